This design comes from an exercise in tuning for small area and a short achievable clock period on the open sky130 flow, not from production work. Where RTL was checked, it was by simulation tests only, not by an equivalence proof against the original. Order is by start time. A run may have started before the one above it ended, and the first run may already hold edits. Some runs may be left out. An edit can pass the tests and still lose a function that they never use. Function not checked in runs 1, 4 to 7, 10, 14 and 15: the RTL went through the layout flow alone.

==> flow/design.v <==
`timescale 1ns / 1ps
package icp_pkg;
  typedef logic [0:0] reg_idx_t;
  typedef logic [2:0] color_mode_t;
  typedef logic [1:0] rot_t;
  localparam reg_idx_t REG_MAX_ITER   = 1'b0;
  localparam reg_idx_t REG_COLOR_MODE = 1'b1;
  localparam int CNT_FIELD_W = 16;
  localparam int CHAN_W      = 8;
  localparam int SCALED_W    = 12;
  localparam logic [SCALED_W-1:0] K_OUTER_SCALED = 12'd2295;
  localparam logic [SCALED_W-1:0] K_MID_SCALED   = 12'd3825;
  localparam logic [SCALED_W-1:0] CHAN_MAX       = 12'd255;
  localparam color_mode_t MODE_SWAP_BASE = 3'd3;
  localparam rot_t ROT_RED   = 2'd0;
  localparam rot_t ROT_GREEN = 2'd1;
  localparam rot_t ROT_BLUE  = 2'd2;
  function automatic rot_t mode_rotation(input color_mode_t mode);
    rot_t r;
    r = ROT_RED;
    case (mode)
      3'd0, 3'd3, 3'd6: r = ROT_RED;
      3'd1, 3'd4, 3'd7: r = ROT_GREEN;
      default:          r = ROT_BLUE;
    endcase
    mode_rotation = r;
  endfunction
  function automatic logic [CHAN_W-1:0] saturate(input logic [SCALED_W-1:0] v);
    logic [CHAN_W-1:0] b;
    b = (v > CHAN_MAX) ? CHAN_MAX[CHAN_W-1:0] : v[CHAN_W-1:0];
    saturate = b;
  endfunction
endpackage
`timescale 1ns / 1ps
module icp_div #(
  parameter int CNT_W     = 16,
  parameter int FRAC_BITS = 16
) (
  input  logic                 clk,
  input  logic                 rst,
  input  logic                 in_valid,
  input  logic [CNT_W-1:0]     in_cnt,
  input  logic                 in_full,
  input  logic [CNT_W-1:0]     mx,
  output logic                 out_valid,
  output logic [FRAC_BITS:0]   out_t
);
  logic                 valid [0:FRAC_BITS];
  logic                 full  [0:FRAC_BITS];
  logic [CNT_W-1:0]     rem   [0:FRAC_BITS];
  logic [FRAC_BITS-1:0] quo   [0:FRAC_BITS];
  logic                 mx_nz;
  assign mx_nz = (mx != '0);
  always_ff @(posedge clk) begin
    if (rst) begin
      valid[0] <= 1'b0;
    end else begin
      valid[0] <= in_valid;
    end
    full[0] <= in_full;
    rem[0]  <= in_full ? '0 : in_cnt;
    quo[0]  <= '0;
  end
  for (genvar k = 0; k < FRAC_BITS; k++) begin : g_step
    logic [CNT_W:0] shl;
    logic [CNT_W:0] diff;
    logic           geq;
    assign shl  = {rem[k], 1'b0};
    assign diff = shl - {1'b0, mx};
    assign geq  = mx_nz && (shl >= {1'b0, mx});
    always_ff @(posedge clk) begin
      if (rst) begin
        valid[k+1] <= 1'b0;
      end else begin
        valid[k+1] <= valid[k];
      end
      full[k+1] <= full[k];
      rem[k+1]  <= geq ? diff[CNT_W-1:0] : shl[CNT_W-1:0];
      quo[k+1]  <= {quo[k][FRAC_BITS-2:0], geq};
    end
  end
  assign out_valid = valid[FRAC_BITS];
  assign out_t     = {full[FRAC_BITS], quo[FRAC_BITS]};
endmodule
`timescale 1ns / 1ps
module iteration_count_palette_top #(
  parameter int COUNT_WIDTH = 16,
  parameter int FRAC_BITS   = 16
) (
  input  logic        clk,
  input  logic        rst,
  input  logic        start,
  output logic        busy,
  input  logic [15:0] iter_count,
  output logic        done,
  output logic [7:0]  red,
  output logic [7:0]  green,
  output logic [7:0]  blue,
  input  logic        psel,
  input  logic        penable,
  input  logic        pwrite,
  input  logic [2:0]  paddr,
  input  logic [31:0] pwdata,
  output logic [31:0] prdata,
  output logic        pready
);
  localparam int CNT_W = (COUNT_WIDTH < icp_pkg::CNT_FIELD_W) ?
                         COUNT_WIDTH : icp_pkg::CNT_FIELD_W;
  localparam int FX_W  = FRAC_BITS + 1;
  localparam int PR_W  = 2 * FX_W;
  localparam int SC_W  = FX_W + icp_pkg::SCALED_W;
  localparam int LAT   = FRAC_BITS + 6;
  localparam logic [FX_W-1:0] ONE_FX = {1'b1, {FRAC_BITS{1'b0}}};
  logic [CNT_W-1:0]          max_iterations;
  icp_pkg::color_mode_t      color_mode;
  logic                      wr_en;
  icp_pkg::reg_idx_t         reg_idx;
  assign pready  = 1'b1;
  assign wr_en   = psel && penable && pwrite && pready;
  assign reg_idx = paddr[2];
  always_ff @(posedge clk) begin
    if (rst) begin
      max_iterations <= CNT_W'(100);
      color_mode     <= '0;
    end else if (wr_en) begin
      unique case (reg_idx)
        icp_pkg::REG_MAX_ITER:   max_iterations <= pwdata[CNT_W-1:0];
        icp_pkg::REG_COLOR_MODE: color_mode     <= pwdata[2:0];
        default: ;
      endcase
    end
  end
  always_comb begin
    prdata = '0;
    unique case (reg_idx)
      icp_pkg::REG_MAX_ITER:   prdata = 32'(max_iterations);
      icp_pkg::REG_COLOR_MODE: prdata = 32'(color_mode);
      default:                 prdata = '0;
    endcase
  end
  always_ff @(posedge clk) begin
    if (rst) begin
      busy <= 1'b1;
    end else begin
      busy <= 1'b0;
    end
  end
  logic             accept;
  logic [CNT_W-1:0] cnt;
  logic             cnt_full;
  logic             dv_valid;
  logic [FX_W-1:0]  dv_t;
  assign accept   = start && !busy;
  assign cnt      = iter_count[CNT_W-1:0];
  assign cnt_full = (max_iterations != '0) && (cnt >= max_iterations);
  icp_div #(
    .CNT_W     (CNT_W),
    .FRAC_BITS (FRAC_BITS)
  ) u_div (
    .clk       (clk),
    .rst       (rst),
    .in_valid  (accept),
    .in_cnt    (cnt),
    .in_full   (cnt_full),
    .mx        (max_iterations),
    .out_valid (dv_valid),
    .out_t     (dv_t)
  );
  logic            m1_valid;
  logic [FX_W-1:0] m1_t, m1_u, m1_tt, m1_uu;
  logic [FX_W-1:0] u_next;
  logic [PR_W-1:0] tt_prod, uu_prod;
  assign u_next  = ONE_FX - dv_t;
  assign tt_prod = {{FX_W{1'b0}}, dv_t} * {{FX_W{1'b0}}, dv_t};
  assign uu_prod = {{FX_W{1'b0}}, u_next} * {{FX_W{1'b0}}, u_next};
  always_ff @(posedge clk) begin
    if (rst) begin
      m1_valid <= 1'b0;
    end else begin
      m1_valid <= dv_valid;
    end
    m1_t  <= dv_t;
    m1_u  <= u_next;
    m1_tt <= tt_prod[FRAC_BITS +: FX_W];
    m1_uu <= uu_prod[FRAC_BITS +: FX_W];
  end
  logic            m2_valid;
  logic [FX_W-1:0] m2_t, m2_u, m2_ttt, m2_uuu, m2_uutt;
  logic [PR_W-1:0] ttt_prod, uuu_prod, uutt_prod;
  assign ttt_prod  = {{FX_W{1'b0}}, m1_tt} * {{FX_W{1'b0}}, m1_t};
  assign uuu_prod  = {{FX_W{1'b0}}, m1_uu} * {{FX_W{1'b0}}, m1_u};
  assign uutt_prod = {{FX_W{1'b0}}, m1_uu} * {{FX_W{1'b0}}, m1_tt};
  always_ff @(posedge clk) begin
    if (rst) begin
      m2_valid <= 1'b0;
    end else begin
      m2_valid <= m1_valid;
    end
    m2_t    <= m1_t;
    m2_u    <= m1_u;
    m2_ttt  <= ttt_prod[FRAC_BITS +: FX_W];
    m2_uuu  <= uuu_prod[FRAC_BITS +: FX_W];
    m2_uutt <= uutt_prod[FRAC_BITS +: FX_W];
  end
  logic            m3_valid;
  logic [FX_W-1:0] m3_pa, m3_pb, m3_pc;
  logic [PR_W-1:0] pa_prod, pc_prod;
  assign pa_prod = {{FX_W{1'b0}}, m2_ttt} * {{FX_W{1'b0}}, m2_u};
  assign pc_prod = {{FX_W{1'b0}}, m2_uuu} * {{FX_W{1'b0}}, m2_t};
  always_ff @(posedge clk) begin
    if (rst) begin
      m3_valid <= 1'b0;
    end else begin
      m3_valid <= m2_valid;
    end
    m3_pa <= pa_prod[FRAC_BITS +: FX_W];
    m3_pb <= m2_uutt;
    m3_pc <= pc_prod[FRAC_BITS +: FX_W];
  end
  logic                          m4_valid;
  logic [icp_pkg::SCALED_W-1:0]  m4_va, m4_vb, m4_vc;
  logic [SC_W-1:0]               va_prod, vb_prod, vc_prod;
  assign va_prod = {{icp_pkg::SCALED_W{1'b0}}, m3_pa} *
                   {{FX_W{1'b0}}, icp_pkg::K_OUTER_SCALED};
  assign vb_prod = {{icp_pkg::SCALED_W{1'b0}}, m3_pb} *
                   {{FX_W{1'b0}}, icp_pkg::K_MID_SCALED};
  assign vc_prod = {{icp_pkg::SCALED_W{1'b0}}, m3_pc} *
                   {{FX_W{1'b0}}, icp_pkg::K_OUTER_SCALED};
  always_ff @(posedge clk) begin
    if (rst) begin
      m4_valid <= 1'b0;
    end else begin
      m4_valid <= m3_valid;
    end
    m4_va <= va_prod[FRAC_BITS +: icp_pkg::SCALED_W];
    m4_vb <= vb_prod[FRAC_BITS +: icp_pkg::SCALED_W];
    m4_vc <= vc_prod[FRAC_BITS +: icp_pkg::SCALED_W];
  end
  logic [7:0]    ba, bb, bc, first, last;
  logic [7:0]    red_next, green_next, blue_next;
  icp_pkg::rot_t rot;
  logic          swap;
  assign ba   = icp_pkg::saturate(m4_va);
  assign bb   = icp_pkg::saturate(m4_vb);
  assign bc   = icp_pkg::saturate(m4_vc);
  assign swap = (color_mode >= icp_pkg::MODE_SWAP_BASE);
  assign rot  = icp_pkg::mode_rotation(color_mode);
  assign first = swap ? bc : ba;
  assign last  = swap ? ba : bc;
  always_comb begin
    red_next   = first;
    green_next = bb;
    blue_next  = last;
    unique case (rot)
      icp_pkg::ROT_RED: begin
        red_next   = first;
        green_next = bb;
        blue_next  = last;
      end
      icp_pkg::ROT_GREEN: begin
        green_next = first;
        blue_next  = bb;
        red_next   = last;
      end
      icp_pkg::ROT_BLUE: begin
        blue_next  = first;
        red_next   = bb;
        green_next = last;
      end
      default: begin
        red_next   = first;
        green_next = bb;
        blue_next  = last;
      end
    endcase
  end
  always_ff @(posedge clk) begin
    if (rst) begin
      done <= 1'b0;
    end else begin
      done <= m4_valid;
    end
    red   <= red_next;
    green <= green_next;
    blue  <= blue_next;
  end
endmodule
==> flow/run.sh <==
#!/bin/bash
# synth_recipe.tcl (not shown) runs the flow's synth.tcl, then flattens the netlist and writes it again
# the make line also repeats each setting of config.mk as NAME=value (left out here)
make -C /OpenROAD-flow-scripts/flow DESIGN_CONFIG=/design/flow/config.mk WORK_HOME=/design/flow/orfs CLKGATE_MAP_FILE= SYNTH_SCRIPT=/design/flow/synth_recipe.tcl finish
==> flow/config.mk <==
export PLATFORM = sky130hd
export DESIGN_NAME = iteration_count_palette_top
export DESIGN_NICKNAME = iteration_count_palette_top
export VERILOG_FILES = /design/flow/design.v
export SDC_FILE = /design/flow/constraint.sdc
export NUM_CORES = 4
export LEC_CHECK = 0
export CAP_MARGIN = 20
export CORE_MARGIN = 2
export CORE_UTILIZATION = 40
export SLEW_MARGIN = 20
==> flow/constraint.sdc <==
create_clock -name core_clock -period 8.5 [get_ports {clk}]
set_input_delay 1.7000 -clock core_clock [delete_from_list [all_inputs] [get_ports {clk}]]
set_output_delay 1.7000 -clock core_clock [all_outputs]
set_load 0.01 [all_outputs]
==> flow_summary.yaml, run 1 <==
sta:
  hold_viol: 0
  drv_slew: 0
  finalCritPeriodShare_pct: 95.0
  tightestPinTransition_ns: 1.06
  slew_headroom_pct: 29.1
  hold_slack_ns: 0.274
  finalCriticalPeriod_ns: 8.07
  finClkSkew_ns: 0.0649
  setup_viol: 0
  tns_ns: 0
  fmax_ghz: 0.124
synthesis:
  synth_comb_area_leader: "adder cells"
  synth-compound-area-share_pct: 6.03
  async_reset_ff_share_pct: 0
  synth_edf_count: 0
  synth_seq_cells: 713
  synth_fa_ha_area_share_pct: 50.9
  synth_flop_cell: "dfxtp_1"
  ys_seq_area_share_pct: 14.4
  synth_xor_area_share_pct: 3.29
  yosys.area_share.simple_pct: 13.1
  syn-instance-count: 10500
  syn_area_per_cell_um2: 9.40
  yosys_warnings: 6
  synth.distinct_cells: 84
  syn_area_um2: 98800
  synthMuxAreaShare_pct: 2.28
placement:
  dp_hpwl_mm: 194
  placed_cell_area_um2: 104000
  finalWeightedCongestion: 0.885
  port_buffers: 80
drt:
  totalWireLength_mm: 243
  routed.top_layer: "met5"
  via_per_inst: 5.03
  drtIter0Drc: 3488
  ant_nets: 0
  wl_per_cell_um: 17.6
  wl_met3_mm: 12.4
  met1_length_mm: 104
  drc: 0
  drt_first_pass_iters: 5
  met2WireLength_mm: 120
  vias: 69500
clock_network:
  cts-root-buf: "clkbuf_16"
  cts_buffers: 84
  clk_latency_ns: 0.74
  clk_pin_slew_ns: 0.06
  clock_sinks: 713
  htree_levels: 3
  cts_tree: "done"
  hold_buffers: 0
  clk_path_buf_depth: 3
final_layout:
  nets: 13500
  fin_util_pct: 43.4
  stdcell_area_um2: 107000
  syn2layout_area_growth_pct: 7.90
  layout-drive-gt1-share_pct: 5.44
  layout_commonest_cell: "inv_1"
  most-common-layout-cells: "inv_1 (2208), fa_1 (1749), nand2_1 (1334)"
floorplan:
  core_um2: 246000
  die_h_um: 501
  initial_utilization_pct: 40.2
  design.die.area_um2: 251000
  io_pins: 116
  die_w_um: 501
  row_count: 182
setup_path:
  worst_setup_path_end_kind: "register"
  path_class: "reg -> reg"
  required_ns: 9.13
  critPathLaunchType: "register"
  cp_data_arrival_time_ns: 8.70
  worst-path-max-fanout: 7
worst_hold_path:
  hp-class: "reg -> reg"
grt:
  antenna_found_initial: 6
  grt_start_max_net_pins: 41
  grtUsageTotal_pct: 19.9
  grt_pass1_vias: 76400
  gr-total-overflow: 0
  grt_pass1_wl_mm: 403
status:
  outcome: "complete, no violations"
job:
  maxCapViolations: 0
[flip-flops by register name (all words and copies together), names as in the netlist, 17 cells and up]
name and flops:
m2_u 17, m2_uutt 17, u_div.valid 17, u_div.rem 256, m3_pc 17, u_div.full 17
m2_ttt 17, m1_u 17, m1_tt 17, m3_pb 17, u_div.quo 136, m2_uuu 17
m1_uu 17, m3_pa 17
[routing by layer]
layer | track usage [%] | vias to the layer above
met2 | 35.3 | 1636
met3 | 2.48 | 396
li1 | - | 32300
met4 | 5.58 | 2
met1 | 25.5 | 35100
met5 | 0 | -
[cell usage after synthesis, types with 25 or more instances]
master / count / share of area, %
nand2b_1: 52 / 0.33
xnor2_1: 249 / 2.2
mux2_2: 179 / 2.0
and2_1: 556 / 3.5
a31oi_1: 30 / 0.19
nor2_1: 348 / 1.3
nand2_1: 1334 / 5.1
nor3_1: 88 / 0.45
and3_1: 25 / 0.16
a21o_1: 140 / 1.1
o21a_1: 52 / 0.39
clkbuf_1: 324 / 1.2
xor2_1: 117 / 1.0
nand4_1: 71 / 0.45
a21oi_1: 285 / 1.4
nand3_1: 90 / 0.46
fa_1: 1749 / 35
nor2b_1: 87 / 0.55
dfxtp_1: 713 / 14
nor4_1: 30 / 0.19
ha_1: 1223 / 15
o21ai_0: 139 / 0.70
inv_1: 2215 / 8.4
[worst max-delay path, cell delays in order, from the launching register on]
cell and delay (ns):
dfxtp_1 0.33, inv_1 0.10, ha_1 0.30, nor3b_1 0.19, xnor2_1 0.64, inv_1 0.38, nor2_1 0.30, fa_1 0.43
inv_1 0.09, fa_1 0.41, fa_1 0.51, inv_1 0.05, fa_1 0.48, fa_1 0.49, inv_1 0.05, fa_1 0.48
inv_1 0.05, ha_1 0.31, and4_1 0.22, a2111oi_1 0.42, o21a_1 0.20, and3b_1 0.22, o31ai_4 0.30, o211ai_4 0.16
a2111oi_4 0.41, o21bai_2 0.15, a21oi_2 0.16, xnor2_1 0.12
[area by class of cell]
class | instances | area (µm²)
fillers | 23700 | 139000
multi-input cells | 7229 | 74900
diodes | 3 | 7.51
clock inverters | 45 | 581
clock buffers | 107 | 2330
repair buffers | 261 | 2180
inverters | 2221 | 8340
flip-flops and latches | 713 | 14300
well taps | 3220 | 4030
[logic make-up after synthesis]
logic type | count (synthesis)
adders and majority gates | 2972
and+or+nand+nor | 2763
buffers and inverters | 2582
AOI/OAI and AO/OA | 905
DFF | 713
xor gates and xnor gates | 369
muxes | 203
other | 2
[final timing paths]
path                    start             end  slack (ns)  cells after the start
max          u_div.quo[16][1]       m1_uu[16]        0.43                     27
min reg2reg    u_div.full[11]  u_div.full[12]        0.27                      0
min            u_div.full[11]  u_div.full[12]        0.27                      0
max reg2reg  u_div.quo[16][1]       m1_uu[16]        0.43                     27
[per-stage QoR]
step                worst slack, ns  instances
detailed placement            0.369      13600
global placement              0.366      13600
CTS                           0.297      13800
floorplan                     0.508      10500
finish                        0.426      13800
global route                -0.0513      13800
[repair_timing]
item | in CTS | in global routing
resized for setup | 0 | 6
setup endpoints to repair | 0 | 4
setup buffers | 0 | 1
Power of run 1 is not shown: default switching activity piles up to over one toggle a cycle in this logic, so the estimate is an artifact.
==> run 2: too many edits to list; what changed since run 1 <==
flow/design.v: 287 -> 8620 lines; modules unchanged: 0
  iteration_count_palette_top: edited, 202 -> 8586 lines, shown in part
  removed: icp_div
  code outside the modules changed too, not shown
==> module iteration_count_palette_top, changes in run 2, first 50 of 8734 lines <==
@@ -20,183 +20,8567 @@
   output logic        pready
 );
-  localparam int CNT_W = (COUNT_WIDTH < icp_pkg::CNT_FIELD_W) ?
-                         COUNT_WIDTH : icp_pkg::CNT_FIELD_W;
-  localparam int FX_W  = FRAC_BITS + 1;
-  localparam int PR_W  = 2 * FX_W;
-  localparam int SC_W  = FX_W + icp_pkg::SCALED_W;
-  localparam int LAT   = FRAC_BITS + 6;
-  localparam logic [FX_W-1:0] ONE_FX = {1'b1, {FRAC_BITS{1'b0}}};
-  logic [CNT_W-1:0]          max_iterations;
-  icp_pkg::color_mode_t      color_mode;
-  logic                      wr_en;
-  icp_pkg::reg_idx_t         reg_idx;
-  assign pready  = 1'b1;
-  assign wr_en   = psel && penable && pwrite && pready;
-  assign reg_idx = paddr[2];
-  always_ff @(posedge clk) begin
+  logic [15:0] max_iterations, max_next;
+  logic [2:0]  color_mode, mode_next;
+  logic [15:0] rd_q;
+  logic        wr_en;
+  assign pready = 1'b1;
+  assign wr_en  = psel && penable && pwrite;
+  always_comb begin
+    max_next  = max_iterations;
+    mode_next = color_mode;
     if (rst) begin
-      max_iterations <= CNT_W'(100);
-      color_mode     <= '0;
+      max_next  = 16'd100;
+      mode_next = 3'd0;
     end else if (wr_en) begin
-      unique case (reg_idx)
-        icp_pkg::REG_MAX_ITER:   max_iterations <= pwdata[CNT_W-1:0];
-        icp_pkg::REG_COLOR_MODE: color_mode     <= pwdata[2:0];
-        default: ;
-      endcase
+      if (paddr[2]) mode_next = pwdata[2:0];
+      else          max_next  = pwdata[15:0];
     end
   end
-  always_comb begin
-    prdata = '0;
-    unique case (reg_idx)
-      icp_pkg::REG_MAX_ITER:   prdata = 32'(max_iterations);
-      icp_pkg::REG_COLOR_MODE: prdata = 32'(color_mode);
-      default:                 prdata = '0;
-    endcase
+  always_ff @(posedge clk) begin
==> run 2 against run 1 <==
First-iteration DRC count down 40%. Via count down 30%. Cell area down 14%. Synthesized cell count down 29%. Non-clock buffer count down 136. Final cell count down 24%. Critical path type unchanged. Largest cell class unchanged.
==> flow_summary.yaml, run 2 <==
status:
  outcome: "complete, no violations"
setup_path:
  crit_path_cell_trace: "buf_4 -> inv_1 -> buf_4 -> ha_1 -> a21oi_1 -> o22ai_1 -> a22oi_1 -> o21ai_0 -> a31oi_1 -> o21ai_2 -> mux2_2 -> ha_1 -> inv_1"
  required_ns: 9.20
  worst-path-max-fanout: 22
  r2r_slack_ns: 4.48
  slowest_stage: "o21ai_2"
  reg2reg_from: "max_iterations[8]"
  path_class: "reg -> reg"
  cp_data_arrival_time_ns: 4.72
  critPathLaunchType: "register"
  crit_end: "p13[31]"
  cpPeakStageDelay_ns: 0.76
  worst_setup_path_end_kind: "register"
  reg2reg_to: "p13[31]"
  critPathLaunch: "max_iterations[8]"
  worst_r2r_path_depth: 13
sta:
  rsz0062_at_grt: "no"
  hold_viol: 0
  setup_viol: 0
  drv_slew: 0
  finClkSkew_ns: 0.0361
  finalCritPeriodShare_pct: 47.3
  finalCriticalPeriod_ns: 4.02
  tightestPinTransition_ns: 1.03
  slew_headroom_pct: 31.0
  fin_ws_ns: 4.48
  tns_ns: 0
  fmax_ghz: 0.249
synthesis:
  synth_common_cells: "dfxtp_1 (1648), inv_1 (1255), fa_1 (954)"
  yosys_warnings: 1
  ys_top_cells_by_area: "dfxtp_1 (41%), fa_1 (23%), ha_1 (6.5%)"
  synth_seq_cells: 1648
  synth_top_area_share_pct: 40.6
  syn-instance-count: 7474
  syn_area_per_cell_um2: 10.9
  synth_edf_count: 0
  synth.distinct_cells: 87
  synth_flop_cell: "dfxtp_1"
  ys_seq_area_share_pct: 40.6
  syn_area_um2: 81300
  synth_largest_area_cell: "dfxtp_1"
  async_reset_ff_share_pct: 0
  synthMostInstantiatedCell: "dfxtp_1"
final_layout:
  n_fill_cell: 18700
  stdcell_area_um2: 91400
  largest-register: "p29"
  largest_reg_flops: 135
  layout_commonest_cell: "dfxtp_1"
  syn2layout_area_growth_pct: 12.4
  multiInputGateArea_um2: 42900
  final_cell_count_no_fill: 10400
  nets: 9053
  regArea_um2: 33000
  layout-drive-gt1-share_pct: 6.39
  largest_registers: "p29 (135), p28 (104), p26 (103)"
  most-common-layout-cells: "dfxtp_1 (1647), inv_1 (1255), fa_1 (954)"
drt:
  drc: 0
  drtIter0Drc: 2090
  wl_per_cell_um: 16.2
  via_per_inst: 4.66
  drt_first_pass_iters: 5
  ant_nets: 0
  totalWireLength_mm: 169
  vias: 48700
placement:
  dp_hpwl_mm: 127
  finalWeightedCongestion: 0.815
  dpl.cell_count: 10100
  port_buffers: 80
  placed_cell_area_um2: 85100
  dp_slack_ns: 4.18
clock_network:
  clock_sinks: 1648
  cts_buffers: 175
  htree_levels: 4
  post_cts_buffers: 0
  clk_pin_slew_ns: 0.06
  cts-root-buf: "clkbuf_16"
  clk_latency_ns: 0.81
  cts_resized: 0
  clk_path_buf_depth: 3
  cts_tree: "done"
  hold_buffers: 0
job:
  maxCapViolations: 0
grt:
  antenna_found_initial: 3
  grtUsageTotal_pct: 17.0
  gr-total-overflow: 0
  grt_pass1_vias: 53200
  grt_start_max_net_pins: 55
  grt_pass1_wl_mm: 280
floorplan:
  io_pins: 116
  die_h_um: 455
  row_count: 165
  design.die.area_um2: 207000
  core_um2: 202000
  initial_utilization_pct: 40.2
  die_w_um: 455
worst_hold_path:
  hp-class: "reg -> reg"
## run 2: cell count changes in the layout (fill, tap and decap cells not counted), sizes merged, moves of 50 or more
cell,change
a21oi,-81
fa,-795
nor2,-93
nand2,-743
ha,-798
o21ai,-51
mux2,-76
nand3,-54
nand4,-50
a21o,-55
dfxtp,+935
clkbuf,+136
inv,-950
buf,-135
## run 2: critical path: cells and delay by family (launching register included)
family / cells / cell delay (ns)
AOI/OAI and AO/OA: 6 / 1.69
adders and majority gates: 2 / 0.60
buffers and inverters: 4 / 0.87
DFF: 1 / 0.30
muxes: 1 / 0.43
## run 2: area by class of cell
class,instances,share of cell area (%)
clock inverter,78,1.35
inverter,1262,5.18
timing repair buffer,125,1.24
multi-input combinational,4405,46.9
sequential,1648,36.1
clock buffer,243,5.53
tap,2672,3.66
antenna,4,0.0110
## run 2: logic make-up (layout without fill, tap and decap cells)
group / Yosys count / count (layout) / synth area share [%]
compound gates: 653 / 653 / 5.26
flops: 1648 / 1648 / 40.6
mux: 146 / 146 / 1.97
xor+xnor: 335 / 335 / 3.61
other cells: 2 / 21 / 0.00924
simple gates: 1873 / 1873 / 11.7
fa+ha+maj: 1381 / 1381 / 30.1
buf+inv: 1436 / 1708 / 6.77
## run 2: routing by layer
metal	share of wire, %	track usage, %	vias to the layer above
li1	-	-	23300
met1	44	21.4	24200
met2	50	30.3	810
met3	3.8	2.41	272
met4	2.3	5.00	0
met5	0	0	-
## run 2: worst min-delay path by stage
stage,from,to,slack (ns),cells after the start
after global placement,p9[1],p10[1],0.31,0
after detailed placement,p10[3],p11[3],0.31,0
after global routing,p16[10],p17[10],0.32,0
final,p16[10],p17[10],0.31,0
after CTS,p16[10],p17[10],0.31,0
after floorplan,p9[0],p10[0],0.31,0
## run 2: metrics by stage
stage                     util, %  hold slack, ns
after floorplan                 -           0.310
after global placement       42.1           0.310
after detailed placement     42.1           0.312
after CTS                    45.2           0.309
after global routing         45.2           0.318
final                        45.2           0.306
Power of run 2 is left out for the same reason.
==> run 3: changes to the inputs <==
--- a/flow/config.mk
+++ b/flow/config.mk
@@ -9,3 +9,4 @@
 export CORE_MARGIN = 2
 export CORE_UTILIZATION = 40
+export SETUP_SLACK_MARGIN = 5
 export SLEW_MARGIN = 20
==> run 3 against run 2 <==
Clock skew rose by 0.025 ns. Largest cell class unchanged. Register-to-register slack better by 0.61 ns. Core utilization increased by 0.33 points. Non-clock buffer count rose by 46. Still clean on timing, DRC and antenna. First-iteration DRC count down 5.0%. Via count increased by 0.75%. Flip-flop and latch count is the same. Critical endpoint is now prdata[0]. Count of clock-buffer cells in the layout fell by 3.
==> flow_summary.yaml, run 3 <==
placement:
  dp_slack_ns: 4.00
  placed_cell_area_um2: 85000
  dp_hpwl_mm: 127
  finalWeightedCongestion: 0.816
  port_buffers: 80
sta:
  rsz0062_at_grt: "no"
  tightestPinTransition_ns: 0.977
  hold_viol: 0
  fmax_ghz: 0.292
  finalCritPeriodShare_pct: 40.3
  tns_ns: 0
  finalCriticalPeriod_ns: 3.42
  fin_ws_ns: 5.08
  drv_slew: 0
  slew_headroom_pct: 34.8
  finClkSkew_ns: 0.0609
  setup_viol: 0
synthesis:
  ys_top_cells_by_area: "dfxtp_1 (41%), fa_1 (23%), ha_1 (6.5%)"
  synth_largest_area_cell: "dfxtp_1"
  syn_area_per_cell_um2: 10.9
  async_reset_ff_share_pct: 0
  synth_top_area_share_pct: 40.6
  syn_area_um2: 81300
  synth_seq_cells: 1648
  yosys_warnings: 1
  synth_edf_count: 0
  syn-instance-count: 7474
  synth.distinct_cells: 87
  ys_seq_area_share_pct: 40.6
  synthMostInstantiatedCell: "dfxtp_1"
  synth_flop_cell: "dfxtp_1"
  synth_common_cells: "dfxtp_1 (1648), inv_1 (1255), fa_1 (954)"
final_layout:
  most-common-layout-cells: "dfxtp_1 (1558), inv_1 (1252), fa_1 (954)"
  largest-register: "p29"
  nets: 9099
  syn2layout_area_growth_pct: 13.2
  largest_registers: "p29 (135), p28 (104), p26 (103)"
  layout_commonest_cell: "dfxtp_1"
  largest_reg_flops: 135
  stdcell_area_um2: 92000
  n_fill_cell: 18500
  layout-drive-gt1-share_pct: 8.43
drt:
  met2WireLength_mm: 84.1
  wl_per_cell_um: 16.2
  totalWireLength_mm: 169
  met1_length_mm: 73.1
  drtIter0Drc: 1986
  wl_met3_mm: 6.79
  drt_first_pass_iters: 7
  ant_nets: 0
  routed.top_layer: "met4"
  drc: 0
  via_per_inst: 4.67
  vias: 49000
setup_path:
  cp_top_family: "buffers and inverters"
  crit_path_cell_trace: "clkdlybuf4s50_1"
  crit_buf_inv: 1
  worst-path-max-fanout: 1
  slowest_stage: "clkdlybuf4s50_1"
  path_class: "reg -> out"
  critPathLaunchType: "register"
  required_ns: 6.80
  cpPeakStageDelay_ns: 0.58
  cp_data_arrival_time_ns: 1.72
  worst_setup_path_end_kind: "output pin"
worst_hold_path:
  hp-class: "reg -> reg"
floorplan:
  core_um2: 202000
  die_h_um: 455
  row_count: 165
  design.die.area_um2: 207000
  io_pins: 116
  die_w_um: 455
  initial_utilization_pct: 40.2
grt:
  grt_start_max_net_pins: 55
  antenna_found_initial: 5
  grt_pass1_wl_mm: 276
  grt_pass1_vias: 53300
  gr-total-overflow: 0
  grtUsageTotal_pct: 16.9
clock_network:
  cts_buffers: 173
  clk_pin_slew_ns: 0.06
  cts_tree: "done"
  htree_levels: 4
  hold_buffers: 0
  clock_sinks: 1648
  cts-root-buf: "clkbuf_16"
  clk_path_buf_depth: 3
  clk_latency_ns: 0.83
job:
  maxCapViolations: 0
status:
  outcome: "complete, no violations"
run 3: per-layer routing:
layer | vias to the layer above | GRT usage, %
met2 | 798 | 29.8
met1 | 24500 | 20.5
met4 | 0 | 6.15
met3 | 315 | 2.91
met5 | - | 0
li1 | 23400 | -
run 3: through the flow:
| step | util, % | std cells | hold slack [ns] |
|---|---|---|---|
| floorplan | - | 7489 | 0.310 |
| CTS | 45.3 | 10400 | 0.295 |
| finish | 45.5 | 10500 | 0.297 |
| global route | 45.5 | 10500 | 0.300 |
| global placement | 42.1 | 10100 | 0.310 |
| detailed placement | 42.1 | 10100 | 0.312 |
run 3: cell families (layout without fill, tap and decap cells):
| family | count (synthesis) | count (layout) | share of synthesized area, % |
|---|---|---|---|
| AND/OR/NAND/NOR | 1873 | 1874 | 11.7 |
| flip-flops | 1648 | 1648 | 40.6 |
| buffers and inverters | 1436 | 1755 | 6.77 |
| adder cells (fa/ha/maj) | 1381 | 1381 | 30.1 |
| AO/OA/AOI/OAI | 653 | 654 | 5.26 |
| XOR/XNOR | 335 | 335 | 3.61 |
| multiplexers | 146 | 146 | 1.97 |
| other | 2 | 22 | 0.00924 |
run 3: cell type report:
type | count | area, µm² | area share (%)
repair buffers | 171 | 1510 | 1.65
inverters | 1262 | 4750 | 5.17
multi-input cells | 4407 | 43000 | 46.7
clock buffers | 240 | 4990 | 5.43
diodes | 5 | 12.5 | 0.0136
flip-flops and latches | 1648 | 33200 | 36.1
well taps | 2672 | 3340 | 3.63
clock inverters | 82 | 1210 | 1.31
run 3: worst paths after layout:
kind	from	endpoint	slack [ns]	depth (start not counted)
worst max-delay path	rd_q[0]	prdata[0]	5.08	1
worst min-delay path	p19[6]	p20[6]	0.30	0
worst max register to register	p26[30]	p27[50]	5.09	8
worst min register to register	p19[6]	p20[6]	0.30	0
run 3: what timing repair did:
| action | in CTS | in global routing |
|---|---|---|
| pin swaps | 3 | 3 |
| resized for setup | 89 | 67 |
| setup buffers | 9 | 41 |
| endpoints found under the setup margin | 188 | 108 |
| gates cloned | 2 | 0 |
Power of run 3 is left out for the same reason.
==> run 4: too many edits to list; what changed since run 3 <==
flow/design.v: 8620 -> 8134 lines; modules unchanged: 0
  iteration_count_palette_top: edited, 8586 -> 8100 lines, shown in part
==> module iteration_count_palette_top, changes in run 4, first 52 of 16174 lines <==
@@ -21,4 +21,5 @@
 );
   logic [15:0] max_iterations, max_next;
+  logic [15:0] max_n;    
   logic [2:0]  color_mode, mode_next;
   logic [15:0] rd_q;
@@ -39,4 +40,5 @@
   always_ff @(posedge clk) begin
     max_iterations <= max_next;
+    max_n          <= ~max_next;
     color_mode     <= mode_next;
     rd_q           <= paddr[2] ? {13'd0, mode_next} : max_next;
@@ -47,137 +49,122 @@
   end
   logic [15:0] cnt_q;
-  logic [32:0] vld;
+  logic [27:0] vld;
   always_ff @(posedge clk) begin
     cnt_q <= iter_count;
     vld[0] <= start && !busy && !rst;
-    for (int k = 1; k < 33; k++) vld[k] <= vld[k-1] && !rst;
-    done <= vld[32] && !rst;
+    for (int k = 1; k < 28; k++) vld[k] <= vld[k-1] && !rst;
+    done <= vld[27] && !rst;
   end
-  wire n37 = max_iterations[0] | max_iterations[1];
-  wire n38 = max_iterations[2] | n37;
-  wire n39 = max_iterations[3] | n38;
-  wire n40 = max_iterations[4] | n39;
-  wire n41 = max_iterations[5] | n40;
-  wire n42 = max_iterations[6] | n41;
-  wire n43 = max_iterations[7] | n42;
-  wire n44 = max_iterations[8] | n43;
-  wire n45 = max_iterations[9] | n44;
-  wire n46 = max_iterations[10] | n45;
-  wire n47 = max_iterations[11] | n46;
-  wire n48 = max_iterations[12] | n47;
-  wire n49 = max_iterations[13] | n48;
-  wire n50 = max_iterations[14] | n49;
-  wire n51 = max_iterations[15] | n50;
-  wire n52 = ~max_iterations[0];
-  wire n53 = ~max_iterations[1];
-  wire n54 = ~max_iterations[2];
-  wire n55 = ~max_iterations[3];
-  wire n56 = ~max_iterations[4];
-  wire n57 = ~max_iterations[5];
-  wire n58 = ~max_iterations[6];
-  wire n59 = ~max_iterations[7];
-  wire n60 = ~max_iterations[8];
-  wire n61 = ~max_iterations[9];
-  wire n62 = ~max_iterations[10];
-  wire n63 = ~max_iterations[11];
==> run 4 against run 3 <==
Still clean on timing, DRC and antenna. Die area shrank 5.4%. Core utilization grew 0.12 points. Global-route usage decreased by 0.44 points. Critical endpoint is now p13[42].
==> flow_summary.yaml, run 4 <==
status:
  outcome: "complete, no violations"
setup_path:
  worst_setup_path_end_kind: "register"
  required_ns: 9.19
  path_class: "reg -> reg"
  critPathLaunchType: "register"
  slowest_stage: "a2111oi_4"
  worst_path_most_repeated_cell: "a21o_1"
  cpPeakStageDelay_ns: 0.43
  cp_top_family: "compound AO/OA/AOI/OAI gates"
  cp_data_arrival_time_ns: 4.39
  crit_buf_inv: 3
  worst-path-max-fanout: 7
  crit_path_cell_trace: "a21o_1 -> a21o_1 -> a21o_4 -> a211oi_2 -> buf_6 -> clkinvlp_4 -> buf_6 -> nor2_4 -> a21oi_2 -> ha_1 -> a2111oi_4 -> o21ai_2 -> a21o_1 -> a21o_1 -> a21o_1 -> a21o_1 -> a21o_1"
clock_network:
  clk_pin_slew_ns: 0.06
  clk_path_buf_depth: 3
  htree_levels: 4
  hold_buffers: 0
  cts_tree: "done"
  clk_latency_ns: 0.82
  clock_sinks: 1433
  cts_buffers: 158
  cts-root-buf: "clkbuf_16"
placement:
  dp_hpwl_mm: 118
  finalWeightedCongestion: 0.823
  port_buffers: 80
synthesis:
  ys_seq_area_share_pct: 37.3
  synth_largest_area_cell: "dfxtp_1"
  synth_top_area_share_pct: 37.3
  synth_common_cells: "dfxtp_1 (1433), inv_1 (1203), fa_1 (962)"
  syn-instance-count: 7169
  yosys.area_share.simple_pct: 12.1
  syn_area_per_cell_um2: 10.7
  ys_top_cells_by_area: "dfxtp_1 (37%), fa_1 (25%), ha_1 (7.2%)"
  synthMostInstantiatedCell: "dfxtp_1"
  synth.distinct_cells: 80
  synth-compound-area-share_pct: 5.84
  async_reset_ff_share_pct: 0
  synth_fa_ha_area_share_pct: 32.3
  synthMuxAreaShare_pct: 1.73
  syn_area_um2: 76800
  synth_xor_area_share_pct: 3.73
  synth_seq_cells: 1433
  synth_flop_cell: "dfxtp_1"
  synth_edf_count: 0
  synth_comb_area_leader: "adder cells"
  yosys_warnings: 1
final_layout:
  layout_commonest_cell: "dfxtp_1"
  largest_registers: "p24 (135), p23 (107), p25 (100)"
  nets: 8800
  layout-drive-gt1-share_pct: 8.65
  largest_reg_flops: 135
  largest-register: "p24"
  most-common-layout-cells: "dfxtp_1 (1362), inv_1 (1194), fa_1 (961)"
  syn2layout_area_growth_pct: 13.2
floorplan:
  initial_utilization_pct: 40.3
  design.die.area_um2: 196000
  io_pins: 116
  core_um2: 191000
  die_h_um: 442
  row_count: 160
  die_w_um: 442
sta:
  rsz0062_at_grt: "yes"
  drv_slew: 0
  hold_viol: 0
  tns_ns: 0
  finClkSkew_ns: 0.0768
  setup_viol: 0
  tightestPinTransition_ns: 1.08
  finalCritPeriodShare_pct: 43.5
  slew_headroom_pct: 27.5
  finalCriticalPeriod_ns: 3.70
  fmax_ghz: 0.270
drt:
  wl_per_cell_um: 15.9
  totalWireLength_mm: 159
  drtIter0Drc: 1890
  via_per_inst: 4.70
  drt_first_pass_iters: 5
  ant_nets: 0
  vias: 46900
  drc: 0
grt:
  gr-total-overflow: 0
  grt_start_max_net_pins: 50
  grt_pass1_vias: 50400
  grt_pass1_wl_mm: 260
  antenna_found_initial: 5
  grtUsageTotal_pct: 16.4
job:
  maxCapViolations: 0
worst_hold_path:
  hp-class: "reg -> reg"
run 4: stage by stage:
| step | cell area (µm²) | util (%) | setup WS (ns) | hold WS [ns] | cells |
|---|---|---|---|---|---|
| global route | 87000 | 45.7 | 4.63 | 0.291 | 9979 |
| CTS | 86500 | 45.4 | 4.82 | 0.291 | 9946 |
| global placement | 80400 | 42.2 | 3.81 | 0.310 | 9627 |
| floorplan | 76900 | - | 4.88 | 0.310 | 7184 |
| detailed placement | 80400 | 42.2 | 3.80 | 0.312 | 9627 |
| finish | 87000 | 45.7 | 4.80 | 0.298 | 9980 |
run 4: layout make-up:
class / instances / area [µm²]
Antenna cell: 2 / 5.00
Clock buffer: 201 / 4280
Clock inverter: 86 / 1290
Fill cell: 17700 / 104000
Inverter: 1204 / 4550
Multi-Input combinational cell: 4355 / 43300
Sequential cell: 1433 / 28800
Tap cell: 2511 / 3140
Timing Repair Buffer: 187 / 1690
Timing Repair inverter: 1 / 7.51
run 4: per-layer routing:
metal,up-vias,share of wire [%],GRT usage [%]
met2,792,51,29.5
met3,282,3.9,2.75
li1,22500,-,-
met1,23300,42,19.7
met5,-,0.0050,0
met4,2,3.0,5.63
run 4: timing repair:
item                                   4_1_cts  5_1_grt
setup endpoints to repair                  265      157
gates resized for setup                     82       78
cloned                                       3        3
pin swaps                                   19       18
setup buffers                               29       29
endpoints found under the hold margin        0        0
run 4: worst paths after layout:
kind | startpoint | to | slack, ns | depth (start not counted)
max | p12[57] | p13[42] | 4.80 | 17
min | p12[10] | p13[10] | 0.30 | 0
max reg2reg | p12[57] | p13[42] | 4.80 | 17
min reg2reg | p12[10] | p13[10] | 0.30 | 0
run 4: cells by family after synthesis:
logic type / Yosys count
AO/OA/AOI/OAI: 684
XOR/XNOR: 327
adder cells (fa/ha/maj): 1407
buffers and inverters: 1397
flip-flops: 1433
multiplexers: 118
other: 2
AND/OR/NAND/NOR: 1801
Power of run 4 is left out for the same reason.
==> run 5: too many edits to list; what changed since run 4 <==
flow/design.v: 8134 -> 8429 lines; modules unchanged: 0
  iteration_count_palette_top: edited, 8100 -> 8395 lines, shown in part
==> module iteration_count_palette_top, changes in run 5, first 56 of 15880 lines <==
@@ -49,10 +49,10 @@
   end
   logic [15:0] cnt_q;
-  logic [27:0] vld;
+  logic [30:0] vld;
   always_ff @(posedge clk) begin
     cnt_q <= iter_count;
     vld[0] <= start && !busy && !rst;
-    for (int k = 1; k < 28; k++) vld[k] <= vld[k-1] && !rst;
-    done <= vld[27] && !rst;
+    for (int k = 1; k < 31; k++) vld[k] <= vld[k-1] && !rst;
+    done <= vld[30] && !rst;
   end
   wire n53 = max_iterations[0] | max_iterations[1];
@@ -87,36 +87,35 @@
   wire n82 = ~max_iterations[14];
   wire n83 = ~max_iterations[15];
-  wire n166 = ~n67;
-  wire n266 = ~max_n[0];
-  wire n7037 = ~color_mode[0];
-  wire n7038 = ~color_mode[1];
-  wire n7039 = n7037 & n7038;
-  wire n7040 = ~color_mode[2];
-  wire n7041 = n7039 & n7040;
-  wire n7042 = color_mode[2] & n7039;
-  wire n7043 = n7041 | n7042;
-  wire n7044 = color_mode[0] & color_mode[1];
-  wire n7045 = color_mode[2] & n7044;
-  wire n7046 = n7043 | n7045;
-  wire n7047 = color_mode[1] & n7037;
-  wire n7048 = n7040 & n7047;
-  wire n7049 = color_mode[0] & n7038;
-  wire n7050 = color_mode[2] & n7049;
-  wire n7051 = n7048 | n7050;
-  wire n7052 = n7040 & n7049;
-  wire n7053 = n7040 & n7044;
-  wire n7054 = n7052 | n7053;
-  wire n7055 = color_mode[2] & n7047;
-  wire n7056 = n7054 | n7055;
-  wire n7097 = n7050 | n7052;
-  wire n7098 = n7041 | n7053;
-  wire n7099 = n7055 | n7098;
-  wire n7100 = n7042 | n7048;
-  wire n7101 = n7045 | n7100;
-  wire n7142 = n7048 | n7053;
-  wire n7143 = n7055 | n7142;
-  wire n7144 = n7042 | n7052;
-  wire n7145 = n7045 | n7144;
-  wire n7146 = n7041 | n7050;
+  wire n249 = ~max_n[0];
+  wire n6978 = ~color_mode[0];
+  wire n6979 = ~color_mode[1];
+  wire n6980 = n6978 & n6979;
+  wire n6981 = ~color_mode[2];
+  wire n6982 = n6980 & n6981;
+  wire n6983 = color_mode[2] & n6980;
==> run 5 against run 4 <==
Core utilization fell by 0.073 points. Worst hold slack worse by 0.0098 ns. Setup slack better by 0.27 ns. Fmax rose by 7.9%. Critical path depth decreased by 16. Synthesized cell count is 2.2% lower. Die area grew 3.7%. Critical endpoint is now prdata[6]. Highest routed layer unchanged.
==> flow_summary.yaml, run 5 <==
status:
  outcome: "complete, no violations"
synthesis:
  ys_seq_area_share_pct: 43.6
  syn_area_per_cell_um2: 11.4
  synth_common_cells: "dfxtp_1 (1736), inv_1 (1023), fa_1 (713)"
  async_reset_ff_share_pct: 0
  yosys_warnings: 1
  synth_largest_area_cell: "dfxtp_1"
  syn-instance-count: 7013
  syn_area_um2: 79700
  synth_edf_count: 0
  synthMostInstantiatedCell: "dfxtp_1"
  synth_top_area_share_pct: 43.6
  ys_top_cells_by_area: "dfxtp_1 (44%), fa_1 (18%), ha_1 (7.1%)"
  synth_flop_cell: "dfxtp_1"
  synth.distinct_cells: 90
  synth_seq_cells: 1736
clock_network:
  cts-root-buf: "clkbuf_16"
  cts_buffers: 183
  cts_tree: "done"
  clk_path_buf_depth: 3
  clock_sinks: 1736
  clk_latency_ns: 0.84
  hold_buffers: 0
  htree_levels: 4
  clk_pin_slew_ns: 0.06
worst_hold_path:
  hp-class: "reg -> reg"
  hold_depth: 0
final_layout:
  syn2layout_area_growth_pct: 13.0
  largest-register: "p27"
  largest_registers: "p27 (146), p23 (125)"
  nets: 8335
  multiInputGateArea_um2: 40100
  largest_reg_flops: 146
  most-common-layout-cells: "dfxtp_1 (1716), inv_1 (1017), fa_1 (713)"
  layout-drive-gt1-share_pct: 9.55
  n_fill_cell: 18100
  layout_commonest_cell: "dfxtp_1"
  regArea_um2: 34800
floorplan:
  design.die.area_um2: 203000
  die_h_um: 450
  core_um2: 198000
  row_count: 163
  die_w_um: 450
  io_pins: 116
  initial_utilization_pct: 40.3
sta:
  finalCriticalPeriod_ns: 3.43
  setup_viol: 0
  rsz0062_at_grt: "no"
  drv_slew: 0
  tightestPinTransition_ns: 1.13
  fmax_ghz: 0.292
  finClkSkew_ns: 0.0518
  tns_ns: 0
  slew_headroom_pct: 24.9
  hold_viol: 0
  finalCritPeriodShare_pct: 40.3
placement:
  port_buffers: 80
  finalWeightedCongestion: 0.848
  dp_hpwl_mm: 124
grt:
  grt_pass1_wl_mm: 275
  gr-total-overflow: 0
  use_met1_pct: 21.2
  grt_use_met2_pct: 29.3
  grt_pass1_vias: 50700
  met3_usage_pct: 2.72
  grtUsageTotal_pct: 16.9
  grt_start_max_net_pins: 53
  busiest_layer: "met2"
  antenna_found_initial: 4
drt:
  via_per_inst: 4.78
  drc: 0
  ant_nets: 0
  wl_per_cell_um: 17.0
  totalWireLength_mm: 169
  vias: 47400
  drtIter0Drc: 2429
  drt_first_pass_iters: 6
setup_path:
  crit_buf_inv: 1
  path_class: "reg -> out"
  worst_setup_path_end_kind: "output pin"
  required_ns: 6.80
  cpPeakStageDelay_ns: 0.55
  critPathLaunchType: "register"
  critical_path_cell_count: 1
  slowest_stage: "clkdlybuf4s50_1"
  crit_path_cell_trace: "clkdlybuf4s50_1"
  cp_top_family: "buffers and inverters"
  worst_r2r_path_depth: 6
  cp_data_arrival_time_ns: 1.73
  r2r_slack_ns: 5.14
  worst-path-max-fanout: 1
job:
  maxCapViolations: 0
[run 5: repair_timing]
item	4_1_cts	5_1_grt
setup buffers	14	22
cloned	1	0
gates resized for setup	21	24
pin swaps	4	9
endpoints found under the setup margin	146	77
[run 5: final timing paths]
kind / from / to
max: rd_q[6] / prdata[6]
min: p27[59] / p28[22]
max reg2reg: p26[6] / p27[33]
min reg2reg: p27[59] / p28[22]
[run 5: cell families after synthesis]
group	synth area share [%]
other cells	0.00942
flops	43.6
buf+inv	6.29
fa+ha+maj	25.0
compound gates	8.31
xor+xnor	7.34
mux	3.11
simple gates	6.36
[run 5: metrics by stage]
stage	util, %	instances	setup slack, ns	cell area, µm²	hold WS [ns]
5_1_grt	45.6	9906	5.00	90100	0.296
3_3_place_gp	42.1	9532	4.30	83200	0.310
6_report	45.6	9907	5.07	90100	0.289
2_1_floorplan	-	7033	5.03	79800	0.310
3_5_place_dp	42.1	9532	4.24	83200	0.312
4_1_cts	45.4	9876	5.00	89800	0.293
[run 5: metal layers]
layer	up-vias	wire (µm)
met5	-	13
met4	2	5490
met3	339	7360
met2	1053	82700
met1	23400	73100
li1	22600	-
[run 5: final cells by class]
class,count,area share (%)
antenna,9,0.0250
inverter,1033,4.34
sequential,1736,38.6
clock inverter,87,1.46
clock buffer,242,5.66
timing repair buffer,174,1.71
tap,2640,3.67
multi-input combinational,3986,44.5
Power of run 5 is left out for the same reason.
==> run 6: changes to the inputs <==
--- a/flow/config.mk
+++ b/flow/config.mk
@@ -9,4 +9,7 @@
 export CORE_MARGIN = 2
 export CORE_UTILIZATION = 40
+export CTS_BUF_LIST = sky130_fd_sc_hd__clkbuf_8
+export CTS_CLUSTER_DIAMETER = 40
+export CTS_CLUSTER_SIZE = 20
 export SETUP_SLACK_MARGIN = 5
 export SLEW_MARGIN = 20
==> run 6 against run 5 <==
Critical path depth grew 5. Still clean on timing, DRC and antenna. Register-to-register slack got worse by 0.08 ns. Largest cell class unchanged. Count of clock-buffer cells in the layout grew 19. Synthesized cell count did not move.
==> flow_summary.yaml, run 6 <==
grt:
  antenna_found_initial: 7
  grt_pass1_wl_mm: 275
  grt_start_max_net_pins: 53
  grtUsageTotal_pct: 16.9
  gr-total-overflow: 0
  grt_pass1_vias: 51100
synthesis:
  ys_seq_area_share_pct: 43.6
  synthMostInstantiatedCell: "dfxtp_1"
  syn_area_per_cell_um2: 11.4
  yosys_warnings: 1
  syn_area_um2: 79700
  synth_largest_area_cell: "dfxtp_1"
  async_reset_ff_share_pct: 0
  synth_top_area_share_pct: 43.6
  synth_flop_cell: "dfxtp_1"
  synth_edf_count: 0
  synth_seq_cells: 1736
  syn-instance-count: 7013
  synth.distinct_cells: 90
  synth_common_cells: "dfxtp_1 (1736), inv_1 (1023), fa_1 (713)"
  ys_top_cells_by_area: "dfxtp_1 (44%), fa_1 (18%), ha_1 (7.1%)"
clock_network:
  clk_latency_ns: 1.01
  clk_path_buf_depth: 3
  htree_levels: 4
  hold_buffers: 0
  cts_buffers: 239
  cts_tree: "done"
  cts-root-buf: "clkbuf_8"
  clk_pin_slew_ns: 0.09
  clock_sinks: 1736
sta:
  fmax_ghz: 0.291
  hold_viol: 0
  finalCriticalPeriod_ns: 3.44
  tightestPinTransition_ns: 1.07
  rsz0062_at_grt: "no"
  finClkSkew_ns: 0.0661
  drv_slew: 0
  slew_headroom_pct: 28.6
  finalCritPeriodShare_pct: 40.5
  setup_viol: 0
  tns_ns: 0
status:
  outcome: "complete, no violations"
floorplan:
  core_um2: 198000
  die_w_um: 450
  die_h_um: 450
  design.die.area_um2: 203000
  io_pins: 116
  initial_utilization_pct: 40.3
  row_count: 163
drt:
  drtIter0Drc: 2373
  met1_length_mm: 72.7
  ant_nets: 0
  met2WireLength_mm: 82.8
  wl_met3_mm: 7.83
  via_per_inst: 4.76
  totalWireLength_mm: 169
  wl_per_cell_um: 16.8
  vias: 47700
  drc: 0
  drt_first_pass_iters: 6
  routed.top_layer: "met5"
setup_path:
  worst-path-max-fanout: 13
  worst_setup_path_end_kind: "register"
  critPathLaunchType: "register"
  path_class: "reg -> reg"
  cp_data_arrival_time_ns: 4.29
  required_ns: 9.35
final_layout:
  layout-drive-gt1-share_pct: 11.5
  multiInputGateArea_um2: 40100
  n_fill_cell: 18300
  most-common-layout-cells: "dfxtp_1 (1715), inv_1 (1026), fa_1 (713)"
  largest-register: "p27"
  regArea_um2: 34800
  layout_commonest_cell: "dfxtp_1"
  largest_registers: "p27 (146), p23 (125)"
  nets: 8396
  syn2layout_area_growth_pct: 12.2
  largest_reg_flops: 146
job:
  maxCapViolations: 0
placement:
  port_buffers: 80
  dp_hpwl_mm: 124
  finalWeightedCongestion: 0.848
worst_hold_path:
  hp-class: "reg -> reg"
[run 6: cell types whose count changed in the layout (fill, tap and decap cells not counted), sizes merged]
cell / delta
buf: +5
bufinv: -6
clkbuf: +19
clkdlybuf4s50: -41
clkinv: +19
clkinvlp: +12
diode: +3
dlygate4sd2: +42
dlymetal6s2s: -1
inv: +82
[run 6: final timing paths]
kind          start      end  slack [ns]  cells past startpoint
max          p26[6]  p27[33]        5.06                      6
min          p23[5]   p24[5]        0.30                      0
max reg2reg  p26[6]  p27[33]        5.06                      6
min reg2reg  p23[5]   p24[5]        0.30                      0
[run 6: final cells by class]
class | instances | share of cell area (%)
Clock inverter | 194 | 2.41
Sequential cell | 1736 | 38.9
Antenna cell | 12 | 0.0336
Multi-Input combinational cell | 3986 | 44.9
Clock buffer | 261 | 4.02
Inverter | 1033 | 4.37
Tap cell | 2640 | 3.69
Timing Repair Buffer | 179 | 1.70
[run 6: worst max-delay path, cell delays in order (launching register included)]
cell,delay [ns]
dfxtp_1,0.82
clkinv_4,0.37
fa_1,0.64
fa_1,0.45
fa_1,0.52
inv_1,0.06
fa_1,0.44
[run 6: what timing repair did]
item / CTS / global route
resized for setup: 64 / 25
endpoints found under the hold margin: 0 / 0
setup buffers: 15 / 26
gates cloned: 1 / 0
pin swaps: 5 / 11
setup endpoints to repair: 192 / 80
[run 6: cell families after synthesis]
family	share of synthesized area [%]
buf+inv	6.29
xor+xnor	7.34
other cells	0.00942
flops	43.6
mux	3.11
fa+ha+maj	25.0
simple gates	6.36
compound gates	8.31
[run 6: metal layers]
layer / global-route usage, % / up-vias
li1: - / 22900
met1: 21.0 / 23400
met2: 29.2 / 1143
met3: 2.94 / 340
met4: 6.28 / 4
met5: 0 / -
[run 6: through the flow]
| stage | instances | hold WS, ns | setup WS [ns] | util (%) | area, µm² |
|---|---|---|---|---|---|
| detailed placement | 9532 | 0.312 | 4.24 | 42.1 | 83200 |
| global placement | 9532 | 0.310 | 4.30 | 42.1 | 83200 |
| CTS | 10000 | 0.297 | 5.01 | 45.1 | 89100 |
| global route | 10000 | 0.304 | 5.00 | 45.2 | 89400 |
| floorplan | 7033 | 0.310 | 5.03 | - | 79800 |
| finish | 10000 | 0.295 | 5.06 | 45.2 | 89400 |
Power of run 6 is left out for the same reason.
==> run 7: changes to the inputs <==
--- a/flow/config.mk
+++ b/flow/config.mk
@@ -10,6 +10,6 @@
 export CORE_UTILIZATION = 40
 export CTS_BUF_LIST = sky130_fd_sc_hd__clkbuf_8
-export CTS_CLUSTER_DIAMETER = 40
-export CTS_CLUSTER_SIZE = 20
+export CTS_CLUSTER_DIAMETER = 50
+export CTS_CLUSTER_SIZE = 16
 export SETUP_SLACK_MARGIN = 5
 export SLEW_MARGIN = 20
==> run 7 against run 6 <==
Still clean on timing, DRC and antenna. Synthesized cell count unchanged. Synthesized area unchanged. Clock skew down 0.0016 ns. Die area unchanged. First-iteration DRC count down 2.4%. Core utilization down 0.86 points. Critical path depth up 2. Non-clock buffer count down 1. Final cell count down 1.4%. Count of clock-buffer cells in the layout down 78. Flip-flop and latch count unchanged. Critical path type unchanged.
==> flow_summary.yaml, run 7 <==
floorplan:
  design.die.area_um2: 203000
  die_h_um: 450
  initial_utilization_pct: 40.3
  row_count: 163
  io_pins: 116
  core_um2: 198000
  die_w_um: 450
synthesis:
  syn-instance-count: 7013
  synth_seq_cells: 1736
  syn_area_per_cell_um2: 11.4
  synth_flop_cell: "dfxtp_1"
  synth_top_area_share_pct: 43.6
  async_reset_ff_share_pct: 0
  synth_edf_count: 0
  synth.distinct_cells: 90
  ys_top_cells_by_area: "dfxtp_1 (44%), fa_1 (18%), ha_1 (7.1%)"
  synth_common_cells: "dfxtp_1 (1736), inv_1 (1023), fa_1 (713)"
  synthMostInstantiatedCell: "dfxtp_1"
  ys_seq_area_share_pct: 43.6
  syn_area_um2: 79700
  yosys_warnings: 1
  synth_largest_area_cell: "dfxtp_1"
sta:
  rsz0062_at_grt: "yes"
  setup_viol: 0
  finClkSkew_ns: 0.0645
  fmax_ghz: 0.297
  drv_slew: 0
  tns_ns: 0
  tightestPinTransition_ns: 1.09
  finalCriticalPeriod_ns: 3.36
  hold_viol: 0
  finalCritPeriodShare_pct: 39.6
  slew_headroom_pct: 27.2
worst_hold_path:
  hp-class: "reg -> reg"
  hold_start: "p16[0]"
final_layout:
  largest-register: "p27"
  most-common-layout-cells: "dfxtp_1 (1715), inv_1 (1026), fa_1 (713)"
  layout-drive-gt1-share_pct: 9.69
  nets: 8331
  largest_reg_flops: 146
  largest_registers: "p27 (146), p23 (125)"
  final_cell_count_no_fill: 9899
  layout_commonest_cell: "dfxtp_1"
  syn2layout_area_growth_pct: 10.0
grt:
  grtUsageTotal_pct: 16.8
  antenna_found_initial: 8
  met3_usage_pct: 2.70
  use_met1_pct: 21.1
  grt_use_met2_pct: 28.9
  gr-total-overflow: 0
  busiest_layer: "met2"
  grt_pass1_vias: 50600
  grt_start_max_net_pins: 53
  grt_pass1_wl_mm: 273
clock_network:
  hold_buffers: 0
  cts-root-buf: "clkbuf_8"
  clk_pin_slew_ns: 0.09
  cts_tree: "done"
  htree_levels: 4
  clk_latency_ns: 0.99
  clk_path_buf_depth: 3
  cts_buffers: 175
  clock_sinks: 1736
setup_path:
  required_ns: 9.32
  worst_setup_path_end_kind: "register"
  cp_data_arrival_time_ns: 4.18
  critPathLaunchType: "register"
  reg2reg_from: "p26[10]"
  critPathLaunch: "p26[10]"
  worst-path-max-fanout: 19
  path_class: "reg -> reg"
drt:
  vias: 47200
  drtIter0Drc: 2317
  ant_nets: 0
  totalWireLength_mm: 168
  drt_first_pass_iters: 6
  via_per_inst: 4.77
  wl_per_cell_um: 16.9
  drc: 0
placement:
  finalWeightedCongestion: 0.848
  port_buffers: 80
  dpl.cell_count: 9532
  dp_hpwl_mm: 124
status:
  outcome: "complete, no violations"
job:
  maxCapViolations: 0
==> run 7: changes by cell type in the layout (fill, tap and decap cells not counted), moves of 4 or more <==
cell,delta
clkinv_8,-7
clkinv_2,+4
clkinv_4,-22
inv_8,-9
inv_6,-21
clkbuf_8,-78
clkinvlp_4,-8
==> run 7: layout make-up <==
type	count	area, µm²
Fill cell	18400	110000
Multi-Input combinational cell	3986	40100
Sequential cell	1736	34800
Inverter	1033	3910
Tap cell	2640	3300
Clock buffer	183	2520
Clock inverter	132	1540
Timing Repair Buffer	178	1510
Antenna cell	11	27.5
==> run 7: what timing repair did <==
action / in CTS / in global routing
cloned: 1 / 1
endpoints found under the setup margin: 189 / 74
setup buffers: 14 / 25
pin swaps: 4 / 9
gates resized for setup: 64 / 27
==> run 7: cells by family after synthesis <==
| family | count (synthesis) | share of synthesized area (%) |
|---|---|---|
| other | 2 | 0.00942 |
| flip-flops | 1736 | 43.6 |
| AO/OA/AOI/OAI | 914 | 8.31 |
| XOR/XNOR | 668 | 7.34 |
| adder cells (fa/ha/maj) | 1164 | 25.0 |
| buffers and inverters | 1311 | 6.29 |
| multiplexers | 222 | 3.11 |
| AND/OR/NAND/NOR | 996 | 6.36 |
==> run 7: metal layers <==
layer | part of all wire, % | routed length (µm)
met1 | 43 | 72600
met3 | 4.5 | 7600
met2 | 49 | 81800
met4 | 3.3 | 5560
met5 | 0.0078 | 13
==> run 7: worst paths after layout <==
kind                            slack (ns)  cells after the start  endpoint
worst max-delay path                  5.14                      8  p27[127]
worst min register to register        0.29                      0    p17[0]
worst max register to register        5.14                      8  p27[127]
worst min-delay path                  0.29                      0    p17[0]
==> run 7: worst max-delay path, cell delays in order (launching register included) <==
cell      delay, ns
dfxtp_1        0.88
a22oi_1        0.22
xnor2_1        0.27
fa_1           0.48
fa_1           0.40
inv_1          0.07
fa_1           0.40
nand4b_1       0.17
a211oi_1       0.34
==> run 7: through the flow <==
stage	worst slack [ns]	hold WS, ns	area [µm²]	utilization [%]
after floorplan	5.03	0.310	79800	-
after global placement	4.30	0.310	83200	42.1
after detailed placement	4.24	0.312	83200	42.1
after CTS	5.01	0.281	87400	44.2
after global routing	4.99	0.311	87700	44.4
final	5.14	0.290	87700	44.4
Power of run 7 is left out for the same reason.
==> run 8: too many edits to list; what changed since run 7 <==
flow/design.v: 8429 -> 8264 lines; modules unchanged: 0
  iteration_count_palette_top: edited, 8395 -> 8230 lines, shown in part
==> module iteration_count_palette_top, changes in run 8, first 54 of 13944 lines <==
@@ -22,4 +22,5 @@
   logic [15:0] max_iterations, max_next;
   logic [15:0] max_n;    
+  logic [17:0] max3;     
   logic [2:0]  color_mode, mode_next;
   logic [15:0] rd_q;
@@ -41,4 +42,5 @@
     max_iterations <= max_next;
     max_n          <= ~max_next;
+    max3           <= {2'd0, max_iterations} + {1'b0, max_iterations, 1'b0};
     color_mode     <= mode_next;
     rd_q           <= paddr[2] ? {13'd0, mode_next} : max_next;
@@ -49,10 +51,10 @@
   end
   logic [15:0] cnt_q;
-  logic [30:0] vld;
+  logic [29:0] vld;
   always_ff @(posedge clk) begin
     cnt_q <= iter_count;
     vld[0] <= start && !busy && !rst;
-    for (int k = 1; k < 31; k++) vld[k] <= vld[k-1] && !rst;
-    done <= vld[30] && !rst;
+    for (int k = 1; k < 30; k++) vld[k] <= vld[k-1] && !rst;
+    done <= vld[29] && !rst;
   end
   wire n53 = max_iterations[0] | max_iterations[1];
@@ -88,34 +90,34 @@
   wire n83 = ~max_iterations[15];
   wire n249 = ~max_n[0];
-  wire n6978 = ~color_mode[0];
-  wire n6979 = ~color_mode[1];
-  wire n6980 = n6978 & n6979;
-  wire n6981 = ~color_mode[2];
-  wire n6982 = n6980 & n6981;
-  wire n6983 = color_mode[2] & n6980;
-  wire n6984 = n6982 | n6983;
-  wire n6985 = color_mode[0] & color_mode[1];
-  wire n6986 = color_mode[2] & n6985;
-  wire n6987 = n6984 | n6986;
-  wire n6988 = color_mode[1] & n6978;
-  wire n6989 = n6981 & n6988;
-  wire n6990 = color_mode[0] & n6979;
-  wire n6991 = color_mode[2] & n6990;
-  wire n6992 = n6989 | n6991;
-  wire n6993 = n6981 & n6990;
-  wire n6994 = n6981 & n6985;
-  wire n6995 = n6993 | n6994;
-  wire n6996 = color_mode[2] & n6988;
-  wire n6997 = n6995 | n6996;
-  wire n7038 = n6991 | n6993;
-  wire n7039 = n6982 | n6994;
-  wire n7040 = n6996 | n7039;
-  wire n7041 = n6983 | n6989;
-  wire n7042 = n6986 | n7041;
--- a/flow/config.mk
+++ b/flow/config.mk
@@ -10,6 +10,4 @@
 export CORE_UTILIZATION = 40
 export CTS_BUF_LIST = sky130_fd_sc_hd__clkbuf_8
-export CTS_CLUSTER_DIAMETER = 50
-export CTS_CLUSTER_SIZE = 16
 export SETUP_SLACK_MARGIN = 5
 export SLEW_MARGIN = 20
==> run 8 against run 7 <==
Critical path depth stayed put. Die area fell by 6.9%. Cell area down 5.5%. Synthesized cell count is 4.2% lower. Fmax shrank 1.2%. Non-clock buffer count is 42 lower. Highest routed layer is now met4.
==> flow_summary.yaml, run 8 <==
drt:
  vias: 45800
  drt_first_pass_iters: 6
  totalWireLength_mm: 157
  wl_per_cell_um: 16.5
  drtIter0Drc: 2213
  ant_nets: 0
  drc: 0
  via_per_inst: 4.80
sta:
  drv_slew: 0
  fmax_ghz: 0.294
  slew_headroom_pct: 27.0
  finClkSkew_ns: 0.0812
  rsz0062_at_grt: "no"
  finalCriticalPeriod_ns: 3.40
  tightestPinTransition_ns: 1.09
  finalCritPeriodShare_pct: 40.0
  tns_ns: 0
  setup_viol: 0
  hold_viol: 0
clock_network:
  htree_levels: 4
  cts_tree: "done"
  clk_path_buf_depth: 3
  cts_buffers: 235
  hold_buffers: 0
  cts-root-buf: "clkbuf_8"
  clk_latency_ns: 0.98
  clk_pin_slew_ns: 0.06
  clock_sinks: 1431
worst_hold_path:
  hold_depth: 0
  hold_start: "p21[11]"
  hp-class: "reg -> reg"
  holdPathEnd: "p22[11]"
setup_path:
  reg2reg_from: "p21[35]"
  worst_r2r_path_depth: 8
  r2r_slack_ns: 5.10
  worst_setup_path_end_kind: "register"
  crit_path_cell_trace: "a22oi_1 -> xnor2_1 -> fa_1 -> inv_1 -> fa_1 -> inv_1 -> fa_1 -> fa_1"
  required_ns: 9.30
  path_class: "reg -> reg"
  critPathLaunchType: "register"
  slowest_stage: "dfxtp_1"
  cp_data_arrival_time_ns: 4.20
  worst_path_most_repeated_cell: "fa_1"
  cpPeakStageDelay_ns: 0.77
  worst-path-max-fanout: 15
  reg2reg_to: "p22[67]"
final_layout:
  largest_reg_flops: 130
  syn2layout_area_growth_pct: 11.7
  largest_registers: "p25 (130), p24 (127), p23 (113)"
  layout_commonest_cell: "dfxtp_1"
  n_fill_cell: 17300
  largest-register: "p25"
  layout-drive-gt1-share_pct: 10.4
  most-common-layout-cells: "dfxtp_1 (1394), inv_1 (1052), fa_1 (739)"
  nets: 8136
  fin_util_pct: 44.8
synthesis:
  synth_edf_count: 0
  synth_top_area_share_pct: 38.6
  ys_seq_area_share_pct: 38.6
  synth_largest_area_cell: "dfxtp_1"
  syn_area_per_cell_um2: 11.0
  synthMostInstantiatedCell: "dfxtp_1"
  syn-instance-count: 6716
  async_reset_ff_share_pct: 0
  synth_common_cells: "dfxtp_1 (1431), inv_1 (998), fa_1 (739)"
  synth_seq_cells: 1431
  syn_area_um2: 74200
  yosys_warnings: 1
  ys_top_cells_by_area: "dfxtp_1 (39%), fa_1 (20%), ha_1 (8.2%)"
  synth_flop_cell: "dfxtp_1"
  synth.distinct_cells: 82
floorplan:
  initial_utilization_pct: 40.1
  die_h_um: 435
  design.die.area_um2: 189000
  core_um2: 185000
  io_pins: 116
  die_w_um: 435
  row_count: 158
placement:
  dp_hpwl_mm: 118
  port_buffers: 80
  finalWeightedCongestion: 0.850
grt:
  grt_pass1_vias: 49000
  antenna_found_initial: 3
  gr-total-overflow: 0
  grt_start_max_net_pins: 52
  grtUsageTotal_pct: 16.8
  grt_pass1_wl_mm: 258
status:
  outcome: "complete, no violations"
job:
  maxCapViolations: 0
## run 8: changes by cell type after synthesis, moves of 16 or more
cell,change
a211oi_1,+16
a21oi_1,+40
and2_1,+17
clkbuf_1,-16
dfxtp_1,-305
fa_1,+26
ha_1,+36
inv_1,-25
nor2b_1,-22
o21ai_0,+20
xnor2_1,-24
xor2_1,-17
## run 8: area by class of cell
class	instances	area (µm²)	share of cell area [%]
multi-input combinational	4040	40800	49.2
sequential	1431	28700	34.6
clock buffer	296	4070	4.91
inverter	1009	3800	4.58
tap	2480	3100	3.74
timing repair buffer	136	1250	1.50
clock inverter	135	1150	1.39
antenna	6	15.0	0.0181
## run 8: repair_timing
item | CTS | global route
resized for setup | 67 | 33
endpoints found under the setup margin | 148 | 100
setup buffers | 14 | 12
pin swaps | 4 | 4
## run 8: worst max-delay path by stage
| stage | start | end | slack, ns | cells after the start |
|---|---|---|---|---|
| floorplan | p24[4] | p25[59] | 4.98 | 10 |
| global placement | max_iterations[0] | p19[32] | 4.70 | 9 |
| detailed placement | max_iterations[0] | p19[32] | 4.66 | 9 |
| CTS | p22[0] | p23[48] | 5.00 | 9 |
| global route | p29[0] | green[7] | 5.00 | 13 |
| finish | p21[35] | p22[67] | 5.10 | 8 |
## run 8: cells by family (layout without fill, tap and decap cells)
family,after synthesis,count (layout),synth area share [%]
AO/OA/AOI/OAI,951,951,8.92
multiplexers,228,228,3.43
other,2,28,0.0101
AND/OR/NAND/NOR,986,986,6.90
adder cells (fa/ha/maj),1226,1226,28.1
flip-flops,1431,1431,38.6
buffers and inverters,1265,1576,6.58
XOR/XNOR,627,627,7.40
## run 8: per-layer routing
layer	track usage (%)	part of all wire, %	routed length, µm
met5	0	0	0
met4	6.51	3.4	5290
met3	3.18	4.8	7460
met2	30.0	51	79600
met1	19.9	41	64500
## run 8: per-stage QoR
stage          cells  hold WS, ns  instance area [µm²]  setup slack (ns)
2_1_floorplan   6736        0.310                74300              4.98
3_3_place_gp    9070        0.310                77300              4.70
3_5_place_dp    9070        0.312                77300              4.66
4_1_cts         9515        0.295                82700              5.00
5_1_grt         9532        0.305                82900              5.00
6_report        9533        0.289                82900              5.10
## run 8: critical path: cells and delay by family (launching register included)
kind            cells  cell delay [ns]
fa+ha+maj           4             1.89
flops               1             0.77
compound gates      1             0.22
xor+xnor            1             0.19
buf+inv             2             0.16
Power of run 8 is left out for the same reason.
==> run 9: changes to the inputs <==
--- a/flow/config.mk
+++ b/flow/config.mk
@@ -10,4 +10,6 @@
 export CORE_UTILIZATION = 40
 export CTS_BUF_LIST = sky130_fd_sc_hd__clkbuf_8
+export CTS_CLUSTER_DIAMETER = 50
+export CTS_CLUSTER_SIZE = 16
 export SETUP_SLACK_MARGIN = 5
 export SLEW_MARGIN = 20
==> run 9 against run 8 <==
Still clean. Routed wire length is 0.93% lower. Global-route usage shrank 0.13 points. Via count is 1.5% lower. Die area unchanged. Flip-flop and latch count unchanged. Final cell count is 1.6% lower. Register-to-register slack gained 0.03 ns.
==> flow_summary.yaml, run 9 <==
floorplan:
  core_um2: 185000
  io_pins: 116
  design.die.area_um2: 189000
  initial_utilization_pct: 40.1
  die_w_um: 435
  die_h_um: 435
  row_count: 158
synthesis:
  synth_xor_area_share_pct: 7.40
  synth_edf_count: 0
  syn-instance-count: 6716
  synth_flop_cell: "dfxtp_1"
  synth_comb_area_leader: "adder cells"
  synthMostInstantiatedCell: "dfxtp_1"
  async_reset_ff_share_pct: 0
  synth.distinct_cells: 82
  syn_area_um2: 74200
  syn_area_per_cell_um2: 11.0
  synth_fa_ha_area_share_pct: 28.1
  synth_top_area_share_pct: 38.6
  yosys.area_share.simple_pct: 6.90
  synthMuxAreaShare_pct: 3.43
  ys_seq_area_share_pct: 38.6
  synth_common_cells: "dfxtp_1 (1431), inv_1 (998), fa_1 (739)"
  synth_seq_cells: 1431
  synth_largest_area_cell: "dfxtp_1"
  ys_top_cells_by_area: "dfxtp_1 (39%), fa_1 (20%), ha_1 (8.2%)"
  yosys_warnings: 1
  synth-compound-area-share_pct: 8.92
final_layout:
  layout-drive-gt1-share_pct: 9.06
  largest-register: "p25"
  final_cell_count_no_fill: 9378
  nets: 8054
  layout_commonest_cell: "dfxtp_1"
  syn2layout_area_growth_pct: 9.44
  most-common-layout-cells: "dfxtp_1 (1393), inv_1 (1004), fa_1 (739)"
  regArea_um2: 28700
  largest_registers: "p25 (130), p24 (127), p23 (113)"
  largest_reg_flops: 130
  n_fill_cell: 17400
  multiInputGateArea_um2: 40800
clock_network:
  cts_tree: "done"
  cts_buffers: 151
  cts-root-buf: "clkbuf_8"
  clk_path_buf_depth: 3
  clk_latency_ns: 0.96
  clock_sinks: 1431
  htree_levels: 4
  clk_pin_slew_ns: 0.09
grt:
  grt_pass1_wl_mm: 255
  antenna_found_initial: 4
  grt_start_max_net_pins: 52
  gr-total-overflow: 0
  grt_pass1_vias: 48100
  grtUsageTotal_pct: 16.7
setup_path:
  cp_data_arrival_time_ns: 4.19
  required_ns: 9.32
  worst-path-max-fanout: 18
  path_class: "reg -> reg"
  critPathLaunchType: "register"
  worst_setup_path_end_kind: "register"
drt:
  wl_per_cell_um: 16.6
  vias: 45100
  via_per_inst: 4.81
  drc: 0
  ant_nets: 0
  drt_first_pass_iters: 6
  drtIter0Drc: 2084
  totalWireLength_mm: 155
sta:
  finalCriticalPeriod_ns: 3.38
  drv_slew: 0
  finalCritPeriodShare_pct: 39.7
  fmax_ghz: 0.296
  rsz0062_at_grt: "no"
  hold_viol: 0
  tns_ns: 0
  slew_headroom_pct: 26.8
  setup_viol: 0
  tightestPinTransition_ns: 1.09
  finClkSkew_ns: 0.0689
placement:
  dp_hpwl_mm: 118
  dpl.cell_count: 9070
  port_buffers: 80
  finalWeightedCongestion: 0.850
worst_hold_path:
  hp-class: "reg -> reg"
status:
  outcome: "complete, no violations"
job:
  maxCapViolations: 0
[run 9: cell counts after synthesis]
No cell type changed its count.
[run 9: area by class of cell]
cell class,instances,share of cell area [%]
antenna,9,0.0277
clock buffer,159,2.69
clock inverter,112,1.63
inverter,1009,4.67
multi-input combinational,4040,50.3
sequential,1431,35.3
tap,2480,3.82
timing repair buffer,138,1.55
[run 9: kinds of logic after synthesis]
| group | count (synthesis) |
|---|---|
| compound gates | 951 |
| xor+xnor | 627 |
| fa+ha+maj | 1226 |
| buf+inv | 1265 |
| flops | 1431 |
| mux | 228 |
| other cells | 2 |
| simple gates | 986 |
[run 9: worst max-delay path, stage by stage, from the launching register on]
cell	delay, ns
dfxtp_1	0.96
inv_1	0.15
fa_1	0.54
inv_1	0.05
fa_1	0.49
inv_1	0.05
fa_1	0.50
inv_1	0.05
fa_1	0.44
[run 9: repair_timing]
item / in CTS / in global routing
setup buffers: 12 / 16
pin swaps: 4 / 6
gates cloned: 0 / 0
hold buffers: 0 / 0
setup endpoints to repair: 150 / 125
resized for setup: 67 / 36
[run 9: metal layers]
layer | global-route usage [%] | wire (µm)
met1 | 19.9 | 64500
met5 | 0 | 15
met2 | 29.9 | 79100
met4 | 6.10 | 4870
met3 | 2.90 | 7020
[run 9: stage by stage]
stage          util, %  setup WS (ns)  cell area [µm²]  hold WS, ns
2_1_floorplan        -           4.98            74300        0.310
5_1_grt           43.9           4.98            81200        0.299
4_1_cts           43.8           4.99            80900        0.302
3_5_place_dp      41.8           4.66            77300        0.312
3_3_place_gp      41.8           4.70            77300        0.310
6_report          43.9           5.12            81200        0.302
[run 9: path summary, 6_finish.rpt]
kind | slack (ns) | cells past startpoint | to | start
max | 5.12 | 8 | p25[82] | p24[39]
min | 0.30 | 0 | p22[11] | p21[11]
max reg2reg | 5.12 | 8 | p25[82] | p24[39]
min reg2reg | 0.30 | 0 | p22[11] | p21[11]
Power of run 9 is left out for the same reason.
## Run 10: large edit since run 9, in outline
flow/design.v: 8264 -> 8114 lines; modules unchanged: 0
  iteration_count_palette_top: edited, 8230 -> 8080 lines, shown in part
==> module iteration_count_palette_top, changes in run 10, first 62 of 11401 lines <==
@@ -51,10 +51,10 @@
   end
   logic [15:0] cnt_q;
-  logic [29:0] vld;
+  logic [25:0] vld;
   always_ff @(posedge clk) begin
     cnt_q <= iter_count;
     vld[0] <= start && !busy && !rst;
-    for (int k = 1; k < 30; k++) vld[k] <= vld[k-1] && !rst;
-    done <= vld[29] && !rst;
+    for (int k = 1; k < 26; k++) vld[k] <= vld[k-1] && !rst;
+    done <= vld[25] && !rst;
   end
   wire n53 = max_iterations[0] | max_iterations[1];
@@ -277,89 +277,88 @@
   wire n263 = n194 ^ n245;
   wire n264 = n196 ^ n246;
-  wire n266 = n248 & n249;
   wire n268 = n248 ? n250 : cnt_q[0];
+  wire n269 = n167 & n268;
   wire n270 = n248 ? n251 : cnt_q[1];
   wire n272 = n248 ? n252 : cnt_q[2];
+  wire n273 = n167 & n272;
   wire n274 = n248 ? n253 : cnt_q[3];
   wire n276 = n248 ? n254 : cnt_q[4];
+  wire n277 = n167 & n276;
   wire n278 = n248 ? n255 : cnt_q[5];
   wire n280 = n248 ? n256 : cnt_q[6];
   wire n282 = n248 ? n257 : cnt_q[7];
+  wire n283 = n167 & n282;
   wire n284 = n248 ? n258 : cnt_q[8];
   wire n286 = n248 ? n259 : cnt_q[9];
   wire n288 = n248 ? n260 : cnt_q[10];
+  wire n289 = n167 & n288;
   wire n290 = n248 ? n261 : cnt_q[11];
   wire n292 = n248 ? n262 : cnt_q[12];
+  wire n293 = n167 & n292;
   wire n294 = n248 ? n263 : cnt_q[13];
   wire n296 = n248 ? n264 : cnt_q[14];
-  logic [17:0] p1;
+  wire n297 = n167 & n296;
+  logic [16:0] p1;
   always_ff @(posedge clk) begin
     p1[0] <= n167;
     p1[1] <= n248;
-    p1[2] <= n266;
-    p1[3] <= n268;
-    p1[4] <= n270;
-    p1[5] <= n272;
-    p1[6] <= n274;
-    p1[7] <= n276;
-    p1[8] <= n278;
-    p1[9] <= n280;
-    p1[10] <= n282;
-    p1[11] <= n284;
-    p1[12] <= n286;
-    p1[13] <= n288;
-    p1[14] <= n290;
-    p1[15] <= n292;
-    p1[16] <= n294;
-    p1[17] <= n296;
+    p1[2] <= n269;
==> run 10 against run 9 <==
Still clean on timing, DRC and antenna. Final cell count fell by 2.0%. Worst hold slack worse by 0.0048 ns. Fmax is 13% lower. Cell area down 3.6%. Count of clock-buffer cells in the layout decreased by 14. Clock skew increased by 0.015 ns. Core utilization is 1.0 points higher. Critical endpoint is now p11[44]. Largest cell class unchanged.
==> flow_summary.yaml, run 10 <==
status:
  outcome: "complete, no violations"
clock_network:
  clock_sinks: 1275
  clk_path_buf_depth: 3
  hold_buffers: 0
  clk_pin_slew_ns: 0.09
  cts_buffers: 135
  cts_tree: "done"
  cts-root-buf: "clkbuf_8"
  clk_latency_ns: 0.94
  htree_levels: 4
final_layout:
  layout-drive-gt1-share_pct: 10.5
  nets: 8024
  largest-register: "p21"
  syn2layout_area_growth_pct: 11.5
  layout_commonest_cell: "dfxtp_1"
  largest_reg_flops: 113
  most-common-layout-cells: "dfxtp_1 (1181), inv_1 (996), fa_1 (711)"
  largest_registers: "p21 (113), p22 (112), p20 (106)"
  stdcell_area_um2: 78300
setup_path:
  r2r_slack_ns: 4.61
  required_ns: 9.32
  worst_setup_path_end_kind: "register"
  slowest_stage: "a311oi_2"
  cp_top_family: "compound AO/OA/AOI/OAI gates"
  critPathLaunchType: "register"
  worst-path-max-fanout: 5
  crit_path_cell_trace: "a211oi_4 -> o21ai_2 -> a311oi_2 -> o21bai_1 -> a21oi_2 -> o21ba_4 -> o21ai_4 -> buf_12 -> mux2_4 -> ha_4 -> o21a_1 -> o21ai_2 -> nand2b_1 -> a41oi_4 -> o41ai_4 -> a21o_1 -> a21o_1 -> a31o_2"
  crit_buf_inv: 1
  cp_data_arrival_time_ns: 4.72
  path_class: "reg -> reg"
  cpPeakStageDelay_ns: 0.36
floorplan:
  io_pins: 116
  design.die.area_um2: 179000
  row_count: 153
  initial_utilization_pct: 40.3
  core_um2: 174000
  die_w_um: 423
  die_h_um: 423
drt:
  wl_per_cell_um: 17.3
  totalWireLength_mm: 159
  via_per_inst: 4.91
  drc: 0
  vias: 45100
  ant_nets: 0
  drtIter0Drc: 2889
  drt_first_pass_iters: 6
synthesis:
  synth_largest_area_cell: "dfxtp_1"
  synth_seq_cells: 1275
  synth.distinct_cells: 77
  synth_edf_count: 0
  async_reset_ff_share_pct: 0
  ys_top_cells_by_area: "dfxtp_1 (36%), fa_1 (20%), ha_1 (8.8%)"
  synth_common_cells: "dfxtp_1 (1275), inv_1 (998), fa_1 (715)"
  syn-instance-count: 6633
  synthMostInstantiatedCell: "dfxtp_1"
  ys_seq_area_share_pct: 36.3
  synth_flop_cell: "dfxtp_1"
  synth_top_area_share_pct: 36.3
  syn_area_um2: 70200
  syn_area_per_cell_um2: 10.6
  yosys_warnings: 1
sta:
  tns_ns: 0
  hold_slack_ns: 0.298
  drv_slew: 0
  tightestPinTransition_ns: 1.08
  finalCriticalPeriod_ns: 3.89
  slew_headroom_pct: 27.7
  finalCritPeriodShare_pct: 45.8
  rsz0062_at_grt: "yes"
  setup_viol: 0
  hold_viol: 0
  fmax_ghz: 0.257
  finClkSkew_ns: 0.0835
grt:
  grt_pass1_wl_mm: 255
  antenna_found_initial: 3
  grtUsageTotal_pct: 17.8
  grt_start_max_net_pins: 48
  gr-total-overflow: 0
  grt_pass1_vias: 47100
placement:
  finalWeightedCongestion: 0.853
  dp_hpwl_mm: 115
  port_buffers: 80
  placed_cell_area_um2: 73500
worst_hold_path:
  hp-class: "reg -> reg"
job:
  maxCapViolations: 0
## run 10: cell type report
| class | count | area [µm²] |
|---|---|---|
| well taps | 2325 | 2910 |
| diodes | 3 | 7.51 |
| clock inverters | 98 | 1160 |
| clock buffers | 145 | 2000 |
| inverters | 1012 | 3890 |
| multi-input cells | 4092 | 40300 |
| repair buffers | 241 | 2290 |
| fillers | 16400 | 95900 |
| flip-flops and latches | 1275 | 25700 |
## run 10: cells by family after synthesis
| logic type | share of synthesized area (%) |
|---|---|
| AOI/OAI and AO/OA | 10.3 |
| xor gates and xnor gates | 7.99 |
| adders and majority gates | 29.2 |
| buffers and inverters | 7.05 |
| DFF | 36.3 |
| muxes | 2.06 |
| other | 0.0107 |
| and+or+nand+nor | 7.08 |
## run 10: worst paths after layout
path | start | end | cells past startpoint
worst max-delay path | p10[56] | p11[44] | 18
worst min-delay path | p22[73] | p23[31] | 0
worst max register to register | p10[56] | p11[44] | 18
worst min register to register | p22[73] | p23[31] | 0
## run 10: routing by layer
layer / up-vias / global-route usage [%] / wire, µm
met5: - / 0 / 0
li1: 21600 / - / -
met2: 1056 / 30.7 / 78000
met3: 247 / 3.06 / 7390
met1: 22200 / 22.7 / 70000
met4: 0 / 5.67 / 3930
## run 10: repair_timing
item / CTS / global route
pin swaps: 17 / 32
endpoints found under the setup margin: 235 / 144
gates resized for setup: 169 / 141
setup buffers: 26 / 64
gates cloned: 3 / 9
## run 10: metrics by stage
step	utilization (%)	worst slack, ns	instances
2_1_floorplan	-	4.91	6653
3_3_place_gp	42.2	4.13	8843
3_5_place_dp	42.2	4.07	8843
4_1_cts	44.4	4.66	9115
5_1_grt	45.0	4.49	9191
6_report	45.0	4.61	9191
## run 10: worst register-to-register path, stage by stage (launching register included)
cell and delay (ns):
dfxtp_2 0.34, a211oi_4 0.27, o21ai_2 0.11, a311oi_2 0.36, o21bai_1 0.16, a21oi_2 0.18
o21ba_4 0.17, o21ai_4 0.07, buf_12 0.16, mux2_4 0.32, ha_4 0.21, o21a_1 0.18
o21ai_2 0.11, nand2b_1 0.11, a41oi_4 0.32, o41ai_4 0.11, a21o_1 0.18, a21o_1 0.19
a31o_2 0.24
Power of run 10 is left out for the same reason.
## Run 11: large edit since run 10, in outline
flow/design.v: 8114 -> 8153 lines; modules unchanged: 0
  iteration_count_palette_top: edited, 8080 -> 8119 lines, shown in part
==> module iteration_count_palette_top, changes in run 11, first 63 of 10289 lines <==
@@ -51,10 +51,10 @@
   end
   logic [15:0] cnt_q;
-  logic [25:0] vld;
+  logic [26:0] vld;
   always_ff @(posedge clk) begin
     cnt_q <= iter_count;
     vld[0] <= start && !busy && !rst;
-    for (int k = 1; k < 26; k++) vld[k] <= vld[k-1] && !rst;
-    done <= vld[25] && !rst;
+    for (int k = 1; k < 27; k++) vld[k] <= vld[k-1] && !rst;
+    done <= vld[26] && !rst;
   end
   wire n53 = max_iterations[0] | max_iterations[1];
@@ -277,17 +277,16 @@
   wire n263 = n194 ^ n245;
   wire n264 = n196 ^ n246;
+  wire n266 = n248 & n249;
   wire n268 = n248 ? n250 : cnt_q[0];
-  wire n269 = n167 & n268;
   wire n270 = n248 ? n251 : cnt_q[1];
+  wire n271 = n167 & n270;
   wire n272 = n248 ? n252 : cnt_q[2];
-  wire n273 = n167 & n272;
   wire n274 = n248 ? n253 : cnt_q[3];
   wire n276 = n248 ? n254 : cnt_q[4];
-  wire n277 = n167 & n276;
   wire n278 = n248 ? n255 : cnt_q[5];
   wire n280 = n248 ? n256 : cnt_q[6];
   wire n282 = n248 ? n257 : cnt_q[7];
-  wire n283 = n167 & n282;
   wire n284 = n248 ? n258 : cnt_q[8];
+  wire n285 = n167 & n284;
   wire n286 = n248 ? n259 : cnt_q[9];
   wire n288 = n248 ? n260 : cnt_q[10];
@@ -297,68 +296,70 @@
   wire n293 = n167 & n292;
   wire n294 = n248 ? n263 : cnt_q[13];
+  wire n295 = n167 & n294;
   wire n296 = n248 ? n264 : cnt_q[14];
   wire n297 = n167 & n296;
-  logic [16:0] p1;
+  logic [17:0] p1;
   always_ff @(posedge clk) begin
     p1[0] <= n167;
     p1[1] <= n248;
-    p1[2] <= n269;
-    p1[3] <= n270;
-    p1[4] <= n273;
-    p1[5] <= n274;
-    p1[6] <= n277;
-    p1[7] <= n278;
-    p1[8] <= n280;
-    p1[9] <= n283;
-    p1[10] <= n284;
-    p1[11] <= n286;
-    p1[12] <= n289;
-    p1[13] <= n290;
-    p1[14] <= n293;
-    p1[15] <= n294;
-    p1[16] <= n297;
+    p1[2] <= n266;
+    p1[3] <= n268;
--- a/flow/config.mk
+++ b/flow/config.mk
@@ -8,5 +8,5 @@
 export CAP_MARGIN = 20
 export CORE_MARGIN = 2
-export CORE_UTILIZATION = 40
+export CORE_UTILIZATION = 55
 export CTS_BUF_LIST = sky130_fd_sc_hd__clkbuf_8
 export CTS_CLUSTER_DIAMETER = 50
==> run 11 against run 10 <==
Count of clock-buffer cells in the layout grew 2. Sequential share of layout area up 1.2 points. Setup slack improved by 0.47 ns. Global-route usage up 6.5 points. Clock skew is 0.019 ns lower. Still clean. Cell area barely moved. Via count shrank 0.53%. Critical path depth fell by 1.
==> flow_summary.yaml, run 11 <==
grt:
  grt_pass1_wl_mm: 254
  grt_pass1_vias: 47000
  gr-total-overflow: 0
  grt_start_max_net_pins: 49
  antenna_found_initial: 5
  grtUsageTotal_pct: 24.3
clock_network:
  clock_sinks: 1327
  cts-root-buf: "clkbuf_8"
  clk_pin_slew_ns: 0.09
  htree_levels: 4
  clk_path_buf_depth: 3
  cts_buffers: 141
  cts_tree: "done"
  hold_buffers: 0
  clk_latency_ns: 0.90
synthesis:
  async_reset_ff_share_pct: 0
  synthMostInstantiatedCell: "dfxtp_1"
  synth_edf_count: 0
  synth_top_area_share_pct: 36.9
  yosys_warnings: 1
  synth_flop_cell: "dfxtp_1"
  ys_top_cells_by_area: "dfxtp_1 (37%), fa_1 (20%), ha_1 (8.8%)"
  synth_common_cells: "dfxtp_1 (1327), inv_1 (1006), fa_1 (721)"
  syn_area_um2: 71900
  synth_largest_area_cell: "dfxtp_1"
  ys_seq_area_share_pct: 36.9
  synth.distinct_cells: 85
  syn_area_per_cell_um2: 10.8
  syn-instance-count: 6661
  synth_seq_cells: 1327
drt:
  wl_per_cell_um: 18.4
  vias: 44900
  drt_first_pass_iters: 6
  drc: 0
  via_per_inst: 5.24
  ant_nets: 0
  totalWireLength_mm: 157
  drtIter0Drc: 2264
worst_hold_path:
  hp-class: "reg -> reg"
  hold_depth: 0
  hold_start: "p15[5]"
  holdPathEnd: "p16[5]"
sta:
  tightestPinTransition_ns: 1.07
  hold_viol: 0
  setup_viol: 0
  finalCritPeriodShare_pct: 40.3
  tns_ns: 0
  drv_slew: 0
  slew_headroom_pct: 28.8
  finalCriticalPeriod_ns: 3.43
  hold_slack_ns: 0.320
  rsz0062_at_grt: "yes"
  finClkSkew_ns: 0.0643
  fin_ws_ns: 5.07
  fmax_ghz: 0.292
final_layout:
  layout_commonest_cell: "dfxtp_1"
  largest_registers: "p23 (141), p22 (120), p21 (108)"
  regArea_um2: 26700
  syn2layout_area_growth_pct: 8.76
  largest_reg_flops: 141
  multiInputGateArea_um2: 40900
  layout-drive-gt1-share_pct: 9.77
  most-common-layout-cells: "dfxtp_1 (1274), inv_1 (1003), fa_1 (712)"
  nets: 7989
  n_fill_cell: 11000
  largest-register: "p23"
floorplan:
  die_h_um: 366
  io_pins: 116
  initial_utilization_pct: 55.5
  die_w_um: 366
  design.die.area_um2: 134000
  core_um2: 130000
  row_count: 132
setup_path:
  cp_data_arrival_time_ns: 4.19
  r2r_slack_ns: 5.07
  reg2reg_to: "red[2]"
  critPathLaunchType: "register"
  required_ns: 9.27
  worst_r2r_path_depth: 17
  cpPeakStageDelay_ns: 0.53
  reg2reg_from: "p26[32]"
  slowest_stage: "fa_2"
  crit_buf_inv: 2
  crit_path_cell_trace: "inv_2 -> fa_2 -> inv_2 -> ha_4 -> nand4_1 -> o21bai_1 -> a21o_1 -> a211oi_4 -> nor2_1 -> nor3_2 -> o21bai_1 -> a21o_1 -> fa_2 -> mux2i_2 -> nand2_1 -> o21ai_1 -> a21oi_1"
  worst_setup_path_end_kind: "register"
  cp_top_family: "adder cells"
  path_class: "reg -> reg"
  worst-path-max-fanout: 4
placement:
  port_buffers: 80
  dp_slack_ns: 3.93
  finalWeightedCongestion: 0.848
  dp_hpwl_mm: 118
job:
  maxCapViolations: 0
status:
  outcome: "complete, no violations"
[run 11: cell count changes after synthesis, sizes merged, moves of 10 or more]
cell | previous run | this run
nand3 | 33 | 23
nand2b | 27 | 54
nor2 | 243 | 192
and3 | 29 | 45
xor2 | 185 | 242
dfxtp | 1275 | 1327
mux2 | 105 | 172
xnor2 | 456 | 396
a21oi | 218 | 158
a21o | 120 | 95
nand2 | 331 | 295
and2 | 164 | 191
nor3 | 27 | 54
[run 11: metrics by stage]
stage,instance area (µm²),std cells,util (%)
CTS,77700,8538,60.0
detailed placement,74100,8266,57.2
global route,78200,8558,60.3
floorplan,72100,6680,-
finish,78200,8559,60.3
global placement,74100,8266,57.2
[run 11: kinds of logic after synthesis]
group	share of synthesized area [%]
AND/OR/NAND/NOR	7.25
multiplexers	3.13
buffers and inverters	6.93
XOR/XNOR	7.77
flip-flops	36.9
adder cells (fa/ha/maj)	28.8
AO/OA/AOI/OAI	9.15
other	0.0104
[run 11: final cells by class]
| type | instances | share of cell area (%) |
|---|---|---|
| Clock buffer | 147 | 2.59 |
| Timing Repair Buffer | 151 | 1.85 |
| Antenna cell | 3 | 0.00960 |
| Inverter | 1018 | 4.93 |
| Tap cell | 1742 | 2.79 |
| Clock inverter | 103 | 1.49 |
| Multi-Input combinational cell | 4068 | 52.3 |
| Sequential cell | 1327 | 34.1 |
[run 11: layer usage]
layer	vias to the layer above	share of wire (%)	global-route usage, %
met5	-	0.019	0
met4	4	2.6	7.33
met3	240	4.1	3.37
met2	877	50	42.8
met1	22200	43	31.0
li1	21500	-	-
[run 11: worst max-delay path by stage]
stage / cells after the start / endpoint / from
6_report: 17 / red[2] / p26[32]
5_1_grt: 17 / red[2] / p26[32]
4_1_cts: 10 / p23[86] / p22[46]
3_5_place_dp: 11 / p15[19] / max_iterations[2]
3_3_place_gp: 11 / p15[26] / max_iterations[2]
2_1_floorplan: 12 / p23[66] / p22[14]
[run 11: timing repair]
action	CTS	global route
cloned	2	4
endpoints found under the hold margin	0	0
resized for setup	118	95
pin swaps	12	39
setup buffers	20	14
setup endpoints to repair	293	196
Power of run 11 is left out for the same reason.
==> run 12: changes to the inputs <==
--- a/flow/config.mk
+++ b/flow/config.mk
@@ -8,5 +8,5 @@
 export CAP_MARGIN = 20
 export CORE_MARGIN = 2
-export CORE_UTILIZATION = 55
+export CORE_UTILIZATION = 40
 export CTS_BUF_LIST = sky130_fd_sc_hd__clkbuf_8
 export CTS_CLUSTER_DIAMETER = 50
==> run 12 against run 11 <==
Setup slack worse by 0.043 ns. Synthesized area unchanged. Non-clock buffer count down 4. Count of clock-buffer cells in the layout up 1. Die area up 37%. Cell area up 0.65%. Clock skew down 0.0077 ns. Worst hold slack worse by 0.011 ns. Highest routed layer unchanged.
==> flow_summary.yaml, run 12 <==
status:
  outcome: "complete, no violations"
grt:
  grt_pass1_wl_mm: 258
  grtUsageTotal_pct: 17.6
  met3_usage_pct: 2.61
  antenna_found_initial: 11
  grt_pass1_vias: 47900
  busiest_layer: "met2"
  grt_start_max_net_pins: 49
  use_met1_pct: 22.1
  grt_use_met2_pct: 30.8
  gr-total-overflow: 0
drt:
  drt_first_pass_iters: 7
  via_per_inst: 4.91
  ant_nets: 0
  totalWireLength_mm: 159
  drtIter0Drc: 2490
  vias: 44900
  drc: 0
  wl_per_cell_um: 17.4
setup_path:
  cp_data_arrival_time_ns: 4.22
  worst-path-max-fanout: 2
  path_class: "reg -> reg"
  worst_r2r_path_depth: 10
  critPathLaunchType: "register"
  critPathLaunch: "p22[14]"
  required_ns: 9.25
  worst_setup_path_end_kind: "register"
  reg2reg_from: "p22[14]"
final_layout:
  layout_commonest_cell: "dfxtp_1"
  largest-register: "p23"
  layout-drive-gt1-share_pct: 9.72
  largest_registers: "p23 (141), p22 (120), p21 (108)"
  syn2layout_area_growth_pct: 9.47
  n_fill_cell: 16800
  largest_reg_flops: 141
  most-common-layout-cells: "dfxtp_1 (1268), inv_1 (998), fa_1 (712)"
  nets: 7983
synthesis:
  synthMostInstantiatedCell: "dfxtp_1"
  yosys_warnings: 1
  syn-instance-count: 6661
  synth.distinct_cells: 85
  synth_flop_cell: "dfxtp_1"
  syn_area_um2: 71900
  async_reset_ff_share_pct: 0
  synth_top_area_share_pct: 36.9
  ys_top_cells_by_area: "dfxtp_1 (37%), fa_1 (20%), ha_1 (8.8%)"
  synth_largest_area_cell: "dfxtp_1"
  ys_seq_area_share_pct: 36.9
  syn_area_per_cell_um2: 10.8
  synth_edf_count: 0
  synth_common_cells: "dfxtp_1 (1327), inv_1 (1006), fa_1 (721)"
  synth_seq_cells: 1327
clock_network:
  clock_sinks: 1327
  cts-root-buf: "clkbuf_8"
  htree_levels: 4
  cts_buffers: 140
  clk_pin_slew_ns: 0.10
  hold_buffers: 0
  clk_latency_ns: 0.92
  cts_tree: "done"
  clk_path_buf_depth: 3
job:
  maxCapViolations: 0
sta:
  setup_viol: 0
  rsz0062_at_grt: "yes"
  finClkSkew_ns: 0.0566
  tightestPinTransition_ns: 1.12
  tns_ns: 0
  slew_headroom_pct: 24.8
  drv_slew: 0
  finalCritPeriodShare_pct: 40.8
  hold_viol: 0
  finalCriticalPeriod_ns: 3.47
  fmax_ghz: 0.288
floorplan:
  initial_utilization_pct: 40.3
  core_um2: 179000
  row_count: 155
  die_h_um: 428
  io_pins: 116
  design.die.area_um2: 183000
  die_w_um: 428
placement:
  port_buffers: 80
  dp_hpwl_mm: 119
  finalWeightedCongestion: 0.860
worst_hold_path:
  hold_depth: 0
  hold_start: "p19[3]"
  hp-class: "reg -> reg"
run 12: cell counts after synthesis:
No cell type changed its count.
run 12: path summary, 6_finish.rpt:
path / slack, ns / to
max: 5.03 / p23[66]
min: 0.31 / p20[3]
max reg2reg: 5.03 / p23[66]
min reg2reg: 0.31 / p20[3]
run 12: timing repair:
action	4_1_cts	5_1_grt
gates resized for setup	123	85
pin swaps	15	28
setup buffers	28	7
setup endpoints to repair	288	157
gates cloned	2	4
run 12: kinds of logic (layout without fill, tap and decap cells):
logic type	Yosys count	in the layout	synth area share, %
flip-flops	1327	1327	36.9
buffers and inverters	1290	1408	6.93
AND/OR/NAND/NOR	1023	1024	7.25
XOR/XNOR	638	638	7.77
other	2	26	0.0104
AO/OA/AOI/OAI	955	958	9.15
adder cells (fa/ha/maj)	1225	1225	28.8
multiplexers	201	201	3.13
run 12: layer usage:
| metal | part of all wire (%) | wire length [µm] |
|---|---|---|
| met1 | 43 | 69100 |
| met2 | 50 | 79000 |
| met3 | 4.1 | 6540 |
| met4 | 2.9 | 4620 |
| met5 | 0.019 | 31 |
run 12: cell type report:
type                            count  area, µm²  share of cell area (%)
Antenna cell                        5       12.5                  0.0159
Timing Repair Buffer              147       1410                    1.79
Multi-Input combinational cell   4067      40800                    51.8
Clock buffer                      148       2040                    2.59
Clock inverter                     95       1000                    1.28
Sequential cell                  1327      26700                    33.8
Tap cell                         2355       2950                    3.74
Inverter                         1018       3870                    4.91
run 12: worst max-delay path, stage by stage, from the launching register on:
cell and delay, ns:
dfxtp_4 0.42, clkinv_8 0.08, ha_4 0.25, inv_1 0.04, fa_2 0.52, inv_1 0.05, fa_1 0.49, inv_2 0.04
fa_1 0.45, fa_2 0.54, fa_1 0.40
run 12: metrics by stage:
step | utilization [%] | worst slack (ns) | instances | cell area (µm²) | hold WS, ns
floorplan | - | 4.94 | 6680 | 72100 | 0.310
global placement | 41.9 | 3.96 | 8873 | 74800 | 0.310
detailed placement | 41.9 | 3.94 | 8873 | 74800 | 0.312
CTS | 43.9 | 5.00 | 9146 | 78400 | 0.310
global route | 44.1 | 4.84 | 9159 | 78700 | 0.320
finish | 44.1 | 5.03 | 9162 | 78700 | 0.309
Power of run 12 is left out for the same reason.
==> run 13: changes to the inputs <==
--- a/flow/config.mk
+++ b/flow/config.mk
@@ -10,5 +10,5 @@
 export CORE_UTILIZATION = 40
 export CTS_BUF_LIST = sky130_fd_sc_hd__clkbuf_8
-export CTS_CLUSTER_DIAMETER = 50
+export CTS_CLUSTER_DIAMETER = 100
 export CTS_CLUSTER_SIZE = 16
 export SETUP_SLACK_MARGIN = 5
==> run 13 against run 12 <==
Core utilization shrank 0.90 points. Worst hold slack lost 0.025 ns. Die area is the same. Sequential share of layout area grew 0.70 points. Routed wire length shrank 0.54%. Cell area shrank 2.0%. Register-to-register slack is essentially flat. Largest cell class unchanged.
==> flow_summary.yaml, run 13 <==
status:
  outcome: "complete, no violations"
grt:
  grt_use_met2_pct: 30.8
  antenna_found_initial: 10
  gr-total-overflow: 0
  grt_pass1_vias: 47400
  grt_start_max_net_pins: 49
  use_met1_pct: 22.2
  met3_usage_pct: 2.14
  busiest_layer: "met2"
  grt_pass1_wl_mm: 257
  grtUsageTotal_pct: 17.4
synthesis:
  synth.distinct_cells: 85
  synthMostInstantiatedCell: "dfxtp_1"
  synth_edf_count: 0
  ys_top_cells_by_area: "dfxtp_1 (37%), fa_1 (20%), ha_1 (8.8%)"
  synth_common_cells: "dfxtp_1 (1327), inv_1 (1006), fa_1 (721)"
  synth_top_area_share_pct: 36.9
  synth_seq_cells: 1327
  syn_area_um2: 71900
  yosys_warnings: 1
  synth_flop_cell: "dfxtp_1"
  async_reset_ff_share_pct: 0
  syn_area_per_cell_um2: 10.8
  ys_seq_area_share_pct: 36.9
  syn-instance-count: 6661
  synth_largest_area_cell: "dfxtp_1"
floorplan:
  row_count: 155
  die_w_um: 428
  io_pins: 116
  initial_utilization_pct: 40.3
  design.die.area_um2: 183000
  die_h_um: 428
  core_um2: 179000
sta:
  drv_slew: 0
  fmax_ghz: 0.287
  finalCritPeriodShare_pct: 40.9
  tns_ns: 0
  tightestPinTransition_ns: 1.16
  hold_viol: 0
  finalCriticalPeriod_ns: 3.48
  slew_headroom_pct: 22.7
  setup_viol: 0
  rsz0062_at_grt: "yes"
  finClkSkew_ns: 0.0657
drt:
  drc: 0
  drtIter0Drc: 2570
  via_per_inst: 4.94
  vias: 44600
  drt_first_pass_iters: 7
  totalWireLength_mm: 158
  ant_nets: 0
  wl_per_cell_um: 17.5
placement:
  port_buffers: 80
  finalWeightedCongestion: 0.860
  dp_hpwl_mm: 119
setup_path:
  path_class: "reg -> reg"
  crit_buf_inv: 2
  critPathLaunchType: "register"
  worst-path-max-fanout: 3
  worst_r2r_path_depth: 18
  reg2reg_from: "p26[29]"
  required_ns: 9.22
  worst_setup_path_end_kind: "register"
  cpPeakStageDelay_ns: 0.37
  cp_data_arrival_time_ns: 4.20
  cp_top_family: "compound AO/OA/AOI/OAI gates"
  r2r_slack_ns: 5.02
  slowest_stage: "fa_2"
  reg2reg_to: "red[7]"
  crit_path_cell_trace: "inv_2 -> fa_2 -> inv_2 -> ha_4 -> nand4_1 -> o21bai_1 -> a21o_1 -> a211oi_2 -> o311ai_2 -> a31o_2 -> a21oi_2 -> nor2_1 -> ha_2 -> xnor2_2 -> xnor2_2 -> nor2_1 -> a21oi_2 -> o221ai_2"
clock_network:
  clk_latency_ns: 0.88
  clk_path_buf_depth: 3
  clk_pin_slew_ns: 0.10
  hold_buffers: 0
  clock_sinks: 1327
  cts_tree: "done"
  cts-root-buf: "clkbuf_8"
  cts_buffers: 93
  htree_levels: 3
worst_hold_path:
  hp-class: "reg -> reg"
  hold_depth: 0
  hold_start: "p15[0]"
  holdPathEnd: "p16[0]"
final_layout:
  most-common-layout-cells: "dfxtp_1 (1270), inv_1 (996), fa_1 (712)"
  layout_commonest_cell: "dfxtp_1"
  syn2layout_area_growth_pct: 7.24
  largest_reg_flops: 141
  nets: 7943
  layout-drive-gt1-share_pct: 7.98
  largest-register: "p23"
  largest_registers: "p23 (141), p22 (120), p21 (108)"
job:
  maxCapViolations: 0
==> run 13: metal layers <==
layer,vias up,share of wire [%]
met1,22100,44
met5,-,0.0082
li1,21300,-
met4,2,3.1
met2,897,49
met3,244,3.8
==> run 13: worst max path at each step <==
| stage | startpoint | endpoint | slack [ns] | cells past startpoint |
|---|---|---|---|---|
| 3_5_place_dp | paddr[2] | rd_q[2] | 3.94 | 5 |
| 6_report | p26[29] | red[7] | 5.02 | 18 |
| 2_1_floorplan | p22[14] | p23[66] | 4.94 | 12 |
| 5_1_grt | p26[3] | red[7] | 4.83 | 14 |
| 3_3_place_gp | paddr[2] | rd_q[2] | 3.96 | 5 |
| 4_1_cts | p21[36] | p22[56] | 5.00 | 9 |
==> run 13: worst reg2reg max path: cells and delay by family (launching register included) <==
family | cells | cell delay, ns
buffers and inverters | 2 | 0.10
flip-flops | 1 | 0.33
AND/OR/NAND/NOR | 3 | 0.23
adder cells (fa/ha/maj) | 3 | 0.75
AO/OA/AOI/OAI | 8 | 1.46
XOR/XNOR | 2 | 0.43
==> run 13: stage by stage <==
stage	hold WS (ns)	utilization [%]	instances	setup slack, ns	area [µm²]
floorplan	0.310	-	6680	4.94	72100
global placement	0.310	41.9	8873	3.96	74800
detailed placement	0.312	41.9	8873	3.94	74800
CTS	0.299	42.9	9005	5.00	76700
global route	0.302	43.2	9030	4.83	77100
finish	0.284	43.2	9032	5.02	77100
==> run 13: final cells by class <==
cell class | count | area (µm²)
clock inverter | 9 | 81.3
inverter | 1018 | 3870
clock buffer | 95 | 1310
fill | 16900 | 101000
tap | 2355 | 2950
multi-input combinational | 4066 | 40800
timing repair buffer | 155 | 1450
sequential | 1327 | 26600
antenna | 7 | 17.5
==> run 13: kinds of logic (layout without fill, tap and decap cells) <==
| group | count (synthesis) | in the layout | share of synthesized area, % |
|---|---|---|---|
| compound gates | 955 | 958 | 9.15 |
| xor+xnor | 638 | 638 | 7.77 |
| fa+ha+maj | 1225 | 1225 | 28.8 |
| buf+inv | 1290 | 1277 | 6.93 |
| flops | 1327 | 1327 | 36.9 |
| mux | 201 | 201 | 3.13 |
| other cells | 2 | 28 | 0.0104 |
| simple gates | 1023 | 1023 | 7.25 |
==> run 13: timing repair <==
action                                  4_1_cts  5_1_grt
gates cloned                                  2        3
gates resized for setup                     111       94
endpoints found under the setup margin      284      159
pin swaps                                    12       32
hold endpoints to repair                      0        0
setup buffers                                26       17
Power of run 13 is left out for the same reason.
--- run 14: outline of the changes from run 13 ---
flow/design.v: 8153 -> 8105 lines; modules unchanged: 0
  iteration_count_palette_top: edited, 8119 -> 8071 lines, shown in part
==> module iteration_count_palette_top, changes in run 14, first 64 of 9936 lines <==
@@ -280,5 +280,4 @@
   wire n268 = n248 ? n250 : cnt_q[0];
   wire n270 = n248 ? n251 : cnt_q[1];
-  wire n271 = n167 & n270;
   wire n272 = n248 ? n252 : cnt_q[2];
   wire n274 = n248 ? n253 : cnt_q[3];
@@ -288,13 +287,9 @@
   wire n282 = n248 ? n257 : cnt_q[7];
   wire n284 = n248 ? n258 : cnt_q[8];
-  wire n285 = n167 & n284;
   wire n286 = n248 ? n259 : cnt_q[9];
   wire n288 = n248 ? n260 : cnt_q[10];
-  wire n289 = n167 & n288;
   wire n290 = n248 ? n261 : cnt_q[11];
   wire n292 = n248 ? n262 : cnt_q[12];
-  wire n293 = n167 & n292;
   wire n294 = n248 ? n263 : cnt_q[13];
-  wire n295 = n167 & n294;
   wire n296 = n248 ? n264 : cnt_q[14];
   wire n297 = n167 & n296;
@@ -305,5 +300,5 @@
     p1[2] <= n266;
     p1[3] <= n268;
-    p1[4] <= n271;
+    p1[4] <= n270;
     p1[5] <= n272;
     p1[6] <= n274;
@@ -312,10 +307,10 @@
     p1[9] <= n280;
     p1[10] <= n282;
-    p1[11] <= n285;
+    p1[11] <= n284;
     p1[12] <= n286;
-    p1[13] <= n289;
+    p1[13] <= n288;
     p1[14] <= n290;
-    p1[15] <= n293;
-    p1[16] <= n295;
+    p1[15] <= n292;
+    p1[16] <= n294;
     p1[17] <= n297;
   end
@@ -323,4 +318,5 @@
   wire n267 = p1[0] & p1[2];
   wire n269 = p1[0] & p1[3];
+  wire n271 = p1[0] & p1[4];
   wire n273 = p1[0] & p1[5];
   wire n275 = p1[0] & p1[6];
@@ -329,12 +325,16 @@
   wire n281 = p1[0] & p1[9];
   wire n283 = p1[0] & p1[10];
+  wire n285 = p1[0] & p1[11];
   wire n287 = p1[0] & p1[12];
+  wire n289 = p1[0] & p1[13];
   wire n291 = p1[0] & p1[14];
+  wire n293 = p1[0] & p1[15];
+  wire n295 = p1[0] & p1[16];
   wire n298 = max_n[1] ^ n267;
   wire n299 = max_n[1] & n267;
   wire n300 = max_n[2] ^ n269;
   wire n301 = max_n[2] & n269;
-  wire n302 = max_n[3] ^ p1[4];
-  wire n303 = max_n[3] & p1[4];
+  wire n302 = max_n[3] ^ n271;
--- a/flow/config.mk
+++ b/flow/config.mk
@@ -10,5 +10,5 @@
 export CORE_UTILIZATION = 40
 export CTS_BUF_LIST = sky130_fd_sc_hd__clkbuf_8
-export CTS_CLUSTER_DIAMETER = 100
+export CTS_CLUSTER_DIAMETER = 50
 export CTS_CLUSTER_SIZE = 16
 export SETUP_SLACK_MARGIN = 5
==> run 14 against run 13 <==
Flip-flop and latch count fell by 48. Synthesized area is 1.5% lower. Global-route usage fell by 0.11 points. Routed wire length down 2.2%. Final cell count grew 1.9%. Synthesized cell count is 0.18% higher. Worst hold slack better by 0.022 ns. Core utilization up 1.4 points. Register-to-register slack worse by 0.03 ns.
==> flow_summary.yaml, run 14 <==
synthesis:
  synth_flop_cell: "dfxtp_1"
  async_reset_ff_share_pct: 0
  yosys_warnings: 1
  synth_common_cells: "dfxtp_1 (1279), inv_1 (1016), fa_1 (736)"
  syn-instance-count: 6673
  synth_seq_cells: 1279
  synthMostInstantiatedCell: "dfxtp_1"
  synth_edf_count: 0
  ys_top_cells_by_area: "dfxtp_1 (36%), fa_1 (21%), ha_1 (8.7%)"
  synth_largest_area_cell: "dfxtp_1"
  ys_seq_area_share_pct: 36.1
  syn_area_um2: 70900
  synth.distinct_cells: 84
  synth_top_area_share_pct: 36.1
  syn_area_per_cell_um2: 10.6
drt:
  vias: 44900
  wl_per_cell_um: 16.8
  drc: 0
  totalWireLength_mm: 155
  ant_nets: 0
  drt_first_pass_iters: 6
  via_per_inst: 4.88
  drtIter0Drc: 2367
setup_path:
  worst_setup_path_end_kind: "register"
  crit_buf_inv: 2
  path_class: "reg -> reg"
  required_ns: 9.32
  critPathLaunchType: "register"
  crit_path_cell_trace: "buf_12 -> fa_1 -> inv_1 -> ha_2 -> nor3_2 -> o21ai_2 -> a31o_2 -> a21o_1 -> a2111oi_4 -> nor3_2 -> fa_2 -> xnor2_2 -> xnor2_2 -> xnor2_1"
  slowest_stage: "fa_1"
  cp_top_family: "adder cells"
  worst-path-max-fanout: 11
  cpPeakStageDelay_ns: 0.53
  cp_data_arrival_time_ns: 4.32
floorplan:
  core_um2: 176000
  die_h_um: 425
  initial_utilization_pct: 40.2
  die_w_um: 425
  row_count: 154
  design.die.area_um2: 181000
  io_pins: 116
sta:
  hold_viol: 0
  setup_viol: 0
  tightestPinTransition_ns: 1.01
  fmax_ghz: 0.285
  finalCritPeriodShare_pct: 41.3
  finClkSkew_ns: 0.0555
  tns_ns: 0
  drv_slew: 0
  finalCriticalPeriod_ns: 3.51
  rsz0062_at_grt: "yes"
  slew_headroom_pct: 32.7
job:
  maxCapViolations: 0
clock_network:
  htree_levels: 4
  clock_sinks: 1279
  cts-root-buf: "clkbuf_8"
  clk_latency_ns: 0.91
  cts_tree: "done"
  cts_buffers: 142
  clk_path_buf_depth: 3
  hold_buffers: 0
  clk_pin_slew_ns: 0.09
final_layout:
  layout_commonest_cell: "dfxtp_1"
  syn2layout_area_growth_pct: 10.9
  largest_reg_flops: 128
  largest-register: "p23"
  layout-drive-gt1-share_pct: 9.68
  nets: 8037
  n_fill_cell: 16500
  most-common-layout-cells: "dfxtp_1 (1186), inv_1 (1007), fa_1 (724)"
  largest_registers: "p23 (128), p22 (116), p21 (115)"
grt:
  antenna_found_initial: 4
  grt_start_max_net_pins: 49
  grt_pass1_wl_mm: 251
  gr-total-overflow: 0
  grt_pass1_vias: 47200
  grtUsageTotal_pct: 17.3
status:
  outcome: "complete, no violations"
placement:
  dp_hpwl_mm: 115
  finalWeightedCongestion: 0.835
  port_buffers: 80
worst_hold_path:
  hp-class: "reg -> reg"
run 14: cell types whose count changed after synthesis, moves of 17 or more:
cell,previous run,this run
nand2_1,295,338
clkbuf_1,207,234
and3_1,45,17
nor3_1,48,65
xor2_1,242,217
mux2_1,1,59
o21ai_0,123,95
o21ai_1,3,38
dfxtp_1,1327,1279
a21oi_1,157,191
mux2_2,164,57
nor2b_1,73,90
run 14: final cells by class:
class | count | area (µm²) | area share, %
diodes | 5 | 12.5 | 0.0159
clock buffers | 152 | 2090 | 2.66
clock inverters | 103 | 1150 | 1.47
inverters | 1027 | 3900 | 4.97
multi-input cells | 4105 | 40800 | 51.9
flip-flops and latches | 1279 | 25800 | 32.9
well taps | 2340 | 2930 | 3.73
repair buffers | 195 | 1900 | 2.42
run 14: layer usage:
layer,GRT usage (%),part of all wire [%]
met3,2.74,4.1
met4,5.40,2.5
met5,0,0
met2,31.6,52
met1,20.7,42
run 14: repair_timing:
| action | in CTS | in global routing |
|---|---|---|
| pin swaps | 17 | 51 |
| cloned | 1 | 3 |
| gates resized for setup | 188 | 137 |
| setup buffers | 17 | 49 |
| endpoints found under the setup margin | 267 | 167 |
run 14: cells by family (layout without fill, tap and decap cells):
family | Yosys count | count (layout) | share of synthesized area [%]
flops | 1279 | 1279 | 36.1
compound gates | 1017 | 1017 | 9.79
other cells | 2 | 27 | 0.0106
simple gates | 1072 | 1073 | 7.53
mux | 146 | 146 | 2.32
xor+xnor | 617 | 617 | 7.65
buf+inv | 1310 | 1477 | 7.07
fa+ha+maj | 1230 | 1230 | 29.5
run 14: final timing paths:
check             endpoint  slack [ns]  startpoint  depth (start not counted)
setup / recovery   p23[40]        4.99     p22[42]                         14
hold / removal     p18[16]        0.31     p17[16]                          0
setup reg to reg   p23[40]        4.99     p22[42]                         14
hold reg to reg    p18[16]        0.31     p17[16]                          0
run 14: worst reg2reg max path, cell delays in order (launching register included):
cell	delay [ns]
dfxtp_1	0.33
buf_12	0.15
fa_1	0.55
inv_1	0.07
ha_2	0.20
nor3_2	0.21
o21ai_2	0.09
a31o_2	0.27
a21o_1	0.23
a2111oi_4	0.36
nor3_2	0.10
fa_2	0.38
xnor2_2	0.20
xnor2_2	0.14
xnor2_1	0.15
run 14: metrics by stage:
stage | hold slack, ns | instance area (µm²) | utilization, % | cells | worst slack (ns)
2_1_floorplan | 0.310 | 71000 | - | 6693 | 4.93
3_3_place_gp | 0.310 | 73900 | 42.0 | 8876 | 4.14
3_5_place_dp | 0.312 | 73900 | 42.0 | 8876 | 4.05
4_1_cts | 0.286 | 77600 | 44.1 | 9149 | 4.98
5_1_grt | 0.297 | 78600 | 44.6 | 9205 | 4.83
6_report | 0.306 | 78600 | 44.6 | 9206 | 4.99
Power of run 14 is left out for the same reason.
--- run 15: outline of the changes from run 14 ---
flow/design.v: 8105 -> 8138 lines; modules unchanged: 0
  iteration_count_palette_top: edited, 8071 -> 8104 lines, shown in part
==> module iteration_count_palette_top, changes in run 15, first 72 of 8240 lines <==
@@ -278,4 +278,5 @@
   wire n264 = n196 ^ n246;
   wire n266 = n248 & n249;
+  wire n267 = n167 & n266;
   wire n268 = n248 ? n250 : cnt_q[0];
   wire n270 = n248 ? n251 : cnt_q[1];
@@ -298,5 +299,5 @@
     p1[0] <= n167;
     p1[1] <= n248;
-    p1[2] <= n266;
+    p1[2] <= n267;
     p1[3] <= n268;
     p1[4] <= n270;
@@ -316,5 +317,4 @@
   end
   wire n265 = p1[0] & p1[1];
-  wire n267 = p1[0] & p1[2];
   wire n269 = p1[0] & p1[3];
   wire n271 = p1[0] & p1[4];
@@ -331,6 +331,6 @@
   wire n293 = p1[0] & p1[15];
   wire n295 = p1[0] & p1[16];
-  wire n298 = max_n[1] ^ n267;
-  wire n299 = max_n[1] & n267;
+  wire n298 = max_n[1] ^ p1[2];
+  wire n299 = max_n[1] & p1[2];
   wire n300 = max_n[2] ^ n269;
   wire n301 = max_n[2] & n269;
@@ -428,5 +428,5 @@
   wire n393 = n326 ^ n376;
   wire n395 = n249 & n378;
-  wire n396 = n378 ? n379 : n267;
+  wire n396 = n378 ? n379 : p1[2];
   wire n397 = n378 ? n380 : n269;
   wire n398 = n378 ? n381 : n271;
@@ -464,5 +464,4 @@
     p2[17] <= n410;
   end
-  wire n394 = n67 & p2[1];
   wire n411 = max_n[1] ^ p2[2];
   wire n412 = max_n[1] & p2[2];
@@ -580,5 +579,5 @@
   always_ff @(posedge clk) begin
     p3[0] <= p2[0];
-    p3[1] <= n394;
+    p3[1] <= p2[1];
     p3[2] <= n491;
     p3[3] <= n508;
@@ -599,4 +598,5 @@
     p3[18] <= n523;
   end
+  wire n507 = n67 & p3[2];
   wire n524 = max_n[1] ^ p3[3];
   wire n525 = max_n[1] & p3[3];
@@ -715,5 +715,5 @@
     p4[0] <= p3[0];
     p4[1] <= p3[1];
-    p4[2] <= p3[2];
+    p4[2] <= n507;
     p4[3] <= n604;
     p4[4] <= n621;
@@ -734,4 +734,5 @@
     p4[19] <= n636;
   end
+  wire n620 = n67 & p4[3];
   wire n637 = max_n[1] ^ p4[4];
   wire n638 = max_n[1] & p4[4];
@@ -851,5 +852,5 @@
     p5[1] <= p4[1];
     p5[2] <= p4[2];
-    p5[3] <= p4[3];
+    p5[3] <= n620;
==> run 15 against run 14 <==
Sequential share of layout area up 0.54 points. First-iteration DRC count is 1.7% higher. Worst hold slack about the same. Synthesized cell count is 0.88% lower. Core utilization shrank 0.30 points. Largest cell class unchanged.
==> flow_summary.yaml, run 15 <==
sta:
  finalCritPeriodShare_pct: 40.5
  finalCriticalPeriod_ns: 3.44
  finClkSkew_ns: 0.0689
  drv_slew: 0
  fmax_ghz: 0.291
  setup_viol: 0
  tightestPinTransition_ns: 0.976
  tns_ns: 0
  slew_headroom_pct: 34.7
  fin_ws_ns: 5.06
  hold_viol: 0
  rsz0062_at_grt: "yes"
drt:
  ant_nets: 0
  drtIter0Drc: 2408
  drt_first_pass_iters: 6
  via_per_inst: 4.87
  totalWireLength_mm: 154
  vias: 44600
  drc: 0
  wl_per_cell_um: 16.9
synthesis:
  synth.distinct_cells: 79
  syn_area_per_cell_um2: 10.8
  synth_xor_area_share_pct: 7.84
  synth_comb_area_leader: "adder cells"
  syn_area_um2: 71500
  synth_seq_cells: 1309
  synth_fa_ha_area_share_pct: 29.0
  synthMostInstantiatedCell: "dfxtp_1"
  async_reset_ff_share_pct: 0
  syn-instance-count: 6614
  synth-compound-area-share_pct: 9.43
  synth_common_cells: "dfxtp_1 (1309), inv_1 (1009), fa_1 (727)"
  synthMuxAreaShare_pct: 3.18
  ys_seq_area_share_pct: 36.7
  synth_flop_cell: "dfxtp_1"
  synth_largest_area_cell: "dfxtp_1"
  yosys.area_share.simple_pct: 6.90
  synth_top_area_share_pct: 36.7
  yosys_warnings: 1
  ys_top_cells_by_area: "dfxtp_1 (37%), fa_1 (20%), ha_1 (8.6%)"
  synth_edf_count: 0
placement:
  dp_slack_ns: 4.25
  port_buffers: 80
  finalWeightedCongestion: 0.834
  dp_hpwl_mm: 115
worst_hold_path:
  hp-class: "reg -> reg"
setup_path:
  required_ns: 9.31
  cp_data_arrival_time_ns: 4.25
  worst_setup_path_end_kind: "register"
  worst-path-max-fanout: 16
  slowest_stage: "fa_1"
  critPathLaunchType: "register"
  cpPeakStageDelay_ns: 0.52
  crit_path_cell_trace: "buf_12 -> inv_4 -> fa_1 -> fa_1 -> inv_1 -> fa_1 -> fa_1 -> inv_1 -> fa_1 -> inv_1"
  worst_path_most_repeated_cell: "fa_1"
  path_class: "reg -> reg"
clock_network:
  clk_latency_ns: 0.92
  clk_pin_slew_ns: 0.09
  htree_levels: 4
  clock_sinks: 1309
  cts_buffers: 149
  clk_path_buf_depth: 3
  hold_buffers: 0
  cts_tree: "done"
  cts-root-buf: "clkbuf_8"
final_layout:
  n_fill_cell: 16800
  syn2layout_area_growth_pct: 10.4
  most-common-layout-cells: "dfxtp_1 (1233), inv_1 (1000), fa_1 (727)"
  layout_commonest_cell: "dfxtp_1"
  nets: 7968
  largest_registers: "p23 (140), p22 (118), p21 (107)"
  largest_reg_flops: 140
  layout-drive-gt1-share_pct: 8.80
  largest-register: "p23"
grt:
  grt_pass1_vias: 47800
  grtUsageTotal_pct: 17.4
  gr-total-overflow: 0
  grt_start_max_net_pins: 49
  antenna_found_initial: 3
  grt_pass1_wl_mm: 253
floorplan:
  row_count: 155
  io_pins: 116
  design.die.area_um2: 182000
  die_h_um: 427
  initial_utilization_pct: 40.2
  core_um2: 178000
  die_w_um: 427
job:
  maxCapViolations: 0
status:
  outcome: "complete, no violations"
[run 15: changes by cell type after synthesis, moves of 21 or more]
cell / delta
nand2_1: -47
a21oi_1: -72
clkbuf_1: -33
mux2_1: +45
xnor2_1: +21
dfxtp_1: +30
nor2_1: -38
[run 15: kinds of logic (layout without fill, tap and decap cells)]
logic type,Yosys count,after routing
adder cells (fa/ha/maj),1220,1220
buffers and inverters,1299,1473
XOR/XNOR,640,640
AO/OA/AOI/OAI,961,961
other,2,25
multiplexers,199,199
AND/OR/NAND/NOR,984,985
flip-flops,1309,1309
[run 15: timing repair]
| action | 4_1_cts | 5_1_grt |
|---|---|---|
| endpoints found under the hold margin | 0 | 0 |
| setup buffers | 27 | 30 |
| setup endpoints to repair | 297 | 158 |
| pin swaps | 4 | 15 |
| gates cloned | 0 | 2 |
| gates resized for setup | 115 | 94 |
[run 15: area by class of cell]
type                       count  area, µm²  share of cell area [%]
sequential                  1309      26300                    33.4
tap                         2355       2950                    3.73
inverter                    1028       3920                    4.97
clock inverter               108       1290                    1.63
timing repair buffer         176       1560                    1.97
antenna                        3       7.51                 0.00952
multi-input combinational   4027      40600                    51.5
clock buffer                 161       2220                    2.81
[run 15: path summary, 6_finish.rpt]
path / slack (ns) / end / start / depth (start not counted)
setup / recovery: 5.06 / p23[66] / p22[12] / 10
hold reg to reg: 0.31 / p13[3] / p12[3] / 0
setup reg to reg: 5.06 / p23[66] / p22[12] / 10
hold / removal: 0.31 / p13[3] / p12[3] / 0
[run 15: critical path: cells and delay by family, from the launching register on]
family / cells / cell delay [ns]
adders and majority gates: 5 / 2.50
buffers and inverters: 5 / 0.48
DFF: 1 / 0.37
[run 15: routing by layer]
layer	part of all wire, %	track usage (%)	vias up
li1	-	-	21400
met1	43	21.5	22000
met2	48	29.9	931
met3	4.4	2.86	307
met4	4.1	7.42	0
met5	0	0	-
[run 15: metrics by stage]
| stage | cells | cell area [µm²] | hold WS [ns] | utilization, % |
|---|---|---|---|---|
| 3_5_place_dp | 8836 | 74500 | 0.312 | 41.8 |
| 3_3_place_gp | 8836 | 74500 | 0.310 | 41.8 |
| 4_1_cts | 9132 | 78400 | 0.292 | 44.0 |
| 2_1_floorplan | 6634 | 71600 | 0.310 | - |
| 5_1_grt | 9166 | 78900 | 0.306 | 44.3 |
| 6_report | 9167 | 78900 | 0.306 | 44.3 |
Power of run 15 is left out for the same reason.
==> run 16: changes to the inputs <==
==> flow/design.v: back to that of run 11 <==
--- a/flow/config.mk
+++ b/flow/config.mk
@@ -10,5 +10,5 @@
 export CORE_UTILIZATION = 40
 export CTS_BUF_LIST = sky130_fd_sc_hd__clkbuf_8
-export CTS_CLUSTER_DIAMETER = 50
+export CTS_CLUSTER_DIAMETER = 70
 export CTS_CLUSTER_SIZE = 16
 export SETUP_SLACK_MARGIN = 5
==> run 16 against run 15 <==
Worst hold slack worse by 0.018 ns. Flip-flop and latch count grew 18. Critical path type unchanged. Final cell count shrank 0.81%. Synthesized area increased by 0.63%. Fmax down 0.73%. Global-route usage is 0.085 points higher. Synthesized cell count up 0.71%. Non-clock buffer count fell by 19. First-iteration DRC count increased by 3.1%.
==> flow_summary.yaml, run 16 <==
status:
  outcome: "complete, no violations"
grt:
  grt_start_max_net_pins: 49
  grtUsageTotal_pct: 17.5
  grt_pass1_wl_mm: 258
  grt_pass1_vias: 47600
  gr-total-overflow: 0
  antenna_found_initial: 9
sta:
  tns_ns: 0
  setup_viol: 0
  finalCritPeriodShare_pct: 40.8
  fmax_ghz: 0.288
  hold_viol: 0
  slew_headroom_pct: 36.2
  rsz0062_at_grt: "yes"
  finalCriticalPeriod_ns: 3.47
  tightestPinTransition_ns: 0.955
  finClkSkew_ns: 0.0663
  drv_slew: 0
final_layout:
  layout_commonest_cell: "dfxtp_1"
  syn2layout_area_growth_pct: 8.49
  largest_registers: "p23 (141), p22 (120), p21 (108)"
  nets: 7962
  largest-register: "p23"
  most-common-layout-cells: "dfxtp_1 (1266), inv_1 (1000), fa_1 (712)"
  n_fill_cell: 16800
  largest_reg_flops: 141
  layout-drive-gt1-share_pct: 8.90
setup_path:
  worst_setup_path_end_kind: "register"
  critPathLaunch: "p22[14]"
  cp_data_arrival_time_ns: 4.18
  crit_end: "p23[66]"
  required_ns: 9.21
  path_class: "reg -> reg"
  critPathLaunchType: "register"
  r2r_slack_ns: 5.03
  worst-path-max-fanout: 2
  worst_r2r_path_depth: 10
  reg2reg_from: "p22[14]"
  reg2reg_to: "p23[66]"
floorplan:
  initial_utilization_pct: 40.3
  die_w_um: 428
  row_count: 155
  die_h_um: 428
  io_pins: 116
  core_um2: 179000
  design.die.area_um2: 183000
drt:
  drtIter0Drc: 2483
  via_per_inst: 4.92
  drt_first_pass_iters: 5
  totalWireLength_mm: 159
  vias: 44800
  drc: 0
  wl_per_cell_um: 17.5
  ant_nets: 0
synthesis:
  synth_top_area_share_pct: 36.9
  synth_flop_cell: "dfxtp_1"
  syn-instance-count: 6661
  ys_top_cells_by_area: "dfxtp_1 (37%), fa_1 (20%), ha_1 (8.8%)"
  synthMostInstantiatedCell: "dfxtp_1"
  synth_common_cells: "dfxtp_1 (1327), inv_1 (1006), fa_1 (721)"
  synth.distinct_cells: 85
  synth_edf_count: 0
  ys_seq_area_share_pct: 36.9
  synth_seq_cells: 1327
  async_reset_ff_share_pct: 0
  syn_area_um2: 71900
  synth_largest_area_cell: "dfxtp_1"
  yosys_warnings: 1
  syn_area_per_cell_um2: 10.8
clock_network:
  clock_sinks: 1327
  hold_buffers: 0
  clk_latency_ns: 0.88
  htree_levels: 3
  cts-root-buf: "clkbuf_8"
  cts_tree: "done"
  clk_path_buf_depth: 3
  clk_pin_slew_ns: 0.10
  cts_buffers: 109
worst_hold_path:
  hp-class: "reg -> reg"
  hold_depth: 0
placement:
  finalWeightedCongestion: 0.860
  port_buffers: 80
  dp_hpwl_mm: 119
job:
  maxCapViolations: 0
[run 16: layout make-up]
class	count	area [µm²]	area share (%)
antenna	7	17.5	0.0224
clock buffer	115	1580	2.03
clock inverter	47	586	0.750
inverter	1018	3870	4.95
multi-input combinational	4067	40900	52.4
sequential	1327	26700	34.2
tap	2355	2950	3.78
timing repair buffer	157	1510	1.94
[run 16: stage by stage]
stage	util (%)	instances	instance area, µm²	hold WS (ns)	worst slack (ns)
floorplan	-	6680	72100	0.310	4.94
global placement	41.9	8873	74800	0.310	3.96
detailed placement	41.9	8873	74800	0.312	3.94
CTS	43.4	9072	77600	0.289	5.00
global route	43.7	9091	78000	0.313	4.82
finish	43.7	9093	78000	0.288	5.03
[run 16: worst min path at each step]
stage,startpoint,slack [ns],endpoint
2_1_floorplan,p9[0],0.31,p10[0]
3_3_place_gp,p9[0],0.31,p10[0]
3_5_place_dp,p9[6],0.31,p10[6]
4_1_cts,p15[5],0.29,p16[5]
5_1_grt,p15[5],0.31,p16[5]
6_report,p24[2],0.29,p25[0]
[run 16: cell families (layout without fill, tap and decap cells)]
logic type | count (synthesis) | after routing | synth area share [%]
adders and majority gates | 1225 | 1225 | 28.8
muxes | 201 | 201 | 3.13
xor gates and xnor gates | 638 | 638 | 7.77
DFF | 1327 | 1327 | 36.9
other | 2 | 28 | 0.0104
AOI/OAI and AO/OA | 955 | 958 | 9.15
and+or+nand+nor | 1023 | 1024 | 7.25
buffers and inverters | 1290 | 1337 | 6.93
[run 16: timing repair]
| action | 4_1_cts | 5_1_grt |
|---|---|---|
| gates cloned | 3 | 4 |
| endpoints found under the setup margin | 280 | 186 |
| gates resized for setup | 109 | 106 |
| pin swaps | 21 | 30 |
| setup buffers | 34 | 9 |
[run 16: layer usage]
layer / track usage, % / routed length (µm)
met4: 5.05 / 4570
met2: 30.8 / 79000
met1: 22.2 / 69400
met5: 0 / 13
met3: 2.49 / 6450
[run 16: worst max-delay path: stages (launching register included)]
cell,delay (ns)
dfxtp_4,0.42
clkinv_8,0.09
ha_4,0.25
inv_1,0.04
fa_2,0.51
inv_1,0.05
fa_1,0.49
inv_2,0.04
fa_1,0.45
fa_2,0.54
fa_1,0.40
Power of run 16 is left out for the same reason.

## static timing again, ports no longer ideal
In the flow no input, the clock included, has a driving cell. The finished layouts below were timed again as built, in two steps.
Step 1, drivers: a clkbuf_16 drives clk and a buf_2 each remaining input, both assumed.
Step 2 adds t to the input delays and takes it off the output delays; t is the mean of the earliest and latest rising clock arrival at the registers after step 1. Input paths then give back, and output paths get back, about the clock's delay inside the block.
a / b / c = ideal / step 1 / step 2; a / b = the first two.
run	shift t [ns]	setup WS [ns]	pins driven straight from the clock port
run 1	0.796	0.426 / 0.426 / 0.426	1
run 2	0.875	4.479 / 4.479 / 4.450	1
run 3	0.890	5.077 / 4.995 / 4.446	1
run 4	0.863	4.803 / 4.803 / 4.574	1
run 5	0.905	5.072 / 4.984 / 4.691	1
run 6	1.051	5.059 / 5.059 / 4.337	1
run 7	1.029	5.136 / 5.132 / 4.306	1
run 8	1.010	5.096 / 5.076 / 4.773	1
run 9	1.007	5.124 / 5.074 / 4.758	1
run 10	0.969	4.607 / 4.607 / 4.401	1
run 11	0.940	5.073 / 5.073 / 4.294	1
run 12	0.976	5.031 / 5.031 / 4.422	1
run 13	0.924	5.021 / 5.021 / 4.407	1
run 14	0.957	4.993 / 4.993 / 4.764	1
run 15	0.966	5.058 / 5.058 / 4.571	1
run 16	0.936	5.033 / 5.033 / 4.484	1
After both steps every run listed still meets setup and hold. For run 7, which loses most, drivers alone change the setup slack by -0.004 ns; drivers and shift together by -0.830 ns.
